Context: an optimization exercise on an open-source flow, tuned for small area. The choices shown serve that exercise and are no tape-out recipe. The RTL was checked by simulation tests, not by an equivalence proof against the original design. The runs stand in the order in which they began. Some may have run side by side, so a run need not build on the results above it, and the first need not be the original design. Some runs may be left out. An edit can pass the tests and still lose a function that they never use. Power figures rest on the tool's default switching activity, not on a simulated workload.

## config.mk

```make
export PLATFORM = sky130hd
export DESIGN_NAME = data_mem_responder
export DESIGN_NICKNAME = data_mem_responder
export VERILOG_FILES = /design/flow/design.v
export SDC_FILE = /design/flow/constraint.sdc
export NUM_CORES = 4
export LEC_CHECK = 0
export CAP_MARGIN = 20
export CORE_MARGIN = 2
export CORE_UTILIZATION = 30
export SLEW_MARGIN = 20
```

## constraint.sdc

```tcl
create_clock -name core_clock -period 6.5 [get_ports {clk}]
set_input_delay 1.3000 -clock core_clock [delete_from_list [all_inputs] [get_ports {clk}]]
set_output_delay 1.3000 -clock core_clock [all_outputs]
set_load 0.01 [all_outputs]
```

## design.v

```verilog
package mips_pkg;
  localparam logic [1:0] S_IDLE = 2'd0;
  localparam logic [1:0] S_WAIT = 2'd1;
  localparam logic [1:0] S_RESP = 2'd2;
  localparam int WORD_W = 32;
endpackage
module wait_counter (
  input  logic       clk,
  input  logic       rst_n,
  input  logic       load,
  input  logic [3:0] load_val,
  input  logic       en,
  output logic       done
);
  logic [3:0] cnt_q;
  logic [3:0] cnt_d;
  assign done = (cnt_q == 4'd0);
  always_comb begin
    cnt_d = cnt_q;
    if (load) begin
      cnt_d = load_val;
    end else if (en && !done) begin
      cnt_d = cnt_q - 4'd1;
    end
  end
  always_ff @(posedge clk or negedge rst_n) begin
    if (!rst_n) begin
      cnt_q <= 4'd0;
    end else begin
      cnt_q <= cnt_d;
    end
  end
endmodule
module data_mem_responder #(
  parameter int DEPTH       = 64,
  parameter int WAIT_STATES = 2
) (
  input  logic              clk,
  input  logic              reset,
  input  logic              req,
  input  logic              MemWrite,
  input  logic [mips_pkg::WORD_W-1:0] A,
  input  logic [mips_pkg::WORD_W-1:0] WD,
  output logic [mips_pkg::WORD_W-1:0] RD,
  output logic              ready,
  output logic              addr_err
);
  localparam int IDX_W    = $clog2(DEPTH);
  localparam int W        = mips_pkg::WORD_W;
  localparam int PORT_GAP = 4;
  logic [1:0]       ph_q;
  logic [IDX_W-1:0] rot_q;
  logic [IDX_W-1:0] idx_q;
  logic             mis_q, we_q, pend_q;
  logic [W-1:0]     wd_q;
  logic [W-1:0]     rd_q;
  logic [DEPTH-1:0] vld_q;
  logic [W-1:0]     mem_q [DEPTH];
  logic             idle, acc;
  logic [IDX_W-1:0] pos;
  logic [W-1:0]     rdata;
  logic             unused;
  assign unused = ^{A[W-1:IDX_W+2]} ^ WAIT_STATES[0];
  assign idle = (ph_q == 2'd0);
  assign acc  = idle & req;
  assign pos  = idx_q + rot_q;
  always_ff @(posedge clk or negedge reset) begin
    if (!reset) begin
      ph_q   <= 2'd0;
      rot_q  <= '0;
      pend_q <= 1'b0;
    end else begin
      if (acc || !idle) ph_q <= ph_q + 2'd1;
      rot_q <= rot_q + 1'b1;
      if (acc)
        pend_q <= MemWrite & (A[1:0] == 2'b00);
      else if (pos[1:0] == 2'(PORT_GAP - 1))
        pend_q <= 1'b0;
    end
  end
  always_ff @(posedge clk) begin
    if (idle) begin
      idx_q <= A[IDX_W+1:2];
      mis_q <= (A[1:0] != 2'b00);
      we_q  <= MemWrite;
      wd_q  <= WD;
    end
  end
  always_ff @(posedge clk or negedge reset) begin
    if (!reset) begin
      vld_q <= '0;
    end else begin
      for (int p = 0; p < DEPTH; p++) begin
        if (p % PORT_GAP == 0)
          vld_q[p] <= vld_q[(p + DEPTH - 1) % DEPTH] |
                      (pend_q && pos == IDX_W'((p + DEPTH - 1) % DEPTH));
        else
          vld_q[p] <= vld_q[(p + DEPTH - 1) % DEPTH];
      end
    end
  end
  always_ff @(posedge clk) begin
    for (int p = 0; p < DEPTH; p++) begin
      if (p % PORT_GAP == 0 && pend_q && pos == IDX_W'((p + DEPTH - 1) % DEPTH))
        mem_q[p] <= wd_q;
      else
        mem_q[p] <= mem_q[(p + DEPTH - 1) % DEPTH];
    end
  end
  always_comb begin
    rdata = '0;
    for (int p = 0; p < DEPTH; p++)
      if (vld_q[p] && pos == IDX_W'(p)) rdata = rdata | mem_q[p];
  end
  always_ff @(posedge clk or negedge reset) begin
    if (!reset) begin
      rd_q <= '0;
    end else if (ph_q == 2'd2) begin
      rd_q <= mis_q ? '0 : (we_q ? wd_q : rdata);
    end
  end
  assign RD       = rd_q;
  assign ready    = (ph_q == 2'd3);
  assign addr_err = ready & mis_q;
endmodule
```

## run.sh

```bash
#!/bin/bash
# synth_recipe.tcl (not shown) runs the flow's synth.tcl, then flattens the netlist and writes it again
# the make line also repeats each setting of config.mk as NAME=value (left out here)
make -C /OpenROAD-flow-scripts/flow DESIGN_CONFIG=/design/flow/config.mk WORK_HOME=/design/flow/orfs CLKGATE_MAP_FILE= SYNTH_SCRIPT=/design/flow/synth_recipe.tcl finish
```

==> flow_summary.json, run 1 <==
{
  "antenna_left": 0,
  "initial_core_util": 0.303,
  "dr.first_iter.drc_count": 11500,
  "drive_gt1_frac": 0.219,
  "cts_tree": "done",
  "hold_viol_final": 0,
  "worst_setup_path_end_kind": "flip-flop",
  "multiInputGateArea_um2": 21700,
  "coreArea_um2": 223000,
  "worstPathArrival_ps": 6580,
  "maxCapViolations": 0,
  "post-cts-setup-buffers": 0,
  "cts_buffers": 213,
  "rows": 173,
  "syn_area_um2": 67400,
  "ys_seq_elements": 2193,
  "synthCells": 5470,
  "grt_pass1_wl_um": 509000,
  "final.setup_skew_ps": 77.9,
  "final_nets": 5771,
  "status": "no timing/DRC/antenna violations",
  "highest_layer": "met5",
  "worstMarginPinSlew_ps": 1370,
  "critPathTopFamily": "simple AND/OR/NAND/NOR gates",
  "clock_latency_ps": 950,
  "clockBufferDepth": 3,
  "final-seq-area_um2": 44800,
  "grt_max_degree": 81,
  "route.met3.wl_um": 61500,
  "synth.avg_cell_area_um2": 12.3,
  "finalPower_mw": 33.8,
  "path_class": "flip-flop to flip-flop",
  "wl_met1_um": 143000,
  "dieArea_um2": 228000,
  "syn_to_final_growth_pct": 21.2,
  "die_h_um": 478,
  "io-pin-count": 102,
  "power_density_nw_per_um2": 413,
  "rsz0062_at_grt": "no",
  "worstPathCellList": "ha_1, inv_1, fa_1, nand2b_1, nor2_1, nand4_1, nor3_2, buf_4, buf_4, a22o_1, a221oi_1, nand4_1, nor4_1, a31oi_1",
  "synth-edff-count": 40,
  "crit_buf_inv": 3,
  "clock-sinks": 2193,
  "grtUsageTotal": 0.333,
  "antenna_found_initial": 82,
  "avgViaCountPerCell": 6.48,
  "die_x_um": 478,
  "slew_headroom": 0.0808,
  "syn_nets": 5548,
  "clock.fmax_mhz": 174,
  "maxSlewViolCount": 0,
  "wl_um": 394000,
  "wl_met2_um": 153000,
  "setup_tns_ps": 0,
  "path_clk_slew_ps": 60,
  "ys_warn_count": 2,
  "cts_max_level": 4,
  "via_count": 58000,
  "ctsHoldBuffers": 0,
  "grt-ovfl-total": 0,
  "final-setup-viol-count": 0,
  "critPathLaunchType": "flip-flop",
  "drt_pass1_iterations": 10,
  "period_share": 0.886,
  "critPathMaxFanout": 11,
  "wl_per_cell_um": 44.1,
  "cp.required_ps": 7320,
  "yosysSeqAreaShare": 0.665,
  "cpPeakStageDelay_ps": 900,
  "worstSetupStartpoint": "rot_q[0]",
  "hold_class": "flip-flop to flip-flop",
  "drc_errors": 0,
  "gp_congestion": 1.09,
  "holdCritStartpoint": "mem_q[38][14]",
  "root_buffer": "clkbuf_16",
  "p_leak_nw": 31.1,
  "dp_hpwl_um": 259000,
  "min_period_ps": 5760,
  "synth_ff_type": "dfxtp_1",
  "peakVddDrop_mv": 0.257,
  "synth_cell_types": 80,
  "reg2reg_from": "rot_q[0]",
  "cp_slowest_cell": "nor3_2",
  "fill_cells": 21500,
  "cts_resized": 0,
  "port_buffers": 77,
  "grt_pass1_vias": 52900,
  "async_reset_ff_frac": 0.0479
}
[state kept, by name, summed over array words and instances, names as in the netlist, 2 cells and up]
signal,flops
idx_q,6
rot_q,6
rd_q,32
mem_q,2048
wd_q,32
ph_q,2
vld_q,64
[cell families after synthesis]
kind of cell	count (synthesis)	synth area share
AOI/OAI and AO/OA	1411	0.156
xor gates and xnor gates	17	0.00288
adders and majority gates	10	0.00197
buffers and inverters	420	0.0263
DFF	2193	0.665
muxes	437	0.0732
and+or+nand+nor	982	0.0745
[area by class of cell]
type	instances	area share
Multi-Input combinational cell	2857	0.266
Inverter	15	0.000689
Tap cell	2975	0.0456
Timing Repair Buffer	413	0.0450
Clock inverter	74	0.0124
Antenna cell	94	0.00288
Clock buffer	330	0.0790
Sequential cell	2193	0.549
[where the power goes]
group | leakage, nW | switching, mW | internal (mW)
Combinational | 9.15 | 4.27 | 1.32
Sequential | 18.3 | 0.797 | 14.2
Clock | 3.68 | 5.70 | 7.50
[stage by stage]
stage               utilization  setup slack, ps  std cells  area, um2  hold slack (ps)
global placement          0.332             1150       8452      73900              326
global route              0.366              942       8865      81500              318
detailed placement        0.332             1220       8453      74000              333
CTS                       0.366             1210       8857      81400              310
floorplan                     -             2550       5470      67400              323
finish                    0.367              743       8951      81700              299
[synth_stat cells (all sizes together) (63+ instances only)]
cell / count / area share
a21oi: 183 / 0.014
a221oi: 126 / 0.017
a222oi: 73 / 0.011
a22o: 111 / 0.014
a22oi: 360 / 0.040
a31oi: 66 / 0.0061
a32oi: 63 / 0.0082
and3: 114 / 0.011
buf: 134 / 0.010
clkbuf: 271 / 0.015
dfrtp: 105 / 0.039
dfxtp: 2048 / 0.61
mux2: 435 / 0.073
nand2: 289 / 0.016
nand3: 168 / 0.013
nand4: 96 / 0.0089
nor2: 91 / 0.0051
nor3: 76 / 0.0056
o21ai: 160 / 0.012
[metal layers]
layer,vias to the layer above,global-route usage
li1,21200,-
met1,28900,0.409
met2,6071,0.442
met3,1824,0.158
met4,48,0.257
met5,-,0.0126
[path summary, 6_finish.rpt]
| check | slack (ps) | cells past startpoint | endpoint |
|---|---|---|---|
| worst max-delay path | 740 | 14 | rd_q[15] |
| worst min-delay path | 300 | 0 | mem_q[39][14] |
| worst max register to register | 740 | 14 | rd_q[15] |
| worst min register to register | 300 | 0 | mem_q[39][14] |
| max in group asynchronous | 4830 | 2 | rd_q[15] |
| min in group asynchronous | 510 | 1 | rd_q[24] |
[cell usage in the layout (no fill, tap or decap), types with 28 or more instances in the layout]
cell,netlist,routed
diode_2,0,94
nand2_1,289,269
o22ai_1,36,36
a22o_1,111,111
buf_12,0,30
a31oi_1,66,66
edfxtp_1,40,40
clkdlybuf4s50_1,0,76
nor3_1,76,34
clkbuf_1,270,52
a32oi_1,63,63
clkinv_2,0,35
a221o_1,38,38
a222oi_1,73,73
nor4_1,42,33
a21oi_1,182,172
nand2b_1,28,28
clkbuf_8,0,62
clkbuf_16,0,216
nand3_1,167,167
buf_4,6,305
nand4_1,96,96
dfrtp_1,105,105
and3_1,112,94
mux2_2,435,435
o21ai_0,159,159
dfxtp_1,2048,2048
a22oi_1,360,360
a221oi_1,124,124
nor2_1,91,72
==> inputs of run 2 (changes only) <==
--- a/design.v
+++ b/design.v
@@ -30,6 +30,18 @@
       cnt_q <= cnt_d;
     end
   end
+endmodule
+module dmr_aoi222 (
+  input  logic a0, b0, a1, b1, a2, b2,
+  output logic y
+);
+  assign y = ~((a0 & b0) | (a1 & b1) | (a2 & b2));
+endmodule
+module dmr_aoi22 (
+  input  logic a0, b0, a1, b1,
+  output logic y
+);
+  assign y = ~((a0 & b0) | (a1 & b1));
 endmodule
 module data_mem_responder #(
   parameter int DEPTH       = 64,
@@ -107,16 +119,38 @@
         mem_q[p] <= mem_q[(p + DEPTH - 1) % DEPTH];
     end
   end
+  logic [DEPTH-1:0] rsel;
+  logic             wsel, hold;
+  assign hold = (ph_q != 2'd2);
   always_comb begin
-    rdata = '0;
     for (int p = 0; p < DEPTH; p++)
-      if (vld_q[p] && pos == IDX_W'(p)) rdata = rdata | mem_q[p];
+      rsel[p] = vld_q[p] && pos == IDX_W'(p) && !mis_q && !we_q && !hold;
+  end
+  assign wsel = we_q & ~mis_q & ~hold;
+  localparam int NG = DEPTH / 3;
+  for (genvar b = 0; b < W; b++) begin : g_rd
+    logic [NG:0] t;
+    for (genvar g = 0; g < NG; g++) begin : g_grp
+      dmr_aoi222 u_aoi (
+        .a0(rsel[3*g]),   .b0(mem_q[3*g][b]),
+        .a1(rsel[3*g+1]), .b1(mem_q[3*g+1][b]),
+        .a2(rsel[3*g+2]), .b2(mem_q[3*g+2][b]),
+        .y (t[g])
+      );
+    end
+    dmr_aoi222 u_last (
+      .a0(rsel[DEPTH-1]), .b0(mem_q[DEPTH-1][b]),
+      .a1(wsel),          .b1(wd_q[b]),
+      .a2(hold),          .b2(rd_q[b]),
+      .y (t[NG])
+    );
+    assign rdata[b] = ~&t;
   end
   always_ff @(posedge clk or negedge reset) begin
     if (!reset) begin
       rd_q <= '0;
-    end else if (ph_q == 2'd2) begin
-      rd_q <= mis_q ? '0 : (we_q ? wd_q : rdata);
+    end else begin
+      rd_q <= rdata;
     end
   end
   assign RD       = rd_q;
--- a/config.mk
+++ b/config.mk
@@ -7,5 +7,10 @@
 export LEC_CHECK = 0
 export CAP_MARGIN = 20
 export CORE_MARGIN = 2
-export CORE_UTILIZATION = 30
+export CORE_UTILIZATION = 50
+export CTS_BUF_LIST = sky130_fd_sc_hd__clkbuf_16
+export CTS_CLUSTER_DIAMETER = 50
+export CTS_CLUSTER_SIZE = 30
+export PLACE_DENSITY = 0.6
 export SLEW_MARGIN = 20
+export SYNTH_HIERARCHICAL = 1
==> run 2 against run 1 <==
Still clean. Hold slack improved by 24 ps. Wire length fell by 49%. Setup slack better by 820 ps. Critical endpoint is now rd_q[18]. Highest routed layer unchanged.
==> flow_summary.json, run 2 <==
{
  "dr.first_iter.drc_count": 6972,
  "clock-sinks": 2193,
  "grt-ovfl-total": 0,
  "finalPower_mw": 26.5,
  "path_common_cell": "nand4_1",
  "root_buffer": "clkbuf_16",
  "worstPathArrival_ps": 5540,
  "avgViaCountPerCell": 6.58,
  "antenna_found_initial": 4,
  "slew_headroom": 0.191,
  "p_leak_nw": 26.5,
  "ctsHoldBuffers": 0,
  "post-cts-setup-buffers": 0,
  "setup_tns_ps": 0,
  "wl_um": 201000,
  "yosysTopAreaCellShare": 0.669,
  "largest_register_ffs": 2048,
  "path_class": "flip-flop to flip-flop",
  "status": "no timing/DRC/antenna violations",
  "rows": 128,
  "critPathLaunchType": "flip-flop",
  "synthTopCellsByCount": "dfxtp_1 (2048), a222oi_1 (704), mux2_2 (478), nand4_1 (161), dfrtp_1 (105)",
  "drc_errors": 0,
  "cp.required_ps": 7110,
  "antenna_left": 0,
  "wl_per_cell_um": 34.2,
  "synthCells": 3919,
  "die_x_um": 354,
  "highest_layer": "met5",
  "final_core_util": 0.572,
  "grt_max_degree": 83,
  "final_nets": 4216,
  "synth_ff_type": "dfxtp_1",
  "clock_latency_ps": 780,
  "ys_warn_count": 9,
  "route.met3.wl_um": 17700,
  "worst_setup_path_end_kind": "flip-flop",
  "wl_met2_um": 94800,
  "fin_cells": 5884,
  "period_share": 0.760,
  "dieArea_um2": 125000,
  "worstMarginPinSlew_ps": 1210,
  "coreArea_um2": 122000,
  "wl_met1_um": 80400,
  "drt_pass1_iterations": 10,
  "ys_seq_elements": 2193,
  "hold_viol_final": 0,
  "rsz0062_at_grt": "no",
  "synth_cell_types": 51,
  "reg.largest.list": "mem_q x2048, vld_q x64",
  "synth-edff-count": 40,
  "yosysSeqAreaShare": 0.732,
  "via_count": 38700,
  "maxSlewViolCount": 0,
  "syn_area_um2": 61300,
  "cts_tree": "done",
  "dp_hpwl_um": 116000,
  "drive_gt1_frac": 0.221,
  "hold_class": "flip-flop to flip-flop",
  "async_reset_ff_frac": 0.0479,
  "port_buffers": 77,
  "final_common_cell": "dfxtp_1",
  "cts_max_level": 4,
  "maxCapViolations": 0,
  "final_cell_mix": "dfxtp_1 (2048), a222oi_1 (704), mux2_2 (478)",
  "syn_nets": 3997,
  "power_density_nw_per_um2": 380,
  "largest-register": "mem_q",
  "worstPathCellList": "ha_1, a21o_2, a21oi_2, a21o_1, a21oi_1, and3_2, buf_4, a222oi_1, nand4_1, nor4_1, nand4_1",
  "peakVddDrop_mv": 0.281,
  "final-setup-viol-count": 0,
  "cts_buffers": 146,
  "cpPeakStageDelay_ps": 650,
  "synth.avg_cell_area_um2": 15.6,
  "grt_pass1_vias": 37400,
  "path_clk_slew_ps": 90,
  "yosysTopAreaCell": "dfxtp_1",
  "syn_to_final_growth_pct": 13.7,
  "grt_pass1_wl_um": 280000,
  "clock.fmax_mhz": 202,
  "synthTopCellsByArea": "dfxtp_1 (67%), a222oi_1 (12%), mux2_2 (8.8%)",
  "dp_cells": 5615,
  "critPathMaxFanout": 18,
  "grtUsageTotal": 0.313,
  "gp_congestion": 0.826,
  "initial_core_util": 0.503,
  "die_h_um": 354,
  "cts_resized": 0,
  "min_period_ps": 4940,
  "clockBufferDepth": 3,
  "cp_slowest_cell": "a222oi_1",
  "yosysMostFrequentCell": "dfxtp_1",
  "io-pin-count": 102,
  "final.setup_skew_ps": 34.4
}
-- run 2: changes by cell type in the layout (fill, tap and decap cells not counted), sizes merged, moves of 111 or more --
cell	delta
clkbuf	-175
nand2	-285
o21ai	-158
a222oi	+631
a221oi	-126
buf	-249
nand3	-163
a22oi	-360
a21oi	-168
a22o	-111
-- run 2: final timing paths --
| path | from | slack [ps] | depth (start not counted) | endpoint |
|---|---|---|---|---|
| min in group asynchronous | reset | 650 | 1 | ph_q[0] |
| min reg2reg | mem_q[45][17] | 320 | 0 | mem_q[46][17] |
| max in group asynchronous | reset | 4740 | 2 | rd_q[21] |
| min | mem_q[45][17] | 320 | 0 | mem_q[46][17] |
| max reg2reg | rot_q[3] | 1560 | 11 | rd_q[18] |
| max | rot_q[3] | 1560 | 11 | rd_q[18] |
-- run 2: kinds of logic after synthesis --
group                      synth area share
adders and majority gates           0.00216
AOI/OAI and AO/OA                     0.121
and+or+nand+nor                      0.0388
xor gates and xnor gates            0.00127
muxes                                0.0943
DFF                                   0.732
buffers and inverters                0.0108
-- run 2: layout make-up --
class	instances	area, um2
antenna	1	2.50
clock buffer	155	3880
clock inverter	113	1440
fill	9737	52100
inverter	4	15.0
multi-input combinational	1629	16000
sequential	2193	44800
tap	1625	2030
timing repair buffer	164	1460
-- run 2: power breakdown --
| part | internal, mW | total (mW) | switching [mW] | leakage [nW] |
|---|---|---|---|---|
| Clock | 5.07 | 10.2 | 5.14 | 2.59 |
| Combinational | 0.567 | 1.33 | 0.764 | 5.62 |
| Sequential | 14.2 | 14.9 | 0.746 | 18.3 |
| Total | 19.8 | 26.5 | 6.65 | 26.5 |
-- run 2: per-module statistics from Yosys (local to each module, per instance) --
module / flip-flops and latches / area (um2)
data_mem_responder: 2193 / 54200
dmr_aoi222: 0 / 10.0
-- run 2: critical path, delay by kind of cell (launching register included) --
kind	cells	cell delay, ps
compound gates	5	2290
buf+inv	1	380
simple gates	4	1240
fa+ha+maj	1	410
flops	1	420
-- run 2: metal layers --
layer	track usage	vias to the layer above
met5	0	-
met4	0.128	2
met3	0.0621	427
met2	0.513	1936
met1	0.407	19900
li1	-	16500
-- run 2: stage by stage --
step / hold slack, ps / cell area, um2 / worst slack, ps
6_report: 323 / 69700 / 1560
5_1_grt: 324 / 69600 / 1350
4_1_cts: 320 / 69600 / 1700
3_5_place_dp: 335 / 64300 / 1710
3_3_place_gp: 331 / 64300 / 1770
2_1_floorplan: 330 / 61300 / 2990
==> inputs of run 3 (changes only) <==
==> flow/run.sh (new file) <==
#!/bin/bash
# The standard layout, with two changes: the clock tree is built without
# dummy loads, and the ports are buffered with a small buffer.
set -euo pipefail
cd "$(dirname "$0")/.."
bash standard.sh \
  "CTS_ARGS=-sink_clustering_enable -repair_clock_nets -buf_list sky130_fd_sc_hd__clkbuf_8 -sink_clustering_size 15 -sink_clustering_max_diameter 40 -dont_use_dummy_load" \
  "BUFFER_PORTS_ARGS=-buffer_cell sky130_fd_sc_hd__buf_2" \
  finish > standard.log 2>&1
==> standard.sh (new file) <==
#!/bin/bash
# synth_recipe.tcl (not shown) runs the flow's synth.tcl, then flattens the netlist and writes it again
# the make line also repeats each setting of config.mk as NAME=value (left out here)
make -C /OpenROAD-flow-scripts/flow DESIGN_CONFIG=/design/flow/config.mk WORK_HOME=/design/flow/orfs CLKGATE_MAP_FILE= SYNTH_SCRIPT=/design/flow/synth_recipe.tcl "${@:-finish}"
--- a/config.mk
+++ b/config.mk
@@ -8,9 +8,9 @@
 export CAP_MARGIN = 20
 export CORE_MARGIN = 2
 export CORE_UTILIZATION = 50
-export CTS_BUF_LIST = sky130_fd_sc_hd__clkbuf_16
-export CTS_CLUSTER_DIAMETER = 50
-export CTS_CLUSTER_SIZE = 30
+export CTS_BUF_LIST = sky130_fd_sc_hd__clkbuf_8
+export CTS_CLUSTER_DIAMETER = 40
+export CTS_CLUSTER_SIZE = 15
 export PLACE_DENSITY = 0.6
 export SLEW_MARGIN = 20
 export SYNTH_HIERARCHICAL = 1
removed: run.sh
==> run 3 against run 2 <==
Count of clock-buffer cells in the layout up 51. First-iteration DRC count fell by 0.17%. Flip-flop and latch count unchanged. Largest cell class unchanged. Wire length decreased by 2.3%. Setup slack gained 48 ps. Non-clock buffer count grew 20. Clock skew rose by 41 ps. Critical path depth unchanged. Final cell count down 0.68%. Via count fell by 0.56%.
==> flow_summary.json, run 3 <==
{
  "status": "no timing/DRC/antenna violations",
  "post-cts-setup-buffers": 0,
  "wl_um": 197000,
  "setup_tns_ps": 0,
  "path_class": "flip-flop to flip-flop",
  "ys_seq_elements": 2193,
  "fill_cells": 9951,
  "cpPeakStageDelay_ps": 820,
  "grt_pass1_wl_um": 275000,
  "synth_cell_types": 51,
  "drt_pass1_iterations": 13,
  "via_count": 38500,
  "dpl_cell_area_um2": 64100,
  "grt_max_degree": 60,
  "root_buffer": "clkbuf_8",
  "cts_tree": "done",
  "drc_errors": 0,
  "synthTopCellsByCount": "dfxtp_1 (2048), a222oi_1 (704), mux2_2 (478), nand4_1 (161), dfrtp_1 (105)",
  "antenna_left": 0,
  "largest_register_ffs": 2048,
  "cp.required_ps": 7230,
  "critPathMaxFanout": 17,
  "ctsHoldBuffers": 0,
  "final_nets": 4296,
  "ys_warn_count": 9,
  "synth_ff_type": "dfxtp_1",
  "yosysTopAreaCell": "dfxtp_1",
  "cts_max_level": 4,
  "port_buffers": 77,
  "die_h_um": 354,
  "dp_hpwl_um": 120000,
  "final_common_cell": "dfxtp_1",
  "hold_class": "flip-flop to flip-flop",
  "yosysMostFrequentCell": "dfxtp_1",
  "dieArea_um2": 125000,
  "final-setup-viol-count": 0,
  "synthCells": 3919,
  "synthTopCellsByArea": "dfxtp_1 (67%), a222oi_1 (12%), mux2_2 (8.8%)",
  "p_leak_nw": 25.6,
  "grt_pass1_vias": 37700,
  "rows": 128,
  "maxSlewViolCount": 0,
  "peakVddDrop_mv": 0.285,
  "synth.avg_cell_area_um2": 15.6,
  "io-pin-count": 102,
  "layout_setup_ws_ps": 1610,
  "antenna_found_initial": 7,
  "coreArea_um2": 122000,
  "worstMarginPinSlew_ps": 1190,
  "power_density_nw_per_um2": 346,
  "clockBufferDepth": 3,
  "cts_resized": 0,
  "async_reset_ff_frac": 0.0479,
  "min_period_ps": 4890,
  "dr.first_iter.drc_count": 6960,
  "clock.fmax_mhz": 204,
  "rsz0062_at_grt": "no",
  "hold_viol_final": 0,
  "grtUsageTotal": 0.306,
  "fin_area_um2": 66900,
  "final.setup_skew_ps": 75.8,
  "critPathLaunchType": "flip-flop",
  "worst_setup_path_end_kind": "flip-flop",
  "path_common_cell": "nand4_1",
  "path_clk_slew_ps": 90,
  "cp_slowest_cell": "and3_1",
  "final_core_util": 0.550,
  "period_share": 0.753,
  "syn_area_um2": 61300,
  "grt-ovfl-total": 0,
  "synth-edff-count": 40,
  "gp_congestion": 0.834,
  "largest-register": "mem_q",
  "syn_nets": 3997,
  "reg.largest.list": "mem_q x2048, vld_q x64",
  "worstPathCellList": "ha_1, a21o_2, a21oi_2, and3_1, nor3_2, and3_2, buf_4, a222oi_1, nand4_1, nor4_1, nand4_1",
  "syn_to_final_growth_pct": 9.20,
  "yosysSeqAreaShare": 0.732,
  "avgViaCountPerCell": 6.59,
  "die_x_um": 354,
  "worstPathArrival_ps": 5620,
  "wl_per_cell_um": 33.6,
  "initial_core_util": 0.503,
  "yosysTopAreaCellShare": 0.669,
  "final_cell_mix": "dfxtp_1 (2048), a222oi_1 (704), mux2_2 (478)",
  "maxCapViolations": 0,
  "slew_headroom": 0.203,
  "cts_buffers": 206,
  "clock-sinks": 2193,
  "place_ws_ps": 1750,
  "drive_gt1_frac": 0.234,
  "clock_latency_ps": 920
}
-- run 3: cell counts after synthesis --
Identical to the previous run, type by type.
-- run 3: per-layer routing --
layer  global-route usage  wire length (um)
met4                0.144              9500
met2                0.501             92600
met5                    0                 0
met1                0.392             78100
met3               0.0590             16500
-- run 3: worst paths after layout --
| path | depth (start not counted) | slack, ps | startpoint | end |
|---|---|---|---|---|
| setup / recovery | 11 | 1610 | rot_q[3] | rd_q[18] |
| hold / removal | 0 | 300 | mem_q[25][13] | mem_q[26][13] |
| setup reg to reg | 11 | 1610 | rot_q[3] | rd_q[18] |
| hold reg to reg | 0 | 300 | mem_q[25][13] | mem_q[26][13] |
| max in group asynchronous | 2 | 4770 | reset | rd_q[30] |
| min in group asynchronous | 1 | 370 | reset | vld_q[60] |
-- run 3: metrics by stage --
stage,hold WS [ps],power [mW],std cells
floorplan,330,15.6,3919
global placement,331,16.4,5634
detailed placement,335,16.4,5635
CTS,286,23.2,5841
global route,300,23.9,5842
finish,301,23.1,5844
-- run 3: cells by family (layout without fill, tap and decap cells) --
family | after synthesis | in the layout | share of synthesized area
xor gates and xnor gates | 8 | 8 | 0.00127
and+or+nand+nor | 351 | 351 | 0.0388
AOI/OAI and AO/OA | 747 | 747 | 0.121
buffers and inverters | 97 | 394 | 0.0108
other | 0 | 3 | 0
DFF | 2193 | 2193 | 0.732
muxes | 513 | 513 | 0.0943
adders and majority gates | 10 | 10 | 0.00216
-- run 3: cell type report --
| cell class | count | area, um2 | share of cell area |
|---|---|---|---|
| Sequential cell | 2193 | 44800 | 0.670 |
| Multi-Input combinational cell | 1629 | 15900 | 0.238 |
| Clock buffer | 206 | 2840 | 0.0424 |
| Tap cell | 1625 | 2030 | 0.0304 |
| Timing Repair Buffer | 184 | 1250 | 0.0187 |
| Inverter | 4 | 15.0 | 0.000224 |
| Antenna cell | 3 | 7.51 | 0.000112 |
-- run 3: where the power goes --
group          internal, mW  leakage (nW)  total (mW)  switching [mW]
Sequential             14.2          18.3        14.9           0.723
Combinational         0.458          5.82        1.22           0.764
Clock                  2.81          1.48        7.02            4.21
-- run 3: modules after synthesis (local to each module, per instance) --
module              flops+latches  cells  copies in the design
dmr_aoi222                      0      1                   704
data_mem_responder           2193   3215                     1
-- run 3: worst max-delay path, delay by kind of cell, from the launching register on --
family	cells	cell delay, ps
compound gates	3	960
simple gates	6	2390
buf+inv	1	410
flops	1	430
fa+ha+maj	1	430
==> inputs of run 4 (changes only) <==
--- a/design.v
+++ b/design.v
@@ -60,22 +60,28 @@
   localparam int IDX_W    = $clog2(DEPTH);
   localparam int W        = mips_pkg::WORD_W;
   localparam int PORT_GAP = 4;
+  localparam int TAP_GAP  = 3;
+  localparam int NTAP     = (DEPTH + TAP_GAP - 1) / TAP_GAP;
   logic [1:0]       ph_q;
   logic [IDX_W-1:0] rot_q;
   logic [IDX_W-1:0] idx_q;
-  logic             mis_q, we_q, pend_q;
+  logic             mis_q, we_q, pend_q, cap_q;
   logic [W-1:0]     wd_q;
   logic [W-1:0]     rd_q;
   logic [DEPTH-1:0] vld_q;
   logic [W-1:0]     mem_q [DEPTH];
-  logic             idle, acc;
-  logic [IDX_W-1:0] pos;
-  logic [W-1:0]     rdata;
+  logic             idle, acc, fwd, use_wd, tap_hit, rd_on, wsel;
+  logic [IDX_W-1:0] ridx, rpos, ppos;
+  logic [NTAP-1:0]  rsel;
+  logic [W-1:0]     net;
   logic             unused;
   assign unused = ^{A[W-1:IDX_W+2]} ^ WAIT_STATES[0];
   assign idle = (ph_q == 2'd0);
   assign acc  = idle & req;
-  assign pos  = idx_q + rot_q;
+  assign ppos = idx_q + rot_q;
+  assign ridx = idle ? A[IDX_W+1:2] : idx_q;
+  assign rpos = ridx + rot_q;
+  assign fwd  = pend_q & (A[IDX_W+1:2] == idx_q);
   always_ff @(posedge clk or negedge reset) begin
     if (!reset) begin
       ph_q   <= 2'd0;
@@ -86,7 +92,7 @@
       rot_q <= rot_q + 1'b1;
       if (acc)
         pend_q <= MemWrite & (A[1:0] == 2'b00);
-      else if (pos[1:0] == 2'(PORT_GAP - 1))
+      else if (ppos[1:0] == 2'(PORT_GAP - 1))
         pend_q <= 1'b0;
     end
   end
@@ -95,7 +101,6 @@
       idx_q <= A[IDX_W+1:2];
       mis_q <= (A[1:0] != 2'b00);
       we_q  <= MemWrite;
-      wd_q  <= WD;
     end
   end
   always_ff @(posedge clk or negedge reset) begin
@@ -105,7 +110,7 @@
       for (int p = 0; p < DEPTH; p++) begin
         if (p % PORT_GAP == 0)
           vld_q[p] <= vld_q[(p + DEPTH - 1) % DEPTH] |
-                      (pend_q && pos == IDX_W'((p + DEPTH - 1) % DEPTH));
+                      (pend_q && ppos == IDX_W'((p + DEPTH - 1) % DEPTH));
         else
           vld_q[p] <= vld_q[(p + DEPTH - 1) % DEPTH];
       end
@@ -113,44 +118,65 @@
   end
   always_ff @(posedge clk) begin
     for (int p = 0; p < DEPTH; p++) begin
-      if (p % PORT_GAP == 0 && pend_q && pos == IDX_W'((p + DEPTH - 1) % DEPTH))
+      if (p % PORT_GAP == 0 && pend_q && ppos == IDX_W'((p + DEPTH - 1) % DEPTH))
         mem_q[p] <= wd_q;
       else
         mem_q[p] <= mem_q[(p + DEPTH - 1) % DEPTH];
     end
   end
-  logic [DEPTH-1:0] rsel;
-  logic             wsel, hold;
-  assign hold = (ph_q != 2'd2);
+  assign use_wd = idle ? fwd : (cap_q | we_q);
+  assign rd_on  = (ph_q != 2'd3) && !(ph_q == 2'd2 && mis_q);
   always_comb begin
-    for (int p = 0; p < DEPTH; p++)
-      rsel[p] = vld_q[p] && pos == IDX_W'(p) && !mis_q && !we_q && !hold;
+    tap_hit = 1'b0;
+    for (int k = 0; k < NTAP; k++) begin
+      tap_hit = tap_hit | (rpos == IDX_W'(k * TAP_GAP));
+      rsel[k] = rd_on && !use_wd && vld_q[k * TAP_GAP] &&
+                rpos == IDX_W'(k * TAP_GAP);
+    end
   end
-  assign wsel = we_q & ~mis_q & ~hold;
-  localparam int NG = DEPTH / 3;
+  assign wsel = rd_on & use_wd;
+  localparam int NG = NTAP / 3;
+  localparam int NR = NTAP - 3 * NG;
   for (genvar b = 0; b < W; b++) begin : g_rd
     logic [NG:0] t;
     for (genvar g = 0; g < NG; g++) begin : g_grp
       dmr_aoi222 u_aoi (
-        .a0(rsel[3*g]),   .b0(mem_q[3*g][b]),
-        .a1(rsel[3*g+1]), .b1(mem_q[3*g+1][b]),
-        .a2(rsel[3*g+2]), .b2(mem_q[3*g+2][b]),
+        .a0(rsel[3*g]),   .b0(mem_q[3*g*TAP_GAP][b]),
+        .a1(rsel[3*g+1]), .b1(mem_q[(3*g+1)*TAP_GAP][b]),
+        .a2(rsel[3*g+2]), .b2(mem_q[(3*g+2)*TAP_GAP][b]),
         .y (t[g])
       );
     end
-    dmr_aoi222 u_last (
-      .a0(rsel[DEPTH-1]), .b0(mem_q[DEPTH-1][b]),
-      .a1(wsel),          .b1(wd_q[b]),
-      .a2(hold),          .b2(rd_q[b]),
-      .y (t[NG])
-    );
-    assign rdata[b] = ~&t;
+    if (NR == 1) begin : g_last
+      dmr_aoi22 u_last (
+        .a0(rsel[NTAP-1]), .b0(mem_q[(NTAP-1)*TAP_GAP][b]),
+        .a1(wsel),         .b1(wd_q[b]),
+        .y (t[NG])
+      );
+    end else begin : g_last
+      dmr_aoi222 u_last (
+        .a0(rsel[NTAP-2]), .b0(mem_q[(NTAP-2)*TAP_GAP][b]),
+        .a1(rsel[NTAP-1]), .b1(mem_q[(NTAP-1)*TAP_GAP][b]),
+        .a2(wsel),         .b2(wd_q[b]),
+        .y (t[NG])
+      );
+    end
+    assign net[b] = ~&t;
+  end
+  always_ff @(posedge clk) begin
+    if (idle) begin
+      wd_q  <= MemWrite ? WD : net;
+      cap_q <= fwd | tap_hit;
+    end else if (ph_q == 2'd1) begin
+      wd_q  <= net;
+      cap_q <= cap_q | tap_hit;
+    end
   end
   always_ff @(posedge clk or negedge reset) begin
     if (!reset) begin
       rd_q <= '0;
-    end else begin
-      rd_q <= rdata;
+    end else if (ph_q == 2'd2) begin
+      rd_q <= net;
     end
   end
   assign RD       = rd_q;
==> run 4 against run 3 <==
Via count decreased by 28%. Critical path depth rose by 5. Largest cell class unchanged. Setup slack lost 230 ps. Sequential power up 3%. Area after synthesis fell by 8.0%. Critical endpoint is now wd_q[21].
==> flow_summary.json, run 4 <==
{
  "cts_tree": "done",
  "peakVddDrop_mv": 0.349,
  "cp_slowest_cell": "and4_2",
  "synth-compound-area-share": 0.0558,
  "grtUsageTotal": 0.215,
  "syn_to_final_growth_pct": 8.55,
  "clock-sinks": 2194,
  "syn_nets": 3576,
  "dr.first_iter.drc_count": 2728,
  "synth-edff-count": 35,
  "p_leak_nw": 25.0,
  "yosysTopAreaCellShare": 0.730,
  "synth_xor_area_frac": 0.00435,
  "ys_warn_count": 9,
  "synthTopCellsByCount": "dfxtp_1 (2054), mux2_2 (520), a222oi_1 (224), nor2_1 (113), dfrtp_1 (105)",
  "path_clk_slew_ps": 90,
  "reg2reg_from": "ph_q[0]",
  "critPathTopFamily": "simple AND/OR/NAND/NOR gates",
  "root_buffer": "clkbuf_8",
  "maxSlewViolCount": 0,
  "wl_met2_um": 54100,
  "path_common_cell": "buf_4",
  "syn_area_um2": 56400,
  "dp_hpwl_um": 68000,
  "cts_resized": 0,
  "drt_pass1_iterations": 9,
  "path_class": "flip-flop to flip-flop",
  "worstPathArrival_ps": 5820,
  "cp.depth": 16,
  "final_cell_mix": "dfxtp_1 (2054), mux2_2 (520), a222oi_1 (224)",
  "clockBufferDepth": 3,
  "ctsHoldBuffers": 0,
  "largest-register": "mem_q",
  "reg.largest.list": "mem_q x2048, vld_q x64",
  "largest_register_ffs": 2048,
  "synthTopCellsByArea": "dfxtp_1 (73%), mux2_2 (10%), dfrtp_1 (4.7%)",
  "cts_buffers": 193,
  "fill_cells": 9097,
  "worstMarginPinSlew_ps": 1010,
  "clock.fmax_mhz": 195,
  "rsz0062_at_grt": "no",
  "wl_um": 126000,
  "port_buffers": 77,
  "grt_pass1_wl_um": 182000,
  "coreArea_um2": 112000,
  "synth_cell_types": 44,
  "min_period_ps": 5130,
  "status": "no timing/DRC/antenna violations",
  "gp_congestion": 0.754,
  "p_sw_mw": 6.30,
  "muxShareOfSynthArea": 0.104,
  "crit_end": "wd_q[21]",
  "p_comb_frac": 0.095,
  "highest_layer": "met4",
  "hold_viol_final": 0,
  "hold_class": "flip-flop to flip-flop",
  "worstSetupStartpoint": "ph_q[0]",
  "drive_gt1_frac": 0.246,
  "p_int_mw": 18.0,
  "worst_setup_path_end_kind": "flip-flop",
  "yosysMostFrequentCell": "dfxtp_1",
  "route.met3.wl_um": 7730,
  "yosysTopAreaCell": "dfxtp_1",
  "critPathLaunchType": "flip-flop",
  "wl_per_cell_um": 24.1,
  "final-setup-viol-count": 0,
  "synth_comb_area_leader": "multiplexers",
  "async_reset_ff_frac": 0.0479,
  "final.setup_skew_ps": 77.8,
  "clock_latency_ps": 860,
  "rows": 123,
  "initial_core_util": 0.502,
  "grt-ovfl-total": 0,
  "dieArea_um2": 115000,
  "period_share": 0.788,
  "grt_pass1_vias": 27500,
  "post-cts-setup-buffers": 0,
  "power_density_nw_per_um2": 397,
  "synth_ff_type": "dfxtp_1",
  "slew_headroom": 0.326,
  "seq_power_share": 0.633,
  "yosysSeqAreaShare": 0.795,
  "grt_max_degree": 79,
  "via_count": 27700,
  "rrSetupSlack_ps": 1370,
  "io-pin-count": 102,
  "final_nets": 3790,
  "ys_seq_elements": 2194,
  "swShare": 0.259,
  "avgViaCountPerCell": 5.33,
  "die_h_um": 340,
  "antenna_found_initial": 4,
  "clockPowerShare": 0.272,
  "die_x_um": 340,
  "wl_met1_um": 60300,
  "drc_errors": 0,
  "critPathMaxFanout": 16,
  "synth.avg_cell_area_um2": 16.1,
  "antenna_left": 0,
  "cp.required_ps": 7190,
  "rr_worst_depth": 16,
  "crit_buf_inv": 4,
  "synthSimpleGateAreaFrac": 0.0254,
  "fin_hold_ws_ps": 270,
  "synth_fa_ha_area_frac": 0.00426,
  "multiInputGateArea_um2": 11100,
  "final-seq-area_um2": 44800,
  "cts_max_level": 4,
  "setup_tns_ps": 0,
  "synthCells": 3490,
  "cpPeakStageDelay_ps": 790,
  "final_common_cell": "dfxtp_1",
  "maxCapViolations": 0,
  "worstPathCellList": "inv_1, ha_1, buf_4, mux2_2, ha_1, nand2_1, o21ai_0, xor2_1, and3_1, and4_2, buf_4, buf_4, a222oi_1, nand4_1, nor2_1, a21oi_1",
  "regToRegEndpoint": "wd_q[21]"
}
[run 4: through the flow]
stage	util	worst slack [ps]	instance area [um2]	std cells	power, mW
3_3_place_gp	0.522	1050	58500	5009	18.0
3_5_place_dp	0.522	987	58500	5009	18.0
2_1_floorplan	-	1520	56400	3490	16.8
6_report	0.545	1370	61200	5205	24.3
4_1_cts	0.545	1390	61200	5202	24.5
5_1_grt	0.545	1060	61200	5204	25.3
[run 4: power by group through the flow]
stage	sequential (mW)	clock, mW	combinational, mW
final	15.4	6.61	2.31
after global routing	15.5	7.31	2.51
after CTS	15.4	6.81	2.33
after detailed placement	15.7	0	2.32
after global placement	15.7	0	2.29
after floorplan	15.2	0	1.62
[run 4: worst min path at each step]
stage                     slack, ps     startpoint       endpoint  depth (start not counted)
final                           270   mem_q[34][9]   mem_q[35][9]                          0
after global routing            270   mem_q[29][9]   mem_q[30][9]                          0
after CTS                       270   mem_q[29][9]   mem_q[30][9]                          0
after detailed placement        310  mem_q[25][17]  mem_q[26][17]                          0
after global placement          310  mem_q[20][25]  mem_q[21][25]                          0
after floorplan                 310   mem_q[10][0]   mem_q[11][0]                          0
[run 4: cell families after synthesis]
family,after synthesis
fa+ha+maj,18
xor+xnor,28
buf+inv,105
mux,523
flops,2194
compound gates,344
simple gates,278
[run 4: final cells by class]
cell class,count,area share
sequential,2194,0.732
multi-input combinational,1191,0.182
clock buffer,193,0.0434
tap,1500,0.0307
timing repair buffer,116,0.0114
inverter,8,0.000491
antenna,3,0.000123
[run 4: per-module statistics from Yosys, one instance, submodules excluded]
module | flip-flops and latches | copies in the design | area [um2]
dmr_aoi22 | 0 | 32 | 12.5
data_mem_responder | 2194 | 1 | 53700
dmr_aoi222 | 0 | 224 | 10.0
[run 4: metal layers]
metal,vias to the layer above,global-route usage
li1,12800,-
met1,14000,0.315
met2,785,0.321
met3,234,0.0398
met4,0,0.0731
met5,-,0
==> inputs of run 5 (changes only) <==
--- a/config.mk
+++ b/config.mk
@@ -5,12 +5,12 @@
 export SDC_FILE = /design/flow/constraint.sdc
 export NUM_CORES = 4
 export LEC_CHECK = 0
-export CAP_MARGIN = 20
+export CAP_MARGIN = 5
 export CORE_MARGIN = 2
 export CORE_UTILIZATION = 50
 export CTS_BUF_LIST = sky130_fd_sc_hd__clkbuf_8
 export CTS_CLUSTER_DIAMETER = 40
 export CTS_CLUSTER_SIZE = 15
 export PLACE_DENSITY = 0.6
-export SLEW_MARGIN = 20
+export SLEW_MARGIN = 5
 export SYNTH_HIERARCHICAL = 1
==> run 5 against run 4 <==
Area after synthesis unchanged. Core utilization did not move. Clock power hardly changed. Still clean on timing, DRC and antenna. Flip-flop and latch count is the same. Sequential power about the same. Fmax is the same. Global-route usage stayed put.
==> flow_summary.json, run 5 <==
{
  "final-setup-viol-count": 0,
  "dieArea_um2": 115000,
  "via_count": 27700,
  "grt_pass1_vias": 27500,
  "yosysSeqAreaShare": 0.795,
  "synthCells": 3490,
  "clockBufferDepth": 3,
  "syn_nets": 3576,
  "worstPathArrival_ps": 5820,
  "synth_cell_types": 44,
  "post-cts-setup-buffers": 0,
  "synthSimpleGateAreaFrac": 0.0254,
  "power_density_nw_per_um2": 397,
  "use_met1": 0.315,
  "maxCapViolations": 0,
  "min_period_ps": 5130,
  "final_cell_mix": "dfxtp_1 (2054), mux2_2 (520), a222oi_1 (224)",
  "antenna_left": 0,
  "worst_setup_path_end_kind": "flip-flop",
  "drc_errors": 0,
  "peakVddDrop_mv": 0.349,
  "io-pin-count": 102,
  "worstPathCellList": "inv_1, ha_1, buf_4, mux2_2, ha_1, nand2_1, o21ai_0, xor2_1, and3_1, and4_2, buf_4, buf_4, a222oi_1, nand4_1, nor2_1, a21oi_1",
  "worstMarginPinSlew_ps": 1010,
  "path_common_cell": "buf_4",
  "yosysMostFrequentCell": "dfxtp_1",
  "critPathMaxFanout": 16,
  "ys_seq_elements": 2194,
  "grt-ovfl-total": 0,
  "cts_tree": "done",
  "synth-compound-area-share": 0.0558,
  "path_clk_slew_ps": 90,
  "cts_buffers": 193,
  "grt_pass1_wl_um": 182000,
  "synth_comb_area_leader": "multiplexers",
  "largest-register": "mem_q",
  "cts_max_level": 4,
  "met2_usage": 0.321,
  "port_buffers": 77,
  "drive_gt1_frac": 0.246,
  "dpl_cell_area_um2": 58500,
  "period_share": 0.788,
  "root_buffer": "clkbuf_8",
  "drt_pass1_iterations": 9,
  "die_h_um": 340,
  "path_class": "flip-flop to flip-flop",
  "synth_ff_type": "dfxtp_1",
  "p_leak_nw": 25.0,
  "syn_area_um2": 56400,
  "syn_to_final_growth_pct": 8.55,
  "maxSlewViolCount": 0,
  "synthTopCellsByCount": "dfxtp_1 (2054), mux2_2 (520), a222oi_1 (224), nor2_1 (113), dfrtp_1 (105)",
  "fill_cells": 9097,
  "coreArea_um2": 112000,
  "synth-edff-count": 35,
  "synthTopCellsByArea": "dfxtp_1 (73%), mux2_2 (10%), dfrtp_1 (4.7%)",
  "cts_resized": 0,
  "synth.avg_cell_area_um2": 16.1,
  "hold_viol_final": 0,
  "initial_core_util": 0.502,
  "muxShareOfSynthArea": 0.104,
  "critPathTopFamily": "simple AND/OR/NAND/NOR gates",
  "busiest_layer": "met2",
  "wl_per_cell_um": 24.1,
  "yosysTopAreaCellShare": 0.730,
  "grt_max_degree": 79,
  "yosysTopAreaCell": "dfxtp_1",
  "cp_slowest_cell": "and4_2",
  "antenna_found_initial": 4,
  "dp_hpwl_um": 68000,
  "ctsHoldBuffers": 0,
  "synth_xor_area_frac": 0.00435,
  "crit_buf_inv": 4,
  "final_common_cell": "dfxtp_1",
  "use_met3": 0.0398,
  "ys_warn_count": 9,
  "synth_fa_ha_area_frac": 0.00426,
  "cp.required_ps": 7190,
  "setup_tns_ps": 0,
  "gp_congestion": 0.754,
  "rows": 123,
  "largest_register_ffs": 2048,
  "rsz0062_at_grt": "no",
  "slew_headroom": 0.326,
  "status": "no timing/DRC/antenna violations",
  "clock-sinks": 2194,
  "fin_area_um2": 61200,
  "final.setup_skew_ps": 77.8,
  "die_x_um": 340,
  "hold_class": "flip-flop to flip-flop",
  "reg.largest.list": "mem_q x2048, vld_q x64",
  "clock.fmax_mhz": 195,
  "grtUsageTotal": 0.215,
  "final_nets": 3790,
  "dp_cells": 5009,
  "critPathLaunchType": "flip-flop",
  "async_reset_ff_frac": 0.0479,
  "dr.first_iter.drc_count": 2728,
  "avgViaCountPerCell": 5.33,
  "clock_latency_ps": 860,
  "cpPeakStageDelay_ps": 790,
  "fin_cells": 5205,
  "wl_um": 126000
}
run 5: path summary, 6_finish.rpt:
kind                              start            to  cells past startpoint  slack [ps]
setup / recovery                ph_q[0]      wd_q[21]                     16        1370
hold reg to reg            mem_q[34][9]  mem_q[35][9]                      0         270
hold / removal             mem_q[34][9]  mem_q[35][9]                      0         270
min in group asynchronous         reset      rd_q[23]                      1         430
max in group asynchronous         reset      rd_q[18]                      2        4890
setup reg to reg                ph_q[0]      wd_q[21]                     16        1370
run 5: layout make-up:
class | instances | area [um2] | area share
repair buffers | 116 | 697 | 0.0114
flip-flops and latches | 2194 | 44800 | 0.732
inverters | 8 | 30.0 | 0.000491
clock buffers | 193 | 2660 | 0.0434
multi-input cells | 1191 | 11100 | 0.182
well taps | 1500 | 1880 | 0.0307
diodes | 3 | 7.51 | 0.000123
run 5: cell families after synthesis:
| kind of cell | count (synthesis) |
|---|---|
| compound gates | 344 |
| buf+inv | 105 |
| fa+ha+maj | 18 |
| xor+xnor | 28 |
| simple gates | 278 |
| mux | 523 |
| flops | 2194 |
run 5: Yosys stat by module, one instance, submodules excluded:
| module | area, um2 | flops+latches | cells inside |
|---|---|---|---|
| dmr_aoi22 | 12.5 | 0 | 1 |
| dmr_aoi222 | 10.0 | 0 | 1 |
| data_mem_responder | 53700 | 2194 | 3234 |
run 5: where the power goes:
| part | switching (mW) | leakage (nW) | internal [mW] |
|---|---|---|---|
| clock network | 3.97 | 1.39 | 2.64 |
| registers | 0.891 | 18.3 | 14.5 |
| logic | 1.44 | 5.34 | 0.873 |
| total | 6.30 | 25.0 | 18.0 |
run 5: routing by layer:
metal,routed length [um],share of wire
met5,0,0
met4,3540,0.028
met3,7730,0.062
met2,54100,0.43
met1,60300,0.48
run 5: stage by stage:
| step | util | setup WS [ps] | total power [mW] | hold WS (ps) |
|---|---|---|---|---|
| after global placement | 0.522 | 1050 | 18.0 | 310 |
| after detailed placement | 0.522 | 987 | 18.0 | 312 |
| after floorplan | - | 1520 | 16.8 | 310 |
| after CTS | 0.545 | 1390 | 24.5 | 268 |
| after global routing | 0.545 | 1060 | 25.3 | 273 |
| final | 0.545 | 1370 | 24.3 | 270 |
==> inputs of run 6 (changes only) <==
--- a/design.v
+++ b/design.v
@@ -42,6 +42,18 @@
   output logic y
 );
   assign y = ~((a0 & b0) | (a1 & b1));
+endmodule
+module dmr_o22ai (
+  input  logic a1, a2, b1, b2,
+  output logic y
+);
+  assign y = ~((a1 | a2) & (b1 | b2));
+endmodule
+module dmr_mux2i (
+  input  logic s, a0, a1,
+  output logic y
+);
+  assign y = ~(s ? a1 : a0);
 endmodule
 module data_mem_responder #(
   parameter int DEPTH       = 64,
@@ -116,12 +128,30 @@
       end
     end
   end
-  always_ff @(posedge clk) begin
-    for (int p = 0; p < DEPTH; p++) begin
-      if (p % PORT_GAP == 0 && pend_q && ppos == IDX_W'((p + DEPTH - 1) % DEPTH))
-        mem_q[p] <= wd_q;
-      else
-        mem_q[p] <= mem_q[(p + DEPTH - 1) % DEPTH];
+  logic [W-1:0] wd_n;
+  assign wd_n = ~wd_q;
+  for (genvar p = 0; p < DEPTH; p++) begin : g_ring
+    if (p % PORT_GAP == 0) begin : g_port
+      wire           wr;
+      wire [W-1:0]   src;
+      wire [W-1:0]   d;
+      assign wr = pend_q && ppos == IDX_W'((p + DEPTH - 1) % DEPTH);
+      if ((p / PORT_GAP) % 2 == 1) begin : g_inv
+        assign src = wd_q;
+      end else begin : g_pl
+        assign src = wd_n;
+      end
+      for (genvar b = 0; b < W; b++) begin : g_bit
+        dmr_mux2i u_mux (
+          .s (wr),
+          .a0(mem_q[(p + DEPTH - 1) % DEPTH][b]),
+          .a1(src[b]),
+          .y (d[b])
+        );
+      end
+      always_ff @(posedge clk) mem_q[p] <= d;
+    end else begin : g_pass
+      always_ff @(posedge clk) mem_q[p] <= mem_q[p - 1];
     end
   end
   assign use_wd = idle ? fwd : (cap_q | we_q);
@@ -135,33 +165,46 @@
     end
   end
   assign wsel = rd_on & use_wd;
-  localparam int NG = NTAP / 3;
-  localparam int NR = NTAP - 3 * NG;
+  localparam int NPL = 12;   
+  localparam int NIV = 11;   
+  localparam logic [6*(NPL-1)-1:0] PL_TAP =
+    {6'd57, 6'd51, 6'd48, 6'd42, 6'd33, 6'd27, 6'd24, 6'd18, 6'd9, 6'd3, 6'd0};
+  localparam logic [6*NIV-1:0] IV_TAP =
+    {6'd63, 6'd60, 6'd54, 6'd45, 6'd39, 6'd36, 6'd30, 6'd21, 6'd15, 6'd12, 6'd6};
+  logic [NPL-1:0] pl_s;
+  logic [NIV-1:0] iv_sn;
+  logic [W-1:0]   pl_d [NPL];
+  logic [W-1:0]   iv_d [NIV];
+  for (genvar n = 0; n < NPL - 1; n++) begin : g_pls
+    assign pl_s[n] = rsel[32'(PL_TAP[6*n +: 6]) / TAP_GAP];
+    assign pl_d[n] = mem_q[PL_TAP[6*n +: 6]];
+  end
+  assign pl_s[NPL-1] = wsel;
+  assign pl_d[NPL-1] = wd_q;
+  for (genvar n = 0; n < NIV; n++) begin : g_ivs
+    assign iv_sn[n] = ~rsel[32'(IV_TAP[6*n +: 6]) / TAP_GAP];
+    assign iv_d[n]  = mem_q[IV_TAP[6*n +: 6]];
+  end
   for (genvar b = 0; b < W; b++) begin : g_rd
-    logic [NG:0] t;
-    for (genvar g = 0; g < NG; g++) begin : g_grp
+    logic [NPL/3-1:0] t;
+    logic [NIV/2:0]   y;
+    for (genvar g = 0; g < NPL / 3; g++) begin : g_pl
       dmr_aoi222 u_aoi (
-        .a0(rsel[3*g]),   .b0(mem_q[3*g*TAP_GAP][b]),
-        .a1(rsel[3*g+1]), .b1(mem_q[(3*g+1)*TAP_GAP][b]),
-        .a2(rsel[3*g+2]), .b2(mem_q[(3*g+2)*TAP_GAP][b]),
+        .a0(pl_s[3*g]),   .b0(pl_d[3*g][b]),
+        .a1(pl_s[3*g+1]), .b1(pl_d[3*g+1][b]),
+        .a2(pl_s[3*g+2]), .b2(pl_d[3*g+2][b]),
         .y (t[g])
       );
     end
-    if (NR == 1) begin : g_last
-      dmr_aoi22 u_last (
-        .a0(rsel[NTAP-1]), .b0(mem_q[(NTAP-1)*TAP_GAP][b]),
-        .a1(wsel),         .b1(wd_q[b]),
-        .y (t[NG])
+    for (genvar g = 0; g < NIV / 2; g++) begin : g_iv
+      dmr_o22ai u_oai (
+        .a1(iv_sn[2*g]),   .a2(iv_d[2*g][b]),
+        .b1(iv_sn[2*g+1]), .b2(iv_d[2*g+1][b]),
+        .y (y[g])
       );
-    end else begin : g_last
-      dmr_aoi222 u_last (
-        .a0(rsel[NTAP-2]), .b0(mem_q[(NTAP-2)*TAP_GAP][b]),
-        .a1(rsel[NTAP-1]), .b1(mem_q[(NTAP-1)*TAP_GAP][b]),
-        .a2(wsel),         .b2(wd_q[b]),
-        .y (t[NG])
-      );
-    end
-    assign net[b] = ~&t;
+    end
+    assign y[NIV/2] = ~(iv_sn[NIV-1] | iv_d[NIV-1][b]);
+    assign net[b] = ~&t | (|y);
   end
   always_ff @(posedge clk) begin
     if (idle) begin
--- a/config.mk
+++ b/config.mk
@@ -5,12 +5,12 @@
 export SDC_FILE = /design/flow/constraint.sdc
 export NUM_CORES = 4
 export LEC_CHECK = 0
-export CAP_MARGIN = 5
+export CAP_MARGIN = 20
 export CORE_MARGIN = 2
 export CORE_UTILIZATION = 50
 export CTS_BUF_LIST = sky130_fd_sc_hd__clkbuf_8
 export CTS_CLUSTER_DIAMETER = 40
 export CTS_CLUSTER_SIZE = 15
 export PLACE_DENSITY = 0.6
-export SLEW_MARGIN = 5
+export SLEW_MARGIN = 20
 export SYNTH_HIERARCHICAL = 1
==> run 6 against run 5 <==
Sequential power about the same. Clock skew up 20 ps. Flip-flop and latch count unchanged. Fmax down 12%. Synthesized cell count up 2.2%. Area after synthesis down 1.3%. Core utilization up 1.0 points. Non-clock buffer count up 37. First-iteration DRC count down 5.6%. Power up 3.5%. Critical path type unchanged.
==> flow_summary.json, run 6 <==
{
  "clock-sinks": 2194,
  "drive_gt1_frac": 0.111,
  "synth-compound-area-share": 0.0582,
  "syn_nets": 3652,
  "synth_ff_type": "dfxtp_1",
  "cp.required_ps": 7080,
  "wl_per_cell_um": 26.2,
  "rrSetupSlack_ps": 660,
  "grtUsageTotal": 0.248,
  "period_share": 0.898,
  "io-pin-count": 102,
  "min_period_ps": 5840,
  "rows": 122,
  "peakVddDrop_mv": 0.290,
  "worstMarginPinSlew_ps": 1170,
  "via_count": 28800,
  "synthSimpleGateAreaFrac": 0.0266,
  "hold_viol_final": 0,
  "dpl_cell_area_um2": 58700,
  "grt_pass1_wl_um": 200000,
  "post-cts-setup-buffers": 0,
  "path_clk_slew_ps": 90,
  "drc_errors": 0,
  "fin_hold_ws_ps": 268,
  "maxCapViolations": 0,
  "syn_area_um2": 55600,
  "cp_slowest_cell": "or4b_2",
  "yosysTopAreaCell": "dfxtp_1",
  "ys_seq_elements": 2194,
  "p_leak_nw": 23.3,
  "maxSlewViolCount": 0,
  "final_cell_mix": "dfxtp_1 (2054), mux2i_1 (513), clkbuf_8 (195)",
  "fin_area_um2": 61400,
  "initial_core_util": 0.503,
  "crit_buf_inv": 2,
  "final.setup_skew_ps": 97.9,
  "yosysSeqAreaShare": 0.806,
  "path_class": "flip-flop to flip-flop",
  "avgViaCountPerCell": 5.36,
  "antenna_found_initial": 2,
  "cts_buffers": 195,
  "wl_um": 141000,
  "critPathLaunchType": "flip-flop",
  "synth-edff-count": 35,
  "async_reset_ff_frac": 0.0479,
  "synthTopCellsByCount": "dfxtp_1 (2054), mux2i_1 (513), o22ai_1 (160), o21ai_0 (130), a222oi_1 (128)",
  "port_buffers": 77,
  "final-setup-viol-count": 0,
  "status": "no timing/DRC/antenna violations",
  "final_nets": 3974,
  "critPathMaxFanout": 22,
  "die_x_um": 337,
  "synthTopCellsByArea": "dfxtp_1 (74%), mux2i_1 (9.2%), dfrtp_1 (4.7%)",
  "ys_warn_count": 13,
  "grt_max_degree": 67,
  "worstPathCellList": "inv_1, ha_1, mux2_2, ha_1, a21oi_1, nand2_1, a31oi_2, xor2_2, nor2_1, and4_2, buf_12, a222oi_1, or4b_2, nor4_1, nand2_1, o21ai_0, o21ai_0",
  "antenna_left": 0,
  "root_buffer": "clkbuf_8",
  "synth_fa_ha_area_frac": 0.00432,
  "route.met3.wl_um": 7730,
  "dieArea_um2": 114000,
  "worst_setup_path_end_kind": "flip-flop",
  "wl_met2_um": 65200,
  "setup_tns_ps": 0,
  "cts_resized": 0,
  "wl_met1_um": 64100,
  "dr.first_iter.drc_count": 2574,
  "grt-ovfl-total": 0,
  "cts_tree": "done",
  "rsz0062_at_grt": "no",
  "coreArea_um2": 111000,
  "dp_hpwl_um": 79200,
  "final_common_cell": "dfxtp_1",
  "synth_xor_area_frac": 0.00623,
  "gp_congestion": 0.792,
  "reg.largest.list": "mem_q x2048, vld_q x64",
  "slew_headroom": 0.220,
  "drt_pass1_iterations": 8,
  "synth_cell_types": 53,
  "syn_to_final_growth_pct": 10.4,
  "worstPathArrival_ps": 6410,
  "cts_max_level": 4,
  "critPathTopFamily": "simple AND/OR/NAND/NOR gates",
  "final_core_util": 0.556,
  "yosysMostFrequentCell": "dfxtp_1",
  "synth.avg_cell_area_um2": 15.6,
  "highest_layer": "met4",
  "hold_class": "flip-flop to flip-flop",
  "clock_latency_ps": 880,
  "clock.fmax_mhz": 171,
  "ctsHoldBuffers": 0,
  "clockBufferDepth": 3,
  "cpPeakStageDelay_ps": 650,
  "die_h_um": 337,
  "synth_comb_area_leader": "multiplexers",
  "largest-register": "mem_q",
  "muxShareOfSynthArea": 0.0940,
  "yosysTopAreaCellShare": 0.740,
  "grt_pass1_vias": 28700,
  "synthCells": 3566,
  "power_density_nw_per_um2": 410,
  "largest_register_ffs": 2048
}
run 6: cell types whose count changed in the layout (fill, tap and decap cells not counted), moves of 58 or more:
cell	change
nor2_1	-96
nand4_1	-58
mux2_2	-513
o22ai_1	+160
mux2i_1	+510
a21oi_1	-61
a222oi_1	-96
o21ai_0	+128
nand2_1	+74
run 6: cell families (layout without fill, tap and decap cells):
logic type,Yosys count,count (layout)
flops,2194,2194
mux,521,521
compound gates,459,459
simple gates,269,269
buf+inv,70,390
xor+xnor,35,35
fa+ha+maj,18,18
other cells,0,3
run 6: path summary, 6_finish.rpt:
check                                   start       endpoint  cells past startpoint
max in group asynchronous               reset      vld_q[45]                      2
worst max register to register        ph_q[0]       wd_q[21]                     17
min in group asynchronous               reset       rd_q[23]                      1
worst max-delay path                  ph_q[0]       wd_q[21]                     17
worst min-delay path            mem_q[44][28]  mem_q[45][28]                      0
worst min register to register  mem_q[44][28]  mem_q[45][28]                      0
run 6: metal layers:
layer  track usage  vias up
met3        0.0423      241
met2         0.402      856
met4        0.0762        0
li1              -    13200
met1         0.342    14500
met5             0        -
run 6: layout make-up:
cell class              instances  area, um2
fillers                      9098      49100
multi-input cells            1302      10800
well taps                    1488       1860
flip-flops and latches       2194      44800
diodes                          3       7.51
inverters                      42        158
repair buffers                153       1120
clock buffers                 195       2680
run 6: per-module statistics from Yosys, one instance, submodules excluded:
module / times used / cells inside / area, um2 / flip-flops and latches
data_mem_responder: 1 / 2766 / 48200 / 2194
dmr_aoi222: 128 / 1 / 10.0 / 0
dmr_o22ai: 160 / 1 / 6.26 / 0
dmr_mux2i: 512 / 1 / 10.0 / 0
run 6: power breakdown:
part	leakage, nW	total [mW]	internal [mW]	switching, mW
Clock	1.40	6.67	2.66	4.00
Sequential	18.9	15.4	14.6	0.763
Combinational	3.09	3.09	1.04	2.05
Total	23.3	25.2	18.3	6.82
run 6: per-stage QoR:
stage,worst slack [ps],instances,total power [mW]
CTS,714,5374,25.3
global placement,366,5179,18.8
global route,363,5377,26.3
finish,664,5377,25.2
floorplan,424,3566,17.3
detailed placement,374,5179,18.8
==> inputs of run 7 (changes only) <==
--- a/design.v
+++ b/design.v
@@ -55,6 +55,30 @@
 );
   assign y = ~(s ? a1 : a0);
 endmodule
+module dmr_nor4 (
+  input  logic a, b, c, d,
+  output logic y
+);
+  assign y = ~(a | b | c | d);
+endmodule
+module dmr_nor2 (
+  input  logic a, b,
+  output logic y
+);
+  assign y = ~(a | b);
+endmodule
+module dmr_and4 (
+  input  logic a, b, c, d,
+  output logic y
+);
+  assign y = a & b & c & d;
+endmodule
+module dmr_nand4 (
+  input  logic a, b, c, d,
+  output logic y
+);
+  assign y = ~(a & b & c & d);
+endmodule
 module data_mem_responder #(
   parameter int DEPTH       = 64,
   parameter int WAIT_STATES = 2
@@ -82,7 +106,7 @@
   logic [W-1:0]     rd_q;
   logic [DEPTH-1:0] vld_q;
   logic [W-1:0]     mem_q [DEPTH];
-  logic             idle, acc, fwd, use_wd, tap_hit, rd_on, wsel;
+  logic             idle, acc, fwd, use_wd, tap_hit, rd_on, wsel, stsel;
   logic [IDX_W-1:0] ridx, rpos, ppos;
   logic [NTAP-1:0]  rsel;
   logic [W-1:0]     net;
@@ -154,13 +178,14 @@
       always_ff @(posedge clk) mem_q[p] <= mem_q[p - 1];
     end
   end
-  assign use_wd = idle ? fwd : (cap_q | we_q);
-  assign rd_on  = (ph_q != 2'd3) && !(ph_q == 2'd2 && mis_q);
+  assign stsel  = idle & MemWrite;
+  assign use_wd = idle ? (fwd & ~MemWrite) : ((ph_q == 2'd3) | cap_q | we_q);
+  assign rd_on  = !(ph_q == 2'd2 && mis_q);
   always_comb begin
     tap_hit = 1'b0;
     for (int k = 0; k < NTAP; k++) begin
       tap_hit = tap_hit | (rpos == IDX_W'(k * TAP_GAP));
-      rsel[k] = rd_on && !use_wd && vld_q[k * TAP_GAP] &&
+      rsel[k] = rd_on && !use_wd && !stsel && vld_q[k * TAP_GAP] &&
                 rpos == IDX_W'(k * TAP_GAP);
     end
   end
@@ -186,7 +211,7 @@
     assign iv_d[n]  = mem_q[IV_TAP[6*n +: 6]];
   end
   for (genvar b = 0; b < W; b++) begin : g_rd
-    logic [NPL/3-1:0] t;
+    logic [NPL/3:0]   t;
     logic [NIV/2:0]   y;
     for (genvar g = 0; g < NPL / 3; g++) begin : g_pl
       dmr_aoi222 u_aoi (
@@ -203,15 +228,19 @@
         .y (y[g])
       );
     end
+    assign t[NPL/3] = ~(stsel & WD[b]);
     assign y[NIV/2] = ~(iv_sn[NIV-1] | iv_d[NIV-1][b]);
-    assign net[b] = ~&t | (|y);
+    logic n_a, n_b, n_x;
+    dmr_nor4  u_na (.a(y[0]), .b(y[1]), .c(y[2]), .d(y[3]), .y(n_a));
+    dmr_nor2  u_nb (.a(y[4]), .b(y[5]), .y(n_b));
+    dmr_and4  u_nx (.a(t[0]), .b(t[1]), .c(t[2]), .d(t[3]), .y(n_x));
+    dmr_nand4 u_ny (.a(n_x), .b(t[4]), .c(n_a), .d(n_b), .y(net[b]));
   end
   always_ff @(posedge clk) begin
+    wd_q <= net;
     if (idle) begin
-      wd_q  <= MemWrite ? WD : net;
       cap_q <= fwd | tap_hit;
     end else if (ph_q == 2'd1) begin
-      wd_q  <= net;
       cap_q <= cap_q | tap_hit;
     end
   end
==> run 7 against run 6 <==
Sequential power about the same. First-iteration DRC count increased by 1.9%. Count of clock-buffer cells in the layout decreased by 3. Still clean. Cell area decreased by 1.2%. Wire length decreased by 3.8%.
==> flow_summary.json, run 7 <==
{
  "critPathLaunchType": "flip-flop",
  "setup_tns_ps": 0,
  "cp.depth": 14,
  "dr.first_iter.drc_count": 2623,
  "cp_slowest_cell": "ha_1",
  "worstPathCellList": "inv_1, ha_1, mux2_2, ha_1, a21oi_1, nand2_1, a31oi_1, xor2_1, nor2_1, and4_4, a222oi_1, and4_1, nand4_1, mux2_2",
  "antenna_left": 0,
  "async_reset_ff_frac": 0.0479,
  "busiest_layer": "met1",
  "clock-sinks": 2194,
  "yosysSeqAreaShare": 0.807,
  "hold_path_depth": 0,
  "die_h_um": 336,
  "coreArea_um2": 109000,
  "synth-edff-count": 3,
  "p_leak_nw": 22.9,
  "maxCapViolations": 0,
  "worst_setup_path_end_kind": "flip-flop",
  "peakVddDrop_mv": 0.251,
  "post-cts-setup-buffers": 0,
  "final_cell_mix": "dfxtp_1 (2086), mux2i_1 (513), clkbuf_8 (192)",
  "seq_power_share": 0.630,
  "cts_tree": "done",
  "wl_per_cell_um": 25.7,
  "drc_errors": 0,
  "yosysTopAreaCell": "dfxtp_1",
  "worstMarginPinSlew_ps": 1120,
  "use_met3": 0.0446,
  "cts_max_level": 4,
  "path_class": "flip-flop to flip-flop",
  "drt_pass1_iterations": 6,
  "root_buffer": "clkbuf_8",
  "synthCells": 3473,
  "rr_worst_depth": 14,
  "power_density_nw_per_um2": 398,
  "maxSlewViolCount": 0,
  "clock.fmax_mhz": 188,
  "final_nets": 3876,
  "met2_usage": 0.343,
  "rows": 121,
  "p_comb_frac": 0.096,
  "syn_area_um2": 55100,
  "final_common_cell": "dfxtp_1",
  "clock_latency_ps": 890,
  "largest-register": "mem_q",
  "cp.required_ps": 7250,
  "final.setup_skew_ps": 96.2,
  "antenna_found_initial": 7,
  "io-pin-count": 102,
  "grt_pass1_wl_um": 191000,
  "worstPathArrival_ps": 6060,
  "largest_register_ffs": 2048,
  "wl_um": 135000,
  "grt_pass1_vias": 27400,
  "cpPeakStageDelay_ps": 550,
  "critPathMaxFanout": 32,
  "min_period_ps": 5310,
  "use_met1": 0.366,
  "status": "no timing/DRC/antenna violations",
  "syn_to_final_growth_pct": 10.0,
  "synth_cell_types": 45,
  "avgViaCountPerCell": 5.32,
  "crit_buf_inv": 1,
  "yosysTopAreaCellShare": 0.758,
  "synth_ff_type": "dfxtp_1",
  "p_int_mw": 17.9,
  "grt-ovfl-total": 0,
  "ys_warn_count": 13,
  "swShare": 0.259,
  "slew_headroom": 0.253,
  "dieArea_um2": 113000,
  "synthTopCellsByCount": "dfxtp_1 (2086), mux2i_1 (513), o22ai_1 (161), a222oi_1 (128), dfrtp_1 (105)",
  "synthTopCellsByArea": "dfxtp_1 (76%), mux2i_1 (9.3%), dfrtp_1 (4.8%)",
  "grtUsageTotal": 0.239,
  "grt_max_degree": 64,
  "p_sw_mw": 6.24,
  "ctsHoldBuffers": 0,
  "final-setup-viol-count": 0,
  "reg.largest.list": "mem_q x2048, vld_q x64",
  "clockBufferDepth": 3,
  "yosysMostFrequentCell": "dfxtp_1",
  "rsz0062_at_grt": "no",
  "dp_hpwl_um": 76100,
  "cts_resized": 0,
  "hold_class": "flip-flop to flip-flop",
  "gp_congestion": 0.791,
  "hold_viol_final": 0,
  "initial_core_util": 0.505,
  "period_share": 0.816,
  "port_buffers": 77,
  "finalPower_mw": 24.1,
  "critPathTopFamily": "simple AND/OR/NAND/NOR gates",
  "syn_nets": 3559,
  "clockPowerShare": 0.275,
  "via_count": 28000,
  "drive_gt1_frac": 0.116,
  "cts_buffers": 192,
  "die_x_um": 336,
  "path_clk_slew_ps": 90,
  "synth.avg_cell_area_um2": 15.9,
  "ys_seq_elements": 2194
}
run 7: cell count changes in the layout (fill, tap and decap cells not counted), moves of 7 or more:
cell and change:
o21ai_0 -130, nor2_1 +65, nand2_1 -36, nand4_1 +35
dfxtp_1 +32, edfxtp_1 -32, mux2_2 +32, nor4_1 -32
or4b_2 -32, and4_1 +31, nor4_2 +31, nand3_1 -30
buf_12 -11, and4_2 -7
run 7: power by group through the flow:
stage	Sequential, mW	Clock [mW]	Combinational [mW]
after floorplan	15.2	0	1.39
after global placement	15.5	0	2.27
after detailed placement	15.5	0	2.29
after CTS	15.2	6.78	2.30
after global routing	15.3	7.30	2.49
final	15.2	6.62	2.31
run 7: final cells by class:
cell class | instances | area [um2]
Timing Repair Buffer | 140 | 890
Multi-Input combinational cell | 1222 | 10600
Tap cell | 1476 | 1850
Fill cell | 8869 | 48500
Clock buffer | 192 | 2640
Sequential cell | 2194 | 44500
Inverter | 40 | 150
Antenna cell | 2 | 5.00
run 7: path summary, 6_finish.rpt:
path,start,endpoint,slack [ps]
setup / recovery,ph_q[0],rd_q[11],1190
hold / removal,mem_q[53][30],mem_q[54][30],250
setup reg to reg,ph_q[0],rd_q[11],1190
hold reg to reg,mem_q[53][30],mem_q[54][30],250
max in group asynchronous,reset,rd_q[30],4690
min in group asynchronous,reset,rd_q[12],490
run 7: kinds of logic (layout without fill, tap and decap cells):
| group | Yosys count | in the layout | share of synthesized area |
|---|---|---|---|
| muxes | 552 | 552 | 0.101 |
| AOI/OAI and AO/OA | 326 | 326 | 0.0464 |
| xor gates and xnor gates | 30 | 30 | 0.00490 |
| other | 0 | 2 | 0 |
| DFF | 2194 | 2194 | 0.807 |
| adders and majority gates | 18 | 18 | 0.00436 |
| and+or+nand+nor | 296 | 296 | 0.0322 |
| buffers and inverters | 57 | 372 | 0.00411 |
run 7: Yosys stat by module (local to each module, per instance), excerpt:
module,cells,cell area (um2),times used
dmr_nand4,1,6.26,32
dmr_and4,1,8.76,32
dmr_o22ai,1,6.26,160
dmr_mux2i,1,10.0,512
dmr_aoi222,1,10.0,128
dmr_nor4,1,12.5,32
run 7: metal layers:
metal	up-vias	share of wire
met5	-	0
met4	0	0.024
met3	222	0.060
met2	805	0.42
met1	14200	0.50
li1	12800	-
run 7: metrics by stage:
| step | area, um2 | util | cells | setup WS [ps] | hold slack [ps] |
|---|---|---|---|---|---|
| 2_1_floorplan | 55100 | - | 3473 | 628 | 310 |
| 3_3_place_gp | 58000 | 0.531 | 5072 | 1100 | 310 |
| 3_5_place_dp | 58000 | 0.531 | 5072 | 1100 | 312 |
| 4_1_cts | 60600 | 0.555 | 5264 | 1200 | 248 |
| 5_1_grt | 60600 | 0.555 | 5265 | 853 | 257 |
| 6_report | 60600 | 0.556 | 5266 | 1190 | 249 |
run 7: worst register-to-register path: stages, from the launching register on:
cell	delay, ps
dfrtp_1	410
inv_1	140
ha_1	550
mux2_2	440
ha_1	360
a21oi_1	180
nand2_1	130
a31oi_1	310
xor2_1	550
nor2_1	220
and4_4	540
a222oi_1	550
and4_1	250
nand4_1	240
mux2_2	350
==> inputs of run 8 (changes only) <==
--- a/design.v
+++ b/design.v
@@ -43,41 +43,17 @@
 );
   assign y = ~((a0 & b0) | (a1 & b1));
 endmodule
-module dmr_o22ai (
-  input  logic a1, a2, b1, b2,
-  output logic y
-);
-  assign y = ~((a1 | a2) & (b1 | b2));
-endmodule
-module dmr_mux2i (
-  input  logic s, a0, a1,
-  output logic y
-);
-  assign y = ~(s ? a1 : a0);
-endmodule
-module dmr_nor4 (
-  input  logic a, b, c, d,
-  output logic y
-);
-  assign y = ~(a | b | c | d);
-endmodule
-module dmr_nor2 (
-  input  logic a, b,
-  output logic y
-);
-  assign y = ~(a | b);
-endmodule
-module dmr_and4 (
-  input  logic a, b, c, d,
-  output logic y
-);
-  assign y = a & b & c & d;
-endmodule
 module dmr_nand4 (
   input  logic a, b, c, d,
   output logic y
 );
   assign y = ~(a & b & c & d);
+endmodule
+module dmr_or2 (
+  input  logic a, b,
+  output logic y
+);
+  assign y = a | b;
 endmodule
 module data_mem_responder #(
   parameter int DEPTH       = 64,
@@ -152,30 +128,12 @@
       end
     end
   end
-  logic [W-1:0] wd_n;
-  assign wd_n = ~wd_q;
-  for (genvar p = 0; p < DEPTH; p++) begin : g_ring
-    if (p % PORT_GAP == 0) begin : g_port
-      wire           wr;
-      wire [W-1:0]   src;
-      wire [W-1:0]   d;
-      assign wr = pend_q && ppos == IDX_W'((p + DEPTH - 1) % DEPTH);
-      if ((p / PORT_GAP) % 2 == 1) begin : g_inv
-        assign src = wd_q;
-      end else begin : g_pl
-        assign src = wd_n;
-      end
-      for (genvar b = 0; b < W; b++) begin : g_bit
-        dmr_mux2i u_mux (
-          .s (wr),
-          .a0(mem_q[(p + DEPTH - 1) % DEPTH][b]),
-          .a1(src[b]),
-          .y (d[b])
-        );
-      end
-      always_ff @(posedge clk) mem_q[p] <= d;
-    end else begin : g_pass
-      always_ff @(posedge clk) mem_q[p] <= mem_q[p - 1];
+  always_ff @(posedge clk) begin
+    for (int p = 0; p < DEPTH; p++) begin
+      if (p % PORT_GAP == 0 && pend_q && ppos == IDX_W'((p + DEPTH - 1) % DEPTH))
+        mem_q[p] <= wd_q;
+      else
+        mem_q[p] <= mem_q[(p + DEPTH - 1) % DEPTH];
     end
   end
   assign stsel  = idle & MemWrite;
@@ -190,51 +148,32 @@
     end
   end
   assign wsel = rd_on & use_wd;
-  localparam int NPL = 12;   
-  localparam int NIV = 11;   
-  localparam logic [6*(NPL-1)-1:0] PL_TAP =
-    {6'd57, 6'd51, 6'd48, 6'd42, 6'd33, 6'd27, 6'd24, 6'd18, 6'd9, 6'd3, 6'd0};
-  localparam logic [6*NIV-1:0] IV_TAP =
-    {6'd63, 6'd60, 6'd54, 6'd45, 6'd39, 6'd36, 6'd30, 6'd21, 6'd15, 6'd12, 6'd6};
-  logic [NPL-1:0] pl_s;
-  logic [NIV-1:0] iv_sn;
-  logic [W-1:0]   pl_d [NPL];
-  logic [W-1:0]   iv_d [NIV];
-  for (genvar n = 0; n < NPL - 1; n++) begin : g_pls
-    assign pl_s[n] = rsel[32'(PL_TAP[6*n +: 6]) / TAP_GAP];
-    assign pl_d[n] = mem_q[PL_TAP[6*n +: 6]];
-  end
-  assign pl_s[NPL-1] = wsel;
-  assign pl_d[NPL-1] = wd_q;
-  for (genvar n = 0; n < NIV; n++) begin : g_ivs
-    assign iv_sn[n] = ~rsel[32'(IV_TAP[6*n +: 6]) / TAP_GAP];
-    assign iv_d[n]  = mem_q[IV_TAP[6*n +: 6]];
+  logic [NTAP+1:0] ns;
+  logic [W-1:0]    nd [NTAP+2];
+  always_comb begin
+    for (int k = 0; k < NTAP; k++) begin
+      ns[k] = rsel[k];
+      nd[k] = mem_q[k * TAP_GAP];
+    end
+    ns[NTAP]   = wsel;
+    nd[NTAP]   = wd_q;
+    ns[NTAP+1] = stsel;
+    nd[NTAP+1] = WD;
   end
   for (genvar b = 0; b < W; b++) begin : g_rd
-    logic [NPL/3:0]   t;
-    logic [NIV/2:0]   y;
-    for (genvar g = 0; g < NPL / 3; g++) begin : g_pl
+    logic [7:0] t;
+    logic [1:0] u;
+    for (genvar g = 0; g < 8; g++) begin : g_grp
       dmr_aoi222 u_aoi (
-        .a0(pl_s[3*g]),   .b0(pl_d[3*g][b]),
-        .a1(pl_s[3*g+1]), .b1(pl_d[3*g+1][b]),
-        .a2(pl_s[3*g+2]), .b2(pl_d[3*g+2][b]),
+        .a0(ns[3*g]),   .b0(nd[3*g][b]),
+        .a1(ns[3*g+1]), .b1(nd[3*g+1][b]),
+        .a2(ns[3*g+2]), .b2(nd[3*g+2][b]),
         .y (t[g])
       );
     end
-    for (genvar g = 0; g < NIV / 2; g++) begin : g_iv
-      dmr_o22ai u_oai (
-        .a1(iv_sn[2*g]),   .a2(iv_d[2*g][b]),
-        .b1(iv_sn[2*g+1]), .b2(iv_d[2*g+1][b]),
-        .y (y[g])
-      );
-    end
-    assign t[NPL/3] = ~(stsel & WD[b]);
-    assign y[NIV/2] = ~(iv_sn[NIV-1] | iv_d[NIV-1][b]);
-    logic n_a, n_b, n_x;
-    dmr_nor4  u_na (.a(y[0]), .b(y[1]), .c(y[2]), .d(y[3]), .y(n_a));
-    dmr_nor2  u_nb (.a(y[4]), .b(y[5]), .y(n_b));
-    dmr_and4  u_nx (.a(t[0]), .b(t[1]), .c(t[2]), .d(t[3]), .y(n_x));
-    dmr_nand4 u_ny (.a(n_x), .b(t[4]), .c(n_a), .d(n_b), .y(net[b]));
+    dmr_nand4 u_n0 (.a(t[0]), .b(t[1]), .c(t[2]), .d(t[3]), .y(u[0]));
+    dmr_nand4 u_n1 (.a(t[4]), .b(t[5]), .c(t[6]), .d(t[7]), .y(u[1]));
+    dmr_or2   u_or (.a(u[0]), .b(u[1]), .y(net[b]));
   end
   always_ff @(posedge clk) begin
     wd_q <= net;
==> run 8 against run 7 <==
Combinational power shrank 19%. Highest routed layer unchanged. Still clean. Die area is 1.3% higher. Non-clock buffer count shrank 20. Clock skew increased by 17 ps. Final cell count is 2.8% lower. Wire length fell by 3.4%. Setup slack lost 4.3 ps. Hold slack gained 22 ps.
==> flow_summary.json, run 8 <==
{
  "dr.first_iter.drc_count": 2850,
  "synth_ff_type": "dfxtp_1",
  "largest-register": "mem_q",
  "min_to": "mem_q[54][6]",
  "worst_setup_path_end_kind": "flip-flop",
  "synth_cell_types": 50,
  "dp_hpwl_um": 71400,
  "setup_tns_ps": 0,
  "yosysMostFrequentCell": "dfxtp_1",
  "drive_gt1_frac": 0.253,
  "wl_per_cell_um": 25.6,
  "holdCritStartpoint": "mem_q[53][6]",
  "ctsHoldBuffers": 0,
  "cp.required_ps": 7240,
  "hold_path_depth": 0,
  "crit_buf_inv": 2,
  "rows": 122,
  "worstPathArrival_ps": 6050,
  "wl_um": 131000,
  "port_buffers": 77,
  "final_nets": 3716,
  "drt_pass1_iterations": 8,
  "grtUsageTotal": 0.227,
  "worstMarginPinSlew_ps": 1210,
  "final-setup-viol-count": 0,
  "post-cts-setup-buffers": 0,
  "syn_area_um2": 55900,
  "maxSlewViolCount": 0,
  "clockPowerShare": 0.290,
  "critPathTopFamily": "simple AND/OR/NAND/NOR gates",
  "clockBufferDepth": 3,
  "rsz0062_at_grt": "no",
  "worstPathCellList": "inv_1, ha_1, mux2_2, ha_1, a21oi_1, nand2_1, a31oi_1, xnor2_1, nor2_1, and3_2, buf_4, a222oi_1, nand4_1, or2_1, mux2_2",
  "coreArea_um2": 111000,
  "antenna_found_initial": 2,
  "fin_hold_ws_ps": 271,
  "cp_slowest_cell": "and3_2",
  "critPathLaunchType": "flip-flop",
  "yosysTopAreaCell": "dfxtp_1",
  "cts_buffers": 198,
  "rrSetupSlack_ps": 1190,
  "synth-edff-count": 3,
  "synthCells": 3397,
  "clock.fmax_mhz": 188,
  "period_share": 0.817,
  "rr_worst_depth": 15,
  "path_clk_slew_ps": 80,
  "reg.largest.list": "mem_q x2048, vld_q x64",
  "die_h_um": 338,
  "synthTopCellsByCount": "dfxtp_1 (2086), mux2_2 (551), a222oi_1 (256), dfrtp_1 (105), nand4_1 (64)",
  "cpPeakStageDelay_ps": 620,
  "synthTopCellsByArea": "dfxtp_1 (75%), mux2_2 (11%), dfrtp_1 (4.7%)",
  "largest_register_ffs": 2048,
  "critPathMaxFanout": 22,
  "slew_headroom": 0.194,
  "p_int_mw": 17.3,
  "drc_errors": 0,
  "path_class": "flip-flop to flip-flop",
  "initial_core_util": 0.505,
  "peakVddDrop_mv": 0.215,
  "grt_pass1_wl_um": 193000,
  "die_x_um": 338,
  "cts_max_level": 4,
  "gp_congestion": 0.796,
  "via_count": 27800,
  "final_cell_mix": "dfxtp_1 (2086), mux2_2 (551), a222oi_1 (256)",
  "hold_class": "flip-flop to flip-flop",
  "io-pin-count": 102,
  "yosysSeqAreaShare": 0.796,
  "avgViaCountPerCell": 5.43,
  "seq_power_share": 0.629,
  "syn_to_final_growth_pct": 8.76,
  "p_leak_nw": 24.8,
  "root_buffer": "clkbuf_8",
  "regToRegEndpoint": "rd_q[14]",
  "power_density_nw_per_um2": 379,
  "hold_viol_final": 0,
  "swShare": 0.249,
  "syn_nets": 3483,
  "async_reset_ff_frac": 0.0479,
  "status": "no timing/DRC/antenna violations",
  "final_common_cell": "dfxtp_1",
  "clock_latency_ps": 890,
  "maxCapViolations": 0,
  "grt_max_degree": 62,
  "ys_warn_count": 11,
  "grt-ovfl-total": 0,
  "reg2reg_from": "ph_q[0]",
  "ys_seq_elements": 2194,
  "yosysTopAreaCellShare": 0.748,
  "cts_resized": 0,
  "final.setup_skew_ps": 113,
  "p_comb_frac": 0.081,
  "grt_pass1_vias": 29500,
  "cts_tree": "done",
  "dieArea_um2": 114000,
  "p_sw_mw": 5.73,
  "clock-sinks": 2194,
  "min_period_ps": 5310,
  "antenna_left": 0,
  "synth.avg_cell_area_um2": 16.4
}
run 8: cell count changes after synthesis, moves of 32 or more:
cell | before | now
mux2i_1 | 513 | 2
nor2_1 | 97 | 20
a222oi_1 | 128 | 256
nor4_2 | 32 | 0
o22ai_1 | 161 | 1
or2_1 | 0 | 32
mux2_2 | 39 | 551
run 8: metrics by stage:
stage               cell area (um2)  worst slack, ps  total power [mW]  cells  utilization
floorplan                     55900             1320              15.7   3397            -
global placement              58000              931              16.5   4917        0.524
detailed placement            58000              863              16.6   4918        0.524
CTS                           60700             1210              23.2   5116        0.549
global route                  60700              945              24.0   5117        0.549
finish                        60800             1190              23.0   5118        0.549
run 8: how the worst max path moves through the flow:
stage | from | to | slack, ps | cells past startpoint
CTS | ph_q[0] | rd_q[3] | 1210 | 15
detailed placement | A[4] | rd_q[14] | 860 | 14
floorplan | A[5] | rd_q[10] | 1320 | 12
global route | ph_q[0] | rd_q[25] | 940 | 15
finish | ph_q[0] | rd_q[14] | 1190 | 15
global placement | A[4] | rd_q[3] | 930 | 14
run 8: power groups by stage:
| stage | clock network (mW) | logic [mW] | registers [mW] |
|---|---|---|---|
| floorplan | 0 | 1.30 | 14.4 |
| global placement | 0 | 1.76 | 14.8 |
| detailed placement | 0 | 1.83 | 14.8 |
| CTS | 6.87 | 1.84 | 14.5 |
| global route | 7.40 | 1.99 | 14.6 |
| finish | 6.69 | 1.86 | 14.5 |
run 8: modules after synthesis, one instance, submodules excluded:
| module | copies in the design | area (um2) | flip-flops and latches |
|---|---|---|---|
| dmr_nand4 | 64 | 6.26 | 0 |
| data_mem_responder | 1 | 52700 | 2194 |
| dmr_aoi222 | 256 | 10.0 | 0 |
| dmr_or2 | 32 | 6.26 | 0 |
run 8: routing by layer:
layer,vias to the layer above,global-route usage,part of all wire
met5,-,0,0
met4,0,0.0812,0.028
met3,236,0.0386,0.058
met2,851,0.367,0.47
met1,14200,0.307,0.45
li1,12500,-,-
run 8: cells by family after synthesis:
kind of cell / after synthesis / synth area share
AND/OR/NAND/NOR: 215 / 0.0226
buffers and inverters: 97 / 0.0103
flip-flops: 2194 / 0.796
multiplexers: 553 / 0.111
adder cells (fa/ha/maj): 18 / 0.00430
AO/OA/AOI/OAI: 289 / 0.0502
XOR/XNOR: 31 / 0.00486
run 8: final cells by class:
type	count	area, um2
diodes	2	5.00
clock buffers	198	2730
fillers	8698	49900
inverters	10	37.5
multi-input cells	1106	10900
flip-flops and latches	2194	44500
well taps	1488	1860
repair buffers	120	759
==> inputs of run 9 (changes only) <==
==> flow/run.sh (replaced) <==
#!/bin/bash
# The standard layout, with two changes: the clock tree is built without
# dummy loads (one level of sink clusters, small buffers above them), and
# the ports are buffered with a small buffer.
set -euo pipefail
cd "$(dirname "$0")/.."
bash standard.sh \
  "CTS_ARGS=-sink_clustering_enable -repair_clock_nets -buf_list sky130_fd_sc_hd__clkbuf_8 -tree_buf sky130_fd_sc_hd__clkbuf_4 -sink_clustering_size 18 -sink_clustering_max_diameter 50 -sink_clustering_levels 1 -dont_use_dummy_load" \
  "BUFFER_PORTS_ARGS=-buffer_cell sky130_fd_sc_hd__buf_2" \
  finish > standard.log 2>&1
--- a/config.mk
+++ b/config.mk
@@ -9,8 +9,8 @@
 export CORE_MARGIN = 2
 export CORE_UTILIZATION = 50
 export CTS_BUF_LIST = sky130_fd_sc_hd__clkbuf_8
-export CTS_CLUSTER_DIAMETER = 40
-export CTS_CLUSTER_SIZE = 15
+export CTS_CLUSTER_DIAMETER = 50
+export CTS_CLUSTER_SIZE = 18
 export PLACE_DENSITY = 0.6
 export SLEW_MARGIN = 20
 export SYNTH_HIERARCHICAL = 1
==> run 9 against run 8 <==
Die area unchanged. Global-route usage fell by 0.17 points. Still clean. Clock skew is 3.0 ps lower. Sequential power about the same. Core utilization is 0.59 points lower. Register-to-register slack about the same. Largest power group unchanged. Power is 3.6% lower. Final cell count shrank 0.61%.
==> flow_summary.json, run 9 <==
{
  "status": "no timing/DRC/antenna violations",
  "root_buffer": "clkbuf_8",
  "clockBufferDepth": 3,
  "slew_headroom": 0.226,
  "final_nets": 3674,
  "via_count": 27500,
  "grt_pass1_wl_um": 191000,
  "yosysTopAreaCell": "dfxtp_1",
  "swShare": 0.251,
  "grt_max_degree": 62,
  "hold_class": "flip-flop to flip-flop",
  "final-setup-viol-count": 0,
  "async_reset_ff_frac": 0.0479,
  "cpPeakStageDelay_ps": 620,
  "p_leak_nw": 24.5,
  "drc_errors": 0,
  "fill_cells": 8806,
  "min_period_ps": 5320,
  "synthTopCellsByArea": "dfxtp_1 (75%), mux2_2 (11%), dfrtp_1 (4.7%)",
  "drt_pass1_iterations": 7,
  "seq_power_share": 0.652,
  "maxCapViolations": 0,
  "period_share": 0.819,
  "synth.avg_cell_area_um2": 16.4,
  "finalPower_mw": 22.2,
  "largest_register_ffs": 2048,
  "rows": 122,
  "clock.fmax_mhz": 188,
  "grt-ovfl-total": 0,
  "synth-edff-count": 3,
  "yosysSeqAreaShare": 0.796,
  "grt_pass1_vias": 29100,
  "reg.largest.list": "mem_q x2048, vld_q x64",
  "cts_resized": 0,
  "worstPathCellList": "inv_1, ha_1, mux2_2, ha_1, a21oi_1, nand2_1, a31oi_1, xnor2_1, nor2_1, and3_2, buf_4, a222oi_1, nand4_1, or2_1, mux2_2",
  "worst_setup_path_end_kind": "flip-flop",
  "wl_um": 130000,
  "setup_tns_ps": 0,
  "maxSlewViolCount": 0,
  "path_class": "flip-flop to flip-flop",
  "rsz0062_at_grt": "no",
  "largest-register": "mem_q",
  "hold_viol_final": 0,
  "cts_buffers": 156,
  "p_int_mw": 16.6,
  "io-pin-count": 102,
  "path_clk_slew_ps": 100,
  "syn_nets": 3483,
  "critPathMaxFanout": 22,
  "critPathLaunchType": "flip-flop",
  "power_density_nw_per_um2": 370,
  "antenna_found_initial": 6,
  "cts_tree": "done",
  "antenna_left": 0,
  "syn_to_final_growth_pct": 7.60,
  "dr.first_iter.drc_count": 2841,
  "cts_max_level": 4,
  "clockPowerShare": 0.264,
  "cp.required_ps": 7300,
  "p_sw_mw": 5.58,
  "crit_buf_inv": 2,
  "final_cell_mix": "dfxtp_1 (2086), mux2_2 (551), a222oi_1 (256)",
  "yosysTopAreaCellShare": 0.748,
  "dp_hpwl_um": 71400,
  "ys_seq_elements": 2194,
  "ys_warn_count": 11,
  "synth_cell_types": 50,
  "gp_congestion": 0.796,
  "dieArea_um2": 114000,
  "wl_per_cell_um": 25.6,
  "ctsHoldBuffers": 0,
  "synthCells": 3397,
  "port_buffers": 77,
  "dpl_cell_area_um2": 58000,
  "peakVddDrop_mv": 0.196,
  "p_comb_frac": 0.084,
  "synth_ff_type": "dfxtp_1",
  "avgViaCountPerCell": 5.41,
  "post-cts-setup-buffers": 0,
  "initial_core_util": 0.505,
  "critPathTopFamily": "simple AND/OR/NAND/NOR gates",
  "synthTopCellsByCount": "dfxtp_1 (2086), mux2_2 (551), a222oi_1 (256), dfrtp_1 (105), nand4_1 (64)",
  "fin_area_um2": 60100,
  "syn_area_um2": 55900,
  "yosysMostFrequentCell": "dfxtp_1",
  "final_common_cell": "dfxtp_1",
  "worstMarginPinSlew_ps": 1160,
  "grtUsageTotal": 0.225,
  "coreArea_um2": 111000,
  "die_x_um": 338,
  "die_h_um": 338,
  "cp_slowest_cell": "and3_2",
  "clock_latency_ps": 930,
  "final.setup_skew_ps": 110,
  "drive_gt1_frac": 0.244,
  "clock-sinks": 2194,
  "worstPathArrival_ps": 6120
}
==> run 9: cell counts after synthesis <==
No cell type changed its count.
==> run 9: cell type report <==
cell class / count / area [um2] / share of cell area
Sequential cell: 2194 / 44500 / 0.740
Multi-Input combinational cell: 1106 / 10900 / 0.181
Inverter: 10 / 37.5 / 0.000625
Timing Repair Buffer: 120 / 759 / 0.0126
Clock buffer: 156 / 2050 / 0.0341
Antenna cell: 13 / 32.5 / 0.000541
Tap cell: 1488 / 1860 / 0.0310
==> run 9: worst paths after layout <==
| path | slack, ps | to | depth (start not counted) | from |
|---|---|---|---|---|
| worst max-delay path | 1180 | rd_q[14] | 15 | ph_q[0] |
| worst min-delay path | 260 | mem_q[53][30] | 0 | mem_q[52][30] |
| worst max register to register | 1180 | rd_q[14] | 15 | ph_q[0] |
| worst min register to register | 260 | mem_q[53][30] | 0 | mem_q[52][30] |
| max in group asynchronous | 4680 | vld_q[6] | 2 | reset |
| min in group asynchronous | 460 | rd_q[30] | 1 | reset |
==> run 9: cell families after synthesis <==
family / after synthesis / synth area share
flops: 2194 / 0.796
mux: 553 / 0.111
compound gates: 289 / 0.0502
simple gates: 215 / 0.0226
buf+inv: 97 / 0.0103
xor+xnor: 31 / 0.00486
fa+ha+maj: 18 / 0.00430
==> run 9: routing by layer <==
metal  vias to the layer above  wire, um  global-route usage
met3                       228      7310              0.0387
li1                      12400         -                   -
met5                         -        13                   0
met4                         2      3600              0.0716
met2                       815     60600               0.367
met1                     14000     58500               0.306
==> run 9: power by group through the flow <==
| stage | logic [mW] | registers [mW] | clock network (mW) |
|---|---|---|---|
| floorplan | 1.30 | 14.4 | 0 |
| global placement | 1.76 | 14.8 | 0 |
| detailed placement | 1.83 | 14.8 | 0 |
| CTS | 1.84 | 14.5 | 6.02 |
| global route | 1.99 | 14.6 | 6.53 |
| finish | 1.86 | 14.5 | 5.87 |
==> run 9: through the flow <==
| stage | utilization | setup WS (ps) | hold slack, ps | cells |
|---|---|---|---|---|
| 2_1_floorplan | - | 1320 | 310 | 3397 |
| 3_3_place_gp | 0.524 | 931 | 310 | 4917 |
| 3_5_place_dp | 0.524 | 863 | 312 | 4918 |
| 4_1_cts | 0.543 | 1170 | 250 | 5074 |
| 5_1_grt | 0.543 | 946 | 261 | 5086 |
| 6_report | 0.543 | 1180 | 260 | 5087 |
==> run 9: per-module statistics from Yosys (local to each module, per instance) <==
| module | cell area (um2) | cells inside | flip-flops and latches |
|---|---|---|---|
| dmr_aoi222 | 10.0 | 1 | 0 |
| data_mem_responder | 52700 | 3045 | 2194 |
| dmr_or2 | 6.26 | 1 | 0 |
| dmr_nand4 | 6.26 | 1 | 0 |
==> inputs of run 10 (changes only) <==
==> design.v: back to that of run 7 <==
--- a/config.mk
+++ b/config.mk
@@ -7,10 +7,10 @@
 export LEC_CHECK = 0
 export CAP_MARGIN = 20
 export CORE_MARGIN = 2
-export CORE_UTILIZATION = 50
+export CORE_UTILIZATION = 58
 export CTS_BUF_LIST = sky130_fd_sc_hd__clkbuf_8
 export CTS_CLUSTER_DIAMETER = 50
 export CTS_CLUSTER_SIZE = 18
-export PLACE_DENSITY = 0.6
+export PLACE_DENSITY = 0.68
 export SLEW_MARGIN = 20
 export SYNTH_HIERARCHICAL = 1
==> run 10 against run 9 <==
Area after synthesis down 1.3%. Flip-flop and latch count unchanged. Count of clock-buffer cells in the layout down 8. Clock power down 2%. Sequential share of layout area up 0.37 points. Hold slack worse by 11 ps. Setup slack worse by 13 ps. Final cell count down 1.4%. Still clean on timing, DRC and antenna. Highest routed layer is now met4. Clock skew down 7.4 ps. Fmax down 0.25%.
==> flow_summary.json, run 10 <==
{
  "syn_nets": 3559,
  "slew_headroom": 0.212,
  "drc_errors": 0,
  "final_cell_mix": "dfxtp_1 (2086), mux2i_1 (513), o22ai_1 (161)",
  "synthTopCellsByArea": "dfxtp_1 (76%), mux2i_1 (9.3%), dfrtp_1 (4.8%)",
  "layout_setup_ws_ps": 1160,
  "grt-ovfl-total": 0,
  "antenna_left": 0,
  "final.setup_skew_ps": 103,
  "hold_path_depth": 0,
  "synth_ff_type": "dfxtp_1",
  "yosysMostFrequentCell": "dfxtp_1",
  "async_reset_ff_frac": 0.0479,
  "ys_seq_elements": 2194,
  "dp_hpwl_um": 75900,
  "die_x_um": 312,
  "fin_cells": 5014,
  "fin_area_um2": 59800,
  "syn_to_final_growth_pct": 8.49,
  "period_share": 0.821,
  "largest_register_ffs": 2048,
  "reg.largest.list": "mem_q x2048, vld_q x64",
  "ctsHoldBuffers": 0,
  "synthTopCellsByCount": "dfxtp_1 (2086), mux2i_1 (513), o22ai_1 (161), a222oi_1 (128), dfrtp_1 (105)",
  "syn_area_um2": 55100,
  "initial_core_util": 0.583,
  "synthCells": 3473,
  "hold_viol_final": 0,
  "clockBufferDepth": 3,
  "final_nets": 3835,
  "drt_pass1_iterations": 6,
  "post-cts-setup-buffers": 0,
  "synth_cell_types": 45,
  "dr.first_iter.drc_count": 2972,
  "rows": 113,
  "path_clk_slew_ps": 100,
  "root_buffer": "clkbuf_8",
  "die_h_um": 312,
  "critPathLaunchType": "flip-flop",
  "maxSlewViolCount": 0,
  "worst_setup_path_end_kind": "flip-flop",
  "yosysSeqAreaShare": 0.807,
  "place_ws_ps": 1060,
  "grtUsageTotal": 0.278,
  "cts_resized": 0,
  "synth.avg_cell_area_um2": 15.9,
  "dpl_cell_area_um2": 57800,
  "fin_hold_ws_ps": 249,
  "critPathMaxFanout": 22,
  "final_common_cell": "dfxtp_1",
  "cp.required_ps": 7190,
  "peakVddDrop_mv": 0.263,
  "ys_warn_count": 13,
  "synth-edff-count": 3,
  "drive_gt1_frac": 0.106,
  "final-setup-viol-count": 0,
  "hold_class": "flip-flop to flip-flop",
  "rr_worst_depth": 15,
  "avgViaCountPerCell": 5.65,
  "path_class": "flip-flop to flip-flop",
  "power_density_nw_per_um2": 389,
  "worstMarginPinSlew_ps": 1180,
  "cts_max_level": 4,
  "wl_per_cell_um": 27.1,
  "largest-register": "mem_q",
  "antenna_found_initial": 1,
  "p_leak_nw": 22.6,
  "cts_tree": "done",
  "status": "no timing/DRC/antenna violations",
  "yosysTopAreaCellShare": 0.758,
  "gp_congestion": 0.826,
  "grt_max_degree": 56,
  "wl_um": 136000,
  "min_period_ps": 5340,
  "via_count": 28300,
  "dp_cells": 4863,
  "port_buffers": 77,
  "clock_latency_ps": 900,
  "io-pin-count": 102,
  "clock.fmax_mhz": 187,
  "grt_pass1_wl_um": 197000,
  "clock-sinks": 2194,
  "coreArea_um2": 94600,
  "maxCapViolations": 0,
  "worstPathArrival_ps": 6030,
  "setup_tns_ps": 0,
  "rsz0062_at_grt": "no",
  "grt_pass1_vias": 29300,
  "cts_buffers": 148,
  "yosysTopAreaCell": "dfxtp_1",
  "dieArea_um2": 97500
}
## run 10: cell count changes after synthesis, sizes merged, moves of 34 or more
cell / delta
o22ai: +158
mux2: -512
nor2: +78
buf: -45
a222oi: -128
nor4: +34
mux2i: +511
## run 10: area by class of cell
type | instances | area [um2]
fill | 6860 | 34800
sequential | 2194 | 44500
inverter | 40 | 150
clock buffer | 148 | 1940
tap | 1265 | 1580
timing repair buffer | 143 | 1070
multi-input combinational | 1222 | 10600
antenna | 2 | 5.00
## run 10: layer usage
layer,global-route usage,share of wire
met1,0.400,0.46
met4,0.0852,0.026
met5,0,0
met2,0.428,0.45
met3,0.0531,0.070
## run 10: worst paths after layout
kind,endpoint,start,slack [ps]
min in group asynchronous,rd_q[2],reset,470
max in group asynchronous,vld_q[23],reset,4730
worst min register to register,mem_q[30][23],mem_q[29][23],250
worst max register to register,rd_q[23],ph_q[0],1160
worst max-delay path,rd_q[23],ph_q[0],1160
worst min-delay path,mem_q[30][23],mem_q[29][23],250
## run 10: cell families (layout without fill, tap and decap cells)
| kind of cell | Yosys count | count (layout) | synth area share |
|---|---|---|---|
| compound gates | 326 | 326 | 0.0464 |
| xor+xnor | 30 | 30 | 0.00490 |
| fa+ha+maj | 18 | 18 | 0.00436 |
| buf+inv | 57 | 331 | 0.00411 |
| flops | 2194 | 2194 | 0.807 |
| mux | 552 | 552 | 0.101 |
| other cells | 0 | 2 | 0 |
| simple gates | 296 | 296 | 0.0322 |
## run 10: critical path, cell delays in order (launching register included)
cell and delay, ps:
dfrtp_1 430, inv_1 100, ha_1 530, mux2_2 440, ha_1 360, a21oi_1 160
nand2_1 120, a31oi_1 300, xor2_1 540, nor2_2 180, and4_2 660, buf_4 380
a222oi_1 330, and4_1 250, nand4_1 100, mux2_2 280
## run 10: through the flow
step	utilization	power (mW)
2_1_floorplan	-	16.6
3_3_place_gp	0.611	17.7
3_5_place_dp	0.611	17.8
4_1_cts	0.632	23.3
5_1_grt	0.632	24.1
6_report	0.632	23.3
## run 10: modules after synthesis (local to each module, per instance)
module              cells  flip-flops and latches
data_mem_responder   2545                    2194
dmr_nor4                1                       0
dmr_aoi222              1                       0
dmr_mux2i               1                       0
dmr_and4                1                       0
dmr_nand4               1                       0
dmr_o22ai               1                       0
dmr_nor2                1                       0
## run 10: report_power, final
| part | internal, mW | switching, mW | leakage (nW) |
|---|---|---|---|
| Clock | 1.92 | 3.82 | 1.02 |
| Sequential | 14.5 | 0.707 | 18.9 |
| Combinational | 0.816 | 1.54 | 2.71 |
| Total | 17.2 | 6.07 | 22.6 |
==> inputs of run 11 (changes only) <==
==> design.v: back to that of run 8 <==
--- a/flow/run.sh
+++ b/flow/run.sh
@@ -6,5 +6,5 @@
 cd "$(dirname "$0")/.."
 bash standard.sh \
   "CTS_ARGS=-sink_clustering_enable -repair_clock_nets -buf_list sky130_fd_sc_hd__clkbuf_8 -tree_buf sky130_fd_sc_hd__clkbuf_4 -sink_clustering_size 18 -sink_clustering_max_diameter 50 -sink_clustering_levels 1 -dont_use_dummy_load" \
-  "BUFFER_PORTS_ARGS=-buffer_cell sky130_fd_sc_hd__buf_2" \
+  "BUFFER_PORTS_ARGS=-buffer_cell sky130_fd_sc_hd__buf_1" \
   finish > standard.log 2>&1
--- a/config.mk
+++ b/config.mk
@@ -7,10 +7,10 @@
 export LEC_CHECK = 0
 export CAP_MARGIN = 20
 export CORE_MARGIN = 2
-export CORE_UTILIZATION = 58
+export CORE_UTILIZATION = 55
 export CTS_BUF_LIST = sky130_fd_sc_hd__clkbuf_8
 export CTS_CLUSTER_DIAMETER = 50
 export CTS_CLUSTER_SIZE = 18
-export PLACE_DENSITY = 0.68
+export PLACE_DENSITY = 0.65
 export SLEW_MARGIN = 20
 export SYNTH_HIERARCHICAL = 1
==> run 11 against run 10 <==
Combinational power shrank 25%. Clock power barely moved. Highest routed layer unchanged. Still clean on timing, DRC and antenna. Synthesized cell count down 2.2%. Core utilization down 3.6 points. Cell area rose by 0.18%. Wire length decreased by 5.7%. Non-clock buffer count is 18 lower. Final cell count decreased by 1.4%. Critical path depth did not move. Largest cell class unchanged. Sequential share of layout area is 0.14 points lower.
==> flow_summary.json, run 11 <==
{
  "status": "no timing/DRC/antenna violations",
  "worstMarginPinSlew_ps": 1190,
  "cpPeakStageDelay_ps": 570,
  "seq_power_share": 0.657,
  "die_h_um": 323,
  "synthTopCellsByCount": "dfxtp_1 (2086), mux2_2 (551), a222oi_1 (256), dfrtp_1 (105), nand4_1 (64)",
  "reg.largest.list": "mem_q x2048, vld_q x64",
  "ys_seq_elements": 2194,
  "syn_area_um2": 55900,
  "slew_headroom": 0.183,
  "clock_latency_ps": 930,
  "clockBufferDepth": 3,
  "initial_core_util": 0.556,
  "io-pin-count": 102,
  "rsz0062_at_grt": "no",
  "grt_pass1_vias": 28800,
  "grt-ovfl-total": 0,
  "path_clk_slew_ps": 90,
  "cts_resized": 0,
  "rrSetupSlack_ps": 1240,
  "hold_class": "flip-flop to flip-flop",
  "wl_per_cell_um": 25.9,
  "highest_layer": "met4",
  "cp.required_ps": 7230,
  "gp_congestion": 0.817,
  "wl_um": 128000,
  "drt_pass1_iterations": 9,
  "antenna_found_initial": 1,
  "grt_max_degree": 63,
  "peakVddDrop_mv": 0.339,
  "wl_met1_um": 57600,
  "p_sw_mw": 5.53,
  "cp_slowest_cell": "ha_1",
  "syn_nets": 3483,
  "p_int_mw": 16.5,
  "dieArea_um2": 104000,
  "final_cell_mix": "dfxtp_1 (2086), mux2_2 (551), a222oi_1 (256)",
  "hold_viol_final": 0,
  "layout_setup_ws_ps": 1240,
  "clock.fmax_mhz": 190,
  "critPathMaxFanout": 20,
  "synth_ff_type": "dfxtp_1",
  "cts_buffers": 151,
  "ctsHoldBuffers": 0,
  "root_buffer": "clkbuf_8",
  "async_reset_ff_frac": 0.0479,
  "wl_met2_um": 58900,
  "worst_setup_path_end_kind": "flip-flop",
  "grt_pass1_wl_um": 188000,
  "setup_tns_ps": 0,
  "via_count": 27700,
  "holdCritStartpoint": "mem_q[60][22]",
  "place_ws_ps": 1040,
  "maxCapViolations": 0,
  "route.met3.wl_um": 8380,
  "yosysTopAreaCellShare": 0.748,
  "worstSetupStartpoint": "ph_q[0]",
  "synth-edff-count": 3,
  "swShare": 0.251,
  "largest-register": "mem_q",
  "worstPathCellList": "inv_1, ha_1, mux2_2, ha_1, a21oi_1, nand2_1, a31oi_1, xor2_1, nor2_1, and4_2, buf_4, a222oi_1, nand4_1, or2_1, mux2_2",
  "grtUsageTotal": 0.247,
  "p_comb_frac": 0.081,
  "port_buffers": 77,
  "cts_tree": "done",
  "coreArea_um2": 100000,
  "crit_buf_inv": 2,
  "worstPathArrival_ps": 5990,
  "final.setup_skew_ps": 155,
  "power_density_nw_per_um2": 368,
  "synthTopCellsByArea": "dfxtp_1 (75%), mux2_2 (11%), dfrtp_1 (4.7%)",
  "min_period_ps": 5260,
  "syn_to_final_growth_pct": 7.25,
  "dp_hpwl_um": 70800,
  "ys_warn_count": 11,
  "drive_gt1_frac": 0.223,
  "p_leak_nw": 24.3,
  "yosysMostFrequentCell": "dfxtp_1",
  "avgViaCountPerCell": 5.60,
  "clock-sinks": 2194,
  "antenna_left": 0,
  "drc_errors": 0,
  "yosysSeqAreaShare": 0.796,
  "rows": 116,
  "largest_register_ffs": 2048,
  "maxSlewViolCount": 0,
  "final_common_cell": "dfxtp_1",
  "synth.avg_cell_area_um2": 16.4,
  "critPathTopFamily": "simple AND/OR/NAND/NOR gates",
  "final_nets": 3674,
  "synthCells": 3397,
  "path_class": "flip-flop to flip-flop",
  "yosysTopAreaCell": "dfxtp_1",
  "clockPowerShare": 0.262,
  "period_share": 0.809,
  "dr.first_iter.drc_count": 3106,
  "reg2reg_from": "ph_q[0]",
  "post-cts-setup-buffers": 0,
  "critPathLaunchType": "flip-flop",
  "die_x_um": 323,
  "fill_cells": 7549,
  "synth_cell_types": 50,
  "final-setup-viol-count": 0,
  "cts_max_level": 4
}
## run 11: logic make-up after synthesis
group	synth area share
adder cells (fa/ha/maj)	0.00430
XOR/XNOR	0.00486
AND/OR/NAND/NOR	0.0226
flip-flops	0.796
multiplexers	0.111
AO/OA/AOI/OAI	0.0502
buffers and inverters	0.0103
## run 11: per-layer routing
layer	global-route usage	vias up
li1	-	12400
met1	0.341	14100
met2	0.396	910
met3	0.0463	225
met4	0.0802	0
met5	0	-
## run 11: worst paths after layout
check,endpoint,cells after the start
max,rd_q[2],15
min,mem_q[61][22],0
max reg2reg,rd_q[2],15
min reg2reg,mem_q[61][22],0
max in group asynchronous,vld_q[4],2
min in group asynchronous,rd_q[26],1
## run 11: area by class of cell
| class | instances | area [um2] | area share |
|---|---|---|---|
| inverter | 10 | 37.5 | 0.000627 |
| antenna | 2 | 5.00 | 0.0000835 |
| clock buffer | 151 | 1980 | 0.0330 |
| multi-input combinational | 1106 | 10900 | 0.182 |
| sequential | 2194 | 44500 | 0.742 |
| tap | 1357 | 1700 | 0.0283 |
| timing repair buffer | 125 | 831 | 0.0139 |
## run 11: worst register-to-register path: cells and delay by family (launching register included)
| family | cells | cell delay [ps] |
|---|---|---|
| fa+ha+maj | 2 | 930 |
| buf+inv | 2 | 500 |
| compound gates | 3 | 890 |
| simple gates | 5 | 1400 |
| mux | 2 | 700 |
| xor+xnor | 1 | 390 |
| flops | 1 | 410 |
## run 11: power by group through the flow
stage / Clock, mW / Combinational [mW] / Sequential (mW)
3_5_place_dp: 0 / 1.75 / 14.8
5_1_grt: 6.39 / 1.92 / 14.6
2_1_floorplan: 0 / 1.30 / 14.4
3_3_place_gp: 0 / 1.70 / 14.8
6_report: 5.77 / 1.78 / 14.5
4_1_cts: 5.89 / 1.76 / 14.5
## run 11: metrics by stage
step | cells | power [mW] | hold slack, ps | utilization | area (um2)
global route | 4945 | 22.9 | 257 | 0.596 | 59900
CTS | 4943 | 22.1 | 250 | 0.596 | 59900
global placement | 4790 | 16.5 | 310 | 0.576 | 57900
detailed placement | 4792 | 16.6 | 312 | 0.577 | 57900
floorplan | 3397 | 15.7 | 310 | - | 55900
finish | 4945 | 22.0 | 259 | 0.596 | 59900
## run 11: per-module statistics from Yosys, one instance, submodules excluded
| module | area, um2 | flip-flops and latches |
|---|---|---|
| data_mem_responder | 52700 | 2194 |
| dmr_aoi222 | 10.0 | 0 |
| dmr_nand4 | 6.26 | 0 |
| dmr_or2 | 6.26 | 0 |
==> inputs of run 12 (changes only) <==
==> design.v: back to that of run 7 <==
==> run 12 against run 11 <==
Die area down 1.3%. Register-to-register slack got worse by 200 ps. Power up 5.1%. Fmax down 3.6%. Sequential share of layout area rose by 0.27 points. Largest power group unchanged. Wire length grew 0.47%. Critical path type unchanged. Non-clock buffer count is 14 higher. Synthesized cell count up 2.2%. Critical path depth stayed put. Core utilization up 0.21 points. Flip-flop and latch count stayed put. Largest cell class unchanged.
==> flow_summary.json, run 12 <==
{
  "holdCritStartpoint": "mem_q[53][9]",
  "status": "no timing/DRC/antenna violations",
  "dieArea_um2": 103000,
  "critPathLaunchType": "flip-flop",
  "die_h_um": 321,
  "port_buffers": 77,
  "async_reset_ff_frac": 0.0479,
  "final.setup_skew_ps": 122,
  "grt-ovfl-total": 0,
  "wl_per_cell_um": 25.5,
  "largest-register": "mem_q",
  "antenna_left": 0,
  "fin_hold_ws_ps": 217,
  "syn_area_um2": 55100,
  "grt_pass1_wl_um": 183000,
  "worstMarginPinSlew_ps": 1170,
  "setup_tns_ps": 0,
  "fill_cells": 7742,
  "synthTopCellsByCount": "dfxtp_1 (2086), mux2i_1 (513), o22ai_1 (161), a222oi_1 (128), dfrtp_1 (105)",
  "synthCells": 3473,
  "cts_buffers": 151,
  "min_period_ps": 5460,
  "synth_ff_type": "dfxtp_1",
  "dp_cells": 4892,
  "reg.largest.list": "mem_q x2048, vld_q x64",
  "dpl_cell_area_um2": 57700,
  "final_common_cell": "dfxtp_1",
  "die_x_um": 321,
  "grtUsageTotal": 0.250,
  "layout_setup_ws_ps": 1040,
  "dr.first_iter.drc_count": 2458,
  "cts_tree": "done",
  "cts_resized": 0,
  "rr_worst_depth": 15,
  "rows": 116,
  "hold_viol_final": 0,
  "met2_usage": 0.386,
  "yosysTopAreaCellShare": 0.758,
  "synth_cell_types": 45,
  "syn_to_final_growth_pct": 8.29,
  "use_met1": 0.360,
  "final_cell_mix": "dfxtp_1 (2086), mux2i_1 (513), o22ai_1 (161)",
  "grt_max_degree": 57,
  "period_share": 0.840,
  "fin_area_um2": 59700,
  "final_core_util": 0.599,
  "drc_errors": 0,
  "clock.fmax_mhz": 183,
  "finalPower_mw": 23.2,
  "maxSlewViolCount": 0,
  "post-cts-setup-buffers": 0,
  "io-pin-count": 102,
  "multiInputGateArea_um2": 10600,
  "initial_core_util": 0.553,
  "drt_pass1_iterations": 8,
  "rsz0062_at_grt": "no",
  "peakVddDrop_mv": 0.232,
  "ys_warn_count": 13,
  "wl_um": 129000,
  "drive_gt1_frac": 0.0860,
  "gp_congestion": 0.800,
  "maxCapViolations": 0,
  "place_ws_ps": 878,
  "synth-edff-count": 3,
  "p_leak_nw": 22.3,
  "clockBufferDepth": 3,
  "path_class": "flip-flop to flip-flop",
  "yosysMostFrequentCell": "dfxtp_1",
  "synthTopCellsByArea": "dfxtp_1 (76%), mux2i_1 (9.3%), dfrtp_1 (4.8%)",
  "regToRegEndpoint": "rd_q[31]",
  "cp.required_ps": 7300,
  "final_nets": 3834,
  "rrSetupSlack_ps": 1040,
  "synth.avg_cell_area_um2": 15.9,
  "power_density_nw_per_um2": 388,
  "ys_seq_elements": 2194,
  "clock-sinks": 2194,
  "coreArea_um2": 99700,
  "ctsHoldBuffers": 0,
  "avgViaCountPerCell": 5.46,
  "busiest_layer": "met2",
  "yosysSeqAreaShare": 0.807,
  "yosysTopAreaCell": "dfxtp_1",
  "hold_class": "flip-flop to flip-flop",
  "min_to": "mem_q[54][9]",
  "final-seq-area_um2": 44500,
  "use_met3": 0.0447,
  "worst_setup_path_end_kind": "flip-flop",
  "largest_register_ffs": 2048,
  "root_buffer": "clkbuf_8",
  "via_count": 27600,
  "critPathMaxFanout": 19,
  "syn_nets": 3559,
  "cts_max_level": 4,
  "grt_pass1_vias": 26900,
  "worstPathArrival_ps": 6260,
  "hold_path_depth": 0,
  "reg2reg_from": "ph_q[0]",
  "antenna_found_initial": 2,
  "final-setup-viol-count": 0,
  "clock_latency_ps": 950,
  "fin_cells": 5051,
  "path_clk_slew_ps": 100,
  "dp_hpwl_um": 73300,
  "slew_headroom": 0.222
}
## run 12: changes by cell type after synthesis, moves of 24 or more
cell      delta
o22ai_1    +160
or2_1       -32
a222oi_1   -128
clkbuf_1    -25
nor4_2      +32
nor2_1      +77
buf_6       -24
nand2_1     +26
mux2i_1    +511
inv_1       +30
mux2_2     -512
## run 12: layer usage
| metal | up-vias | routed length (um) | share of wire |
|---|---|---|---|
| li1 | 12700 | - | - |
| met1 | 13800 | 60200 | 0.47 |
| met2 | 769 | 57600 | 0.45 |
| met3 | 225 | 7660 | 0.059 |
| met4 | 0 | 3460 | 0.027 |
| met5 | - | 0 | 0 |
## run 12: worst max path at each step
stage                     slack (ps)  startpoint        to  cells past startpoint
final                           1040     ph_q[0]  rd_q[31]                     15
after global routing             800     ph_q[0]  rd_q[31]                     15
after CTS                       1080     ph_q[0]  rd_q[31]                     15
after detailed placement         880        A[4]  rd_q[31]                     14
after global placement           900        A[4]  rd_q[31]                     14
after floorplan                  630        A[2]  rd_q[10]                     12
## run 12: worst max-delay path, stage by stage (launching register included)
cell and delay (ps):
dfrtp_1 430, inv_1 140, ha_1 570, mux2_2 450
ha_1 360, a21oi_1 160, nand2_1 120, a31oi_1 290
xor2_1 540, nor2_1 190, and4_2 610, buf_4 400
a222oi_1 400, and4_1 230, nand4_1 180, mux2_2 320
## run 12: logic make-up (layout without fill, tap and decap cells)
family / Yosys count / in the layout / share of synthesized area
AOI/OAI and AO/OA: 326 / 326 / 0.0464
other: 0 / 7 / 0
buffers and inverters: 57 / 330 / 0.00411
and+or+nand+nor: 296 / 296 / 0.0322
adders and majority gates: 18 / 18 / 0.00436
xor gates and xnor gates: 30 / 30 / 0.00490
muxes: 552 / 552 / 0.101
DFF: 2194 / 2194 / 0.807
## run 12: modules after synthesis (local to each module, per instance), excerpt
| module | cell area (um2) | flops+latches | cells | times used |
|---|---|---|---|---|
| dmr_nand4 | 6.26 | 0 | 1 | 32 |
| dmr_nor4 | 12.5 | 0 | 1 | 32 |
| data_mem_responder | 46700 | 2194 | 2545 | 1 |
| dmr_and4 | 8.76 | 0 | 1 | 32 |
| dmr_o22ai | 6.26 | 0 | 1 | 160 |
| dmr_nor2 | 3.75 | 0 | 1 | 32 |
## run 12: power breakdown
group          leakage (nW)  switching [mW]  internal (mW)
clock network          1.04            3.82           1.96
logic                  2.41            1.47          0.748
registers              18.9           0.686           14.5
total                  22.3            5.97           17.2
## run 12: layout make-up
cell class,count,area share
Timing Repair Buffer,139,0.0141
Clock buffer,151,0.0331
Multi-Input combinational cell,1222,0.178
Sequential cell,2194,0.745
Inverter,40,0.00252
Tap cell,1298,0.0272
Antenna cell,7,0.000293
==> inputs of run 13 (changes only) <==
--- a/design.v
+++ b/design.v
@@ -139,17 +139,28 @@
       we_q  <= MemWrite;
     end
   end
+  logic [2:0]          clr_q;
+  logic                clearing;
+  logic [PORT_GAP-1:0] vld_ok;
+  assign clearing = (clr_q != 3'(PORT_GAP));
+  always_comb begin
+    for (int r = 0; r < PORT_GAP; r++)
+      vld_ok[r] = !clearing || (3'(r) < clr_q);
+  end
   always_ff @(posedge clk or negedge reset) begin
     if (!reset) begin
-      vld_q <= '0;
-    end else begin
-      for (int p = 0; p < DEPTH; p++) begin
-        if (p % PORT_GAP == 0)
-          vld_q[p] <= vld_q[(p + DEPTH - 1) % DEPTH] |
-                      (pend_q && ppos == IDX_W'((p + DEPTH - 1) % DEPTH));
-        else
-          vld_q[p] <= vld_q[(p + DEPTH - 1) % DEPTH];
-      end
+      clr_q <= '0;
+    end else if (clearing) begin
+      clr_q <= clr_q + 3'd1;
+    end
+  end
+  always_ff @(posedge clk) begin
+    for (int p = 0; p < DEPTH; p++) begin
+      if (p % PORT_GAP == 0)
+        vld_q[p] <= (vld_q[(p + DEPTH - 1) % DEPTH] && !clearing) ||
+                    (pend_q && ppos == IDX_W'((p + DEPTH - 1) % DEPTH));
+      else
+        vld_q[p] <= vld_q[(p + DEPTH - 1) % DEPTH];
     end
   end
   logic [W-1:0] wd_n;
@@ -186,6 +197,7 @@
     for (int k = 0; k < NTAP; k++) begin
       tap_hit = tap_hit | (rpos == IDX_W'(k * TAP_GAP));
       rsel[k] = rd_on && !use_wd && !stsel && vld_q[k * TAP_GAP] &&
+                vld_ok[(k * TAP_GAP) % PORT_GAP] &&
                 rpos == IDX_W'(k * TAP_GAP);
     end
   end
==> run 13 against run 12 <==
Core utilization grew 0.17 points. Die area hardly changed. Critical path depth is the same. Global-route usage up 0.73 points. Final cell count is 0.95% higher. Critical endpoint is now rd_q[21]. Largest power group unchanged. Highest routed layer unchanged.
==> flow_summary.json, run 13 <==
{
  "largest_register_ffs": 2048,
  "rrSetupSlack_ps": 1160,
  "finalPower_mw": 23.4,
  "syn_area_um2": 55200,
  "hold_class": "flip-flop to flip-flop",
  "cp.required_ps": 7300,
  "yosysTopAreaCell": "dfxtp_1",
  "final_nets": 3883,
  "synth.avg_cell_area_um2": 15.7,
  "setup_tns_ps": 0,
  "cts_tree": "done",
  "coreArea_um2": 99700,
  "wl_per_cell_um": 26.0,
  "clockBufferDepth": 3,
  "p_int_mw": 17.3,
  "synthTopCellsByCount": "dfxtp_1 (2150), mux2i_1 (512), o22ai_1 (161), a222oi_1 (128), nor2_1 (88)",
  "wl_um": 133000,
  "initial_core_util": 0.553,
  "clock.fmax_mhz": 187,
  "ys_seq_elements": 2197,
  "yosysTopAreaCellShare": 0.780,
  "via_count": 27900,
  "post-cts-setup-buffers": 0,
  "synth_cell_types": 56,
  "min_period_ps": 5340,
  "status": "no timing/DRC/antenna violations",
  "dp_hpwl_um": 74100,
  "fin_hold_ws_ps": 260,
  "grtUsageTotal": 0.257,
  "antenna_left": 0,
  "swShare": 0.261,
  "gp_congestion": 0.785,
  "p_comb_frac": 0.104,
  "critPathLaunchType": "flip-flop",
  "drc_errors": 0,
  "reg.largest.list": "mem_q x2048, vld_q x64",
  "hold_path_depth": 0,
  "peakVddDrop_mv": 0.448,
  "layout_setup_ws_ps": 1160,
  "synthCells": 3511,
  "p_leak_nw": 22.1,
  "io-pin-count": 102,
  "grt-ovfl-total": 0,
  "synth_ff_type": "dfxtp_1",
  "crit_end": "rd_q[21]",
  "final.setup_skew_ps": 116,
  "grt_max_degree": 34,
  "yosysMostFrequentCell": "dfxtp_1",
  "worstSetupStartpoint": "ph_q[0]",
  "cts_resized": 0,
  "hold_viol_final": 0,
  "rows": 116,
  "p_sw_mw": 6.11,
  "avgViaCountPerCell": 5.46,
  "cp_slowest_cell": "and3_2",
  "root_buffer": "clkbuf_8",
  "drt_pass1_iterations": 8,
  "seq_power_share": 0.648,
  "syn_nets": 3599,
  "power_density_nw_per_um2": 391,
  "path_class": "flip-flop to flip-flop",
  "worst_setup_path_end_kind": "flip-flop",
  "clock_latency_ps": 920,
  "cpPeakStageDelay_ps": 590,
  "critPathMaxFanout": 17,
  "rr_worst_depth": 15,
  "fin_cells": 5099,
  "worstPathArrival_ps": 6140,
  "rsz0062_at_grt": "no",
  "place_ws_ps": 862,
  "final_common_cell": "dfxtp_1",
  "die_x_um": 321,
  "antenna_found_initial": 3,
  "cts_max_level": 4,
  "worstMarginPinSlew_ps": 1160,
  "regToRegEndpoint": "rd_q[21]",
  "ys_warn_count": 13,
  "ctsHoldBuffers": 0,
  "worstPathCellList": "inv_1, ha_1, mux2_2, ha_1, inv_1, fa_1, o21ai_2, xor2_1, nor2_1, and3_2, buf_4, a222oi_1, and4_1, nand4_1, mux2_2",
  "final-setup-viol-count": 0,
  "reg2reg_from": "ph_q[0]",
  "yosysSeqAreaShare": 0.802,
  "dp_cells": 4938,
  "async_reset_ff_frac": 0.0200,
  "drive_gt1_frac": 0.0936,
  "clock-sinks": 2197,
  "synth-edff-count": 3,
  "dieArea_um2": 103000,
  "dr.first_iter.drc_count": 2609,
  "synthTopCellsByArea": "dfxtp_1 (78%), mux2i_1 (9.3%), a222oi_1 (2.3%)",
  "maxSlewViolCount": 0,
  "grt_pass1_wl_um": 187000,
  "die_h_um": 321,
  "final_cell_mix": "dfxtp_1 (2150), mux2i_1 (512), o22ai_1 (161)",
  "clockPowerShare": 0.248,
  "fill_cells": 7720,
  "path_clk_slew_ps": 100,
  "slew_headroom": 0.225,
  "syn_to_final_growth_pct": 8.51,
  "largest-register": "mem_q",
  "port_buffers": 77,
  "cts_buffers": 153,
  "grt_pass1_vias": 26900,
  "maxCapViolations": 0,
  "period_share": 0.822
}
## run 13: cell type report
| type | count | area, um2 | share of cell area |
|---|---|---|---|
| sequential | 2197 | 44200 | 0.739 |
| multi-input combinational | 1255 | 10900 | 0.182 |
| clock buffer | 153 | 2010 | 0.0335 |
| tap | 1298 | 1620 | 0.0271 |
| timing repair buffer | 145 | 898 | 0.0150 |
| inverter | 43 | 161 | 0.00270 |
| antenna | 8 | 20.0 | 0.000334 |
## run 13: kinds of logic after synthesis
logic type / after synthesis / synth area share
AND/OR/NAND/NOR: 321 / 0.0350
flip-flops: 2197 / 0.802
buffers and inverters: 59 / 0.00451
AO/OA/AOI/OAI: 329 / 0.0466
adder cells (fa/ha/maj): 20 / 0.00481
XOR/XNOR: 33 / 0.00612
multiplexers: 552 / 0.101
## run 13: through the flow
step / utilization / cell area [um2]
2_1_floorplan: - / 55200
3_3_place_gp: 0.579 / 57800
3_5_place_dp: 0.580 / 57800
4_1_cts: 0.600 / 59800
5_1_grt: 0.600 / 59800
6_report: 0.600 / 59900
## run 13: how the worst min path moves through the flow
stage / endpoint / slack [ps] / from
2_1_floorplan: mem_q[11][0] / 310 / mem_q[10][0]
3_3_place_gp: mem_q[57][1] / 310 / mem_q[56][1]
3_5_place_dp: mem_q[3][8] / 310 / mem_q[2][8]
4_1_cts: vld_q[47] / 250 / vld_q[46]
5_1_grt: vld_q[47] / 250 / vld_q[46]
6_report: vld_q[47] / 260 / vld_q[46]
## run 13: modules after synthesis (local to each module, per instance), a selection
module,cells inside,copies in the design,cell area (um2)
data_mem_responder,2583,1,46800
dmr_and4,1,32,8.76
dmr_aoi222,1,128,10.0
dmr_nand4,1,32,6.26
dmr_nor4,1,32,12.5
dmr_o22ai,1,160,6.26
## run 13: worst max-delay path, delay by kind of cell, from the launching register on
kind	cells	cell delay (ps)
multiplexers	2	540
AO/OA/AOI/OAI	2	790
XOR/XNOR	1	530
buffers and inverters	3	550
AND/OR/NAND/NOR	4	1340
flip-flops	1	420
adder cells (fa/ha/maj)	3	1130
## run 13: power groups by stage
stage | combinational [mW] | clock (mW) | sequential [mW]
after detailed placement | 2.41 | 0 | 15.5
after floorplan | 1.50 | 0 | 15.2
after global routing | 2.62 | 6.42 | 15.3
final | 2.42 | 5.82 | 15.2
after global placement | 2.39 | 0 | 15.5
after CTS | 2.42 | 5.92 | 15.2
## run 13: per-layer routing
metal,share of wire,global-route usage,up-vias
li1,-,-,12900
met1,0.48,0.383,14000
met2,0.44,0.391,791
met3,0.056,0.0362,212
met4,0.027,0.0776,0
met5,0,0,-

## afterwards: timing with drivers on the ports
How much do the figures lean on ideal ports? The routed layouts below were timed once more, with nothing changed but the port constraints. Step 1 assumes that a clkbuf_16 drives the clock port and a buf_2 every other input. Step 2, shift: input delay + t, output delay - t, t = (earliest + latest rising clock arrival at the registers) / 2. This alone moves slack from input paths to output paths. a / b / c = no drivers / after step 1 / after step 2; a / b = the first two.
| run | t, ns | setup slack, ns | worst hold slack (ns) |
|---|---|---|---|
| run 1 | 1.004 | 0.743 / 0.743 / 0.743 | 0.299 / 0.299 / 0.299 |
| run 2 | 0.834 | 1.561 / 1.561 / 1.561 | 0.323 / 0.323 / 0.323 |
| run 3 | 0.968 | 1.609 / 1.609 / 1.609 | 0.301 / 0.301 / 0.301 |
| run 4 | 0.897 | 1.375 / 1.375 / 0.989 | 0.270 / 0.270 / 0.270 |
| run 5 | 0.897 | 1.375 / 1.375 / 0.989 | 0.270 / 0.270 / 0.270 |
| run 6 | 0.903 | 0.664 / 0.664 / 0.262 | 0.268 / 0.268 / 0.268 |
| run 7 | 0.910 | 1.193 / 1.193 / 1.006 | 0.249 / 0.249 / 0.249 |
| run 8 | 0.901 | 1.189 / 1.189 / 0.813 | 0.271 / 0.271 / 0.271 |
| run 9 | 0.944 | 1.177 / 1.177 / 0.802 | 0.260 / 0.260 / 0.260 |
| run 10 | 0.922 | 1.164 / 1.164 / 0.915 | 0.249 / 0.249 / 0.249 |
| run 11 | 0.912 | 1.239 / 1.239 / 0.928 | 0.259 / 0.259 / 0.259 |
| run 12 | 0.947 | 1.043 / 1.043 / 0.856 | 0.217 / 0.217 / 0.217 |
| run 13 | 0.924 | 1.157 / 1.157 / 0.843 | 0.260 / 0.260 / 0.260 |
After both steps every run listed still meets setup and hold. The setup slack of run 6, which loses most, moves by 0.000 ns with the drivers and by -0.402 ns with both steps.
